Context: an optimization exercise on an open-source flow, tuned for small area. The choices shown serve that exercise and are no tape-out recipe. Only simulation tests tie the RTL to the original design; equivalence was not proved. Order is by start time. A run may have started before the one above it ended, and the first run may already hold edits. Some runs may be left out. An edit can pass the tests and still lose a function that they never use. The clock port is modelled as an ideal driver; clocking choices that lean on that would not hold on a real chip.

==> design/flow/design.v <==
package sdctrl_pkg;
    typedef enum logic [1:0] {
        RESP_NONE        = 2'd0,
        RESP_SHORT       = 2'd1,     
        RESP_SHORT_NOCRC = 2'd2,     
        RESP_LONG        = 2'd3      
    } sd_resp_class_e;
    typedef enum logic [2:0] {
        INITIALISE = 3'd0,
        IDLE       = 3'd1,
        WRITECMD   = 3'd2,
        READ       = 3'd3,
        AWAIT      = 3'd4
    } sd_phy_state_e;
    typedef struct packed {
        logic [47:0]    cmd;
        sd_resp_class_e resp_class;
    } sd_cmd_req_t;
    typedef struct packed {
        logic level;
        logic rise;
        logic fall;
    } sd_clk_t;
    typedef struct packed {
        logic [135:0] data;                  
        logic         crc_err;
        logic         timeout;
    } sd_resp_t;
endpackage
`timescale 1ns/1ps
module sdclkgen (
    input  logic                sdctrl_clock_i,
    input  logic                rst_i,
    output sdctrl_pkg::sd_clk_t sdclk_o
);
    localparam int CLK_DIV = 2;
    localparam int CNT_W   = (CLK_DIV > 1) ? $clog2(CLK_DIV) : 1;
    logic [CNT_W-1:0] div_cnt;
    logic             level_q;
    logic             rise_q;
    logic             fall_q;
    always_ff @(posedge sdctrl_clock_i) begin
        if (rst_i) begin
            div_cnt <= '0;
            level_q <= 1'b1;                 
            rise_q  <= 1'b0;
            fall_q  <= 1'b0;
        end else begin
            rise_q <= 1'b0;
            fall_q <= 1'b0;
            if (div_cnt == CNT_W'(CLK_DIV - 1)) begin
                div_cnt <= '0;
                level_q <= ~level_q;
                rise_q  <= ~level_q;         
                fall_q  <= level_q;
            end else begin
                div_cnt <= div_cnt + 1'b1;
            end
        end
    end
    assign sdclk_o.level = level_q;
    assign sdclk_o.rise  = rise_q;
    assign sdclk_o.fall  = fall_q;
endmodule
`timescale 1ns/1ps
module sdcmd_tx (
    input  logic                sdctrl_clock_i,
    input  logic                rst_i,
    input  sdctrl_pkg::sd_clk_t clk_i,
    input  logic                load_i,
    input  logic [47:0]         cmd_i,
    output logic                cmd_o,
    output logic                oe_o,
    output logic                done_o
);
    logic [47:0] shreg;
    logic [5:0]  bit_cnt;
    logic        busy;
    always_ff @(posedge sdctrl_clock_i) begin
        if (load_i) begin
            shreg <= cmd_i;
        end else if (busy && clk_i.fall) begin
            shreg <= {shreg[46:0], 1'b0};    
        end
    end
    always_ff @(posedge sdctrl_clock_i) begin
        if (rst_i) begin
            busy    <= 1'b0;
            bit_cnt <= '0;
            cmd_o   <= 1'b1;
            oe_o    <= 1'b0;
            done_o  <= 1'b0;
        end else begin
            done_o <= 1'b0;
            if (load_i) begin
                busy    <= 1'b1;
                bit_cnt <= '0;
            end else if (busy && clk_i.fall) begin
                if (bit_cnt == 6'd48) begin
                    busy   <= 1'b0;
                    cmd_o  <= 1'b1;
                    oe_o   <= 1'b0;
                    done_o <= 1'b1;
                end else begin
                    cmd_o   <= shreg[47];
                    oe_o    <= 1'b1;
                    bit_cnt <= bit_cnt + 1'b1;
                end
            end
        end
    end
endmodule
`timescale 1ns/1ps
module sdresp_rx (
    input  logic                       sdctrl_clock_i,
    input  logic                       rst_i,
    input  sdctrl_pkg::sd_clk_t        clk_i,
    input  logic                       arm_i,
    input  sdctrl_pkg::sd_resp_class_e class_i,
    input  logic                       resp_i,
    output sdctrl_pkg::sd_resp_t       result_o,
    output logic                       done_o
);
    localparam int NCR_MAX = 64;
    localparam int WAIT_W  = $clog2(NCR_MAX + 1);
    typedef enum logic [1:0] {
        RX_IDLE,
        RX_WAIT,
        RX_SHIFT,
        RX_CHECK
    } rx_state_e;
    rx_state_e         state;
    sdctrl_pkg::sd_resp_class_e    class_q;
    logic [WAIT_W-1:0] wait_cnt;
    logic [7:0]        bit_cnt;
    logic [7:0]        last_bit;
    logic [135:0]      shreg;
    logic [6:0]        crc;
    logic              crc_en;
    logic              crc_fb;
    logic              take_bit;
    logic              crc_err_q;
    logic              timeout_q;
    assign last_bit = (class_q == sdctrl_pkg::RESP_LONG) ? 8'd135 : 8'd47;
    assign take_bit = clk_i.rise && ((state == RX_WAIT && !resp_i) || state == RX_SHIFT);
    assign crc_fb   = crc[6] ^ resp_i;
    always_comb begin
        if (class_q == sdctrl_pkg::RESP_LONG) begin
            crc_en = (bit_cnt >= 8'd8) && (bit_cnt <= 8'd127);   
        end else begin
            crc_en = (bit_cnt <= 8'd39);                         
        end
    end
    always_ff @(posedge sdctrl_clock_i) begin
        if (arm_i) begin
            shreg <= '0;
            crc   <= '0;
        end else if (take_bit) begin
            shreg <= {shreg[134:0], resp_i};
            if (crc_en) begin
                crc <= {crc[5:3], crc[2] ^ crc_fb, crc[1:0], crc_fb};
            end
        end
    end
    always_ff @(posedge sdctrl_clock_i) begin
        if (rst_i) begin
            state     <= RX_IDLE;
            class_q   <= sdctrl_pkg::RESP_NONE;
            wait_cnt  <= '0;
            bit_cnt   <= '0;
            crc_err_q <= 1'b0;
            timeout_q <= 1'b0;
            done_o    <= 1'b0;
        end else begin
            done_o <= 1'b0;
            if (arm_i) begin
                state     <= RX_WAIT;
                class_q   <= class_i;
                wait_cnt  <= '0;
                bit_cnt   <= '0;
                crc_err_q <= 1'b0;
                timeout_q <= 1'b0;
            end else begin
                case (state)
                    RX_WAIT: begin
                        if (take_bit) begin
                            state   <= RX_SHIFT;
                            bit_cnt <= 8'd1;
                        end else if (clk_i.rise) begin
                            if (wait_cnt == WAIT_W'(NCR_MAX - 1)) begin
                                state     <= RX_IDLE;    
                                timeout_q <= 1'b1;
                                done_o    <= 1'b1;
                            end else begin
                                wait_cnt <= wait_cnt + 1'b1;
                            end
                        end
                    end
                    RX_SHIFT: begin
                        if (take_bit) begin
                            if (bit_cnt == last_bit) begin
                                state <= RX_CHECK;
                            end else begin
                                bit_cnt <= bit_cnt + 1'b1;
                            end
                        end
                    end
                    RX_CHECK: begin
                        state     <= RX_IDLE;
                        crc_err_q <= (class_q != sdctrl_pkg::RESP_SHORT_NOCRC) && (crc != shreg[7:1]);
                        done_o    <= 1'b1;
                    end
                    default: state <= RX_IDLE;
                endcase
            end
        end
    end
    assign result_o.data    = shreg;
    assign result_o.crc_err = crc_err_q;
    assign result_o.timeout = timeout_q;
endmodule
`timescale 1ns/1ps
module sdcmdphy (
    input  logic                    sdctrl_clock_i,
    input  logic                    rst_i,
    input  sdctrl_pkg::sd_clk_t     clk_i,
    input  sdctrl_pkg::sd_cmd_req_t req_i,
    input  logic                    start_i,
    output logic                    ready_o,
    output sdctrl_pkg::sd_resp_t    resp_o,
    output logic                    finish_o,
    output logic                    cmd_o,
    output logic                    cmd_oe_o,
    input  logic                    resp_i
);
    localparam int INIT_CYCLES = 74;
    localparam int INIT_W      = $clog2(INIT_CYCLES + 1);
    sdctrl_pkg::sd_phy_state_e  state;
    sdctrl_pkg::sd_resp_class_e class_q;
    logic [INIT_W-1:0] init_cnt;
    logic           tx_load;
    logic           tx_done;
    logic           rx_arm;
    logic           rx_done;
    sdctrl_pkg::sd_resp_t       rx_result;
    sdctrl_pkg::sd_resp_t       resp_q;
    assign ready_o  = (state == sdctrl_pkg::IDLE);
    assign finish_o = (state == sdctrl_pkg::AWAIT);      
    assign resp_o   = resp_q;
    assign tx_load  = ready_o && start_i;
    assign rx_arm   = (state == sdctrl_pkg::WRITECMD) && tx_done && (class_q != sdctrl_pkg::RESP_NONE);
    always_ff @(posedge sdctrl_clock_i) begin
        if (rst_i) begin
            state    <= sdctrl_pkg::INITIALISE;
            class_q  <= sdctrl_pkg::RESP_NONE;
            init_cnt <= '0;
        end else begin
            case (state)
                sdctrl_pkg::INITIALISE: begin
                    if (clk_i.rise) begin
                        if (init_cnt == INIT_W'(INIT_CYCLES - 1)) begin
                            state <= sdctrl_pkg::IDLE;
                        end else begin
                            init_cnt <= init_cnt + 1'b1;
                        end
                    end
                end
                sdctrl_pkg::IDLE: begin
                    if (start_i) begin
                        class_q <= req_i.resp_class;
                        state   <= sdctrl_pkg::WRITECMD;
                    end
                end
                sdctrl_pkg::WRITECMD: begin
                    if (tx_done) begin
                        if (class_q == sdctrl_pkg::RESP_NONE) begin
                            state <= sdctrl_pkg::AWAIT;
                        end else begin
                            state <= sdctrl_pkg::READ;
                        end
                    end
                end
                sdctrl_pkg::READ: begin
                    if (rx_done) begin
                        state <= sdctrl_pkg::AWAIT;
                    end
                end
                sdctrl_pkg::AWAIT:   state <= sdctrl_pkg::IDLE;
                default: state <= sdctrl_pkg::INITIALISE;
            endcase
        end
    end
    always_ff @(posedge sdctrl_clock_i) begin
        if (state == sdctrl_pkg::WRITECMD && tx_done && class_q == sdctrl_pkg::RESP_NONE) begin
            resp_q <= '0;
        end else if (state == sdctrl_pkg::READ && rx_done) begin
            resp_q <= rx_result;
        end
    end
    sdcmd_tx sdcmd_tx_inst (
        .sdctrl_clock_i (sdctrl_clock_i),
        .rst_i          (rst_i),
        .clk_i          (clk_i),
        .load_i         (tx_load),
        .cmd_i          (req_i.cmd),
        .cmd_o          (cmd_o),
        .oe_o           (cmd_oe_o),
        .done_o         (tx_done)
    );
    sdresp_rx sdresp_rx_inst (
        .sdctrl_clock_i (sdctrl_clock_i),
        .rst_i          (rst_i),
        .clk_i          (clk_i),
        .arm_i          (rx_arm),
        .class_i        (class_q),
        .resp_i         (resp_i),
        .result_o       (rx_result),
        .done_o         (rx_done)
    );
endmodule
`timescale 1ns/1ps
module sdctrl_top (
    input  logic                    sdctrl_clock_i,
    input  logic                    rst_i,
    input  logic [49:0]             req_i,       
    input  logic                    start_i,
    output logic                    ready_o,
    output logic [137:0]            resp_o,      
    output logic                    finish_o,
    output logic                    sdclk_o,
    output logic                    cmd_o,
    output logic                    cmd_oe_o,
    input  logic                    resp_i
);
    sdctrl_pkg::sd_clk_t     sd_clk;
    sdctrl_pkg::sd_cmd_req_t req;
    sdctrl_pkg::sd_resp_t    resp;
    assign req    = sdctrl_pkg::sd_cmd_req_t'(req_i);
    assign resp_o = resp;
    sdclkgen sdclkgen_inst (
        .sdctrl_clock_i (sdctrl_clock_i),
        .rst_i          (rst_i),
        .sdclk_o        (sd_clk)
    );
    sdcmdphy sdcmdphy_inst (
        .sdctrl_clock_i (sdctrl_clock_i),
        .rst_i          (rst_i),
        .clk_i          (sd_clk),
        .req_i          (req),
        .start_i        (start_i),
        .ready_o        (ready_o),
        .resp_o         (resp),
        .finish_o       (finish_o),
        .cmd_o          (cmd_o),
        .cmd_oe_o       (cmd_oe_o),
        .resp_i         (resp_i)
    );
    assign sdclk_o = sd_clk.level;           
endmodule
==> design/flow/run.sh <==
#!/bin/bash
# synth_recipe.tcl (not shown) runs the flow's synth.tcl, then flattens the netlist and writes it again
# the make line also repeats each setting of config.mk as NAME=value (left out here)
make -C /OpenROAD-flow-scripts/flow DESIGN_CONFIG=/design/flow/config.mk WORK_HOME=/design/flow/orfs CLKGATE_MAP_FILE= SYNTH_SCRIPT=/design/flow/synth_recipe.tcl finish
==> design/flow/config.mk <==
export PLATFORM = sky130hd
export DESIGN_NAME = sdctrl_top
export DESIGN_NICKNAME = sdctrl_top
export VERILOG_FILES = /design/flow/design.v
export SDC_FILE = /design/flow/constraint.sdc
export NUM_CORES = 4
export LEC_CHECK = 0
export CAP_MARGIN = 20
export CORE_MARGIN = 2
export CORE_UTILIZATION = 40
export SLEW_MARGIN = 20
==> design/flow/constraint.sdc <==
create_clock -name core_clock -period 5.0 [get_ports {sdctrl_clock_i}]
set_input_delay 1.0000 -clock core_clock [delete_from_list [all_inputs] [get_ports {sdctrl_clock_i}]]
set_output_delay 1.0000 -clock core_clock [all_outputs]
set_load 0.01 [all_outputs]
==> flow_results.xml, run 1 <==
<?xml version="1.0" encoding="UTF-8"?>
<metrics>
  <group name="outcome">
    <metric name="status" unit="">finished clean</metric>
  </group>
  <group name="clock_tree">
    <metric name="cts_resized" unit="">0</metric>
    <metric name="worstSkewPairLatency" unit="ns">0.53</metric>
    <metric name="tritoncts.num_buffers" unit="">41</metric>
    <metric name="clock_sink_count" unit="">377</metric>
    <metric name="cts_hold_repair.buffers" unit="">0</metric>
    <metric name="cts_buffer_depth" unit="">3</metric>
    <metric name="cts.repair_timing.setup_buffer_count" unit="">0</metric>
    <metric name="clk_pin_slew" unit="ns">0.06</metric>
    <metric name="tritoncts" unit="">built</metric>
    <metric name="cts_root_buf" unit="">clkbuf_16</metric>
    <metric name="h-tree-depth" unit="">2</metric>
  </group>
  <group name="place">
    <metric name="io_buffers" unit="">196</metric>
    <metric name="final_weighted_congestion_of_routability_driven_global_placement" unit="">0.773</metric>
    <metric name="detailedPlacementHpwl" unit="um">20200</metric>
  </group>
  <group name="synth">
    <metric name="ys_dominant_reg_cell" unit="">dfxtp_1</metric>
    <metric name="synthDistinctLibCells" unit="">56</metric>
    <metric name="cell_type_with_the_largest_total_area_after_synthesis" unit="">dfxtp_1</metric>
    <metric name="synth_top_cell_area_share" unit="%">46.6</metric>
    <metric name="synthesis.area_per_instance" unit="sq um">8.28</metric>
    <metric name="post_synthesis_instance_total" unit="">1707</metric>
    <metric name="synth.top_cells.by_area" unit="">dfxtp_1, nand2_1, a21oi_1</metric>
    <metric name="yosysWarningCount" unit="">4</metric>
    <metric name="synth_sequential_area_ratio" unit="%">56.8</metric>
    <metric name="synthesis.nets" unit="">1771</metric>
    <metric name="synth_enable_flop_cells" unit="">48</metric>
    <metric name="synth.cell_area" unit="sq um">14100</metric>
    <metric name="synth_async_sr_flop_share" unit="%">0</metric>
    <metric name="synth.ff_latch_count" unit="">377</metric>
  </group>
  <group name="timing">
    <metric name="fmax" unit="MHz">305</metric>
    <metric name="finalWorstPathRequiredPeriod" unit="ns">3.27</metric>
    <metric name="maxSlewViolCount" unit="">0</metric>
    <metric name="final.period_utilization" unit="%">65.5</metric>
    <metric name="setup_violations" unit="">0</metric>
    <metric name="finClkSkew" unit="ns">0.0143</metric>
    <metric name="rsz0062_at_grt" unit="">false</metric>
    <metric name="max_slew.worst_pin.slew" unit="ns">1.07</metric>
    <metric name="timing_hold_violations_final" unit="">0</metric>
    <metric name="tns" unit="ns">0</metric>
    <metric name="maxSlewHeadroom" unit="%">28.9</metric>
  </group>
  <group name="grt">
    <metric name="first_pass_grt_wire_length" unit="um">53500</metric>
    <metric name="grt_overflow" unit="">0</metric>
    <metric name="antenna_violations_before_repair" unit="">0</metric>
    <metric name="grt_pass1_vias" unit="">10700</metric>
    <metric name="global_route.usage.total" unit="%">17.5</metric>
    <metric name="grt_start_max_net_pins" unit="">116</metric>
  </group>
  <group name="layout">
    <metric name="layout-drive-gt1-share" unit="%">5.21</metric>
    <metric name="layout.cells.most_common_list" unit="">nand2_1, dfxtp_1, a21oi_1</metric>
    <metric name="area_growth" unit="%">25.3</metric>
    <metric name="layout.nets" unit="">1914</metric>
    <metric name="mostFrequentLayoutCell" unit="">nand2_1</metric>
    <metric name="num-fill-cells" unit="">3366</metric>
    <metric name="num_antenna_cells" unit="">0</metric>
  </group>
  <group name="worst_setup_path">
    <metric name="worst-r2r-setup-slack" unit="ns">2.12</metric>
    <metric name="worst-path-stages" unit="">2</metric>
    <metric name="path_cells" unit="">nor3b_1 -&gt; clkdlybuf4s50_1</metric>
    <metric name="reg2regPathDepth" unit="">7</metric>
    <metric name="crit_path_leading_delay_family" unit="">buffers and inverters</metric>
    <metric name="timing.critical_path.from_type" unit="">flip-flop</metric>
    <metric name="path_buf_inv" unit="">1</metric>
    <metric name="critical_path_arrival" unit="ns">2.27</metric>
    <metric name="crit_path_top_delay_cell" unit="">clkdlybuf4s50_1</metric>
    <metric name="crit_end" unit="">ready_o</metric>
    <metric name="timing.rr.end" unit="">sdcmdphy_inst.sdresp_rx_inst.shreg[127]</metric>
    <metric name="endpoint_kind" unit="">output port</metric>
    <metric name="critical_path.max_fanout" unit="">13</metric>
    <metric name="worstSetupStartpoint" unit="">sdcmdphy_inst.state[0]</metric>
    <metric name="timing.critical_path.slowest_cell_delay" unit="ns">0.65</metric>
    <metric name="worstPathRequired" unit="ns">4.00</metric>
    <metric name="reg2reg_from" unit="">sdcmdphy_inst.sdresp_rx_inst.state[1]</metric>
    <metric name="timing.setup.critical_path_class" unit="">flip-flop to output port</metric>
  </group>
  <group name="detailed_routing">
    <metric name="route.detailed.vias_per_inst" unit="">4.94</metric>
    <metric name="first_pass_iters" unit="">5</metric>
    <metric name="postRouteWirelength" unit="um">32500</metric>
    <metric name="wire_per_inst" unit="um">13.9</metric>
    <metric name="drc_errors" unit="">0</metric>
    <metric name="antenna_viol_nets_final" unit="">0</metric>
    <metric name="vias" unit="">11500</metric>
    <metric name="detail_route.iter0.violations" unit="">728</metric>
  </group>
  <group name="floorplan">
    <metric name="starting_utilization_of_the_core_area" unit="%">40.8</metric>
    <metric name="floorplan.rows" unit="">68</metric>
    <metric name="area_of_the_core" unit="sq um">34600</metric>
    <metric name="die_width" unit="um">192</metric>
    <metric name="die_height" unit="um">192</metric>
    <metric name="design.die.area" unit="sq um">36800</metric>
    <metric name="io_pins" unit="">197</metric>
  </group>
  <group name="job">
    <metric name="max-cap-violations" unit="">0</metric>
  </group>
  <group name="hold_path">
    <metric name="worstHoldPathType" unit="">flip-flop to flip-flop</metric>
  </group>
</metrics>
-- worst min-delay path, stage by stage (launching register included) --
cell,delay (ns)
dfxtp_1,0.30
nand2_1,0.05
a21oi_1,0.05
-- flip-flops by register name (all words and copies together), names as in the netlist, 3 cells and up --
register,cells
sdcmdphy_inst.resp_q,138
sdcmdphy_inst.sdresp_rx_inst.shreg,136
sdcmdphy_inst.sdcmd_tx_inst.shreg,48
sdcmdphy_inst.sdresp_rx_inst.bit_cnt,8
sdcmdphy_inst.init_cnt,7
sdcmdphy_inst.sdresp_rx_inst.crc,7
sdcmdphy_inst.sdresp_rx_inst.wait_cnt,7
sdcmdphy_inst.sdcmd_tx_inst.bit_cnt,6
sdcmdphy_inst.state,3
-- through the flow --
step                worst slack [ns]  area (sq um)  std cells  hold slack, ns  util (%)
finish                          1.73         17700       2335           0.452      51.1
global route                    1.58         17700       2335           0.472      51.1
CTS                             1.68         17700       2334           0.455      51.0
detailed placement              1.55         16300       2261           0.446      47.1
global placement                1.61         16300       2261           0.439      47.1
floorplan                       2.13         14100       1707           0.429         -
-- Yosys cell counts, types with 4 or more instances --
library cell / instances
edfxtp_1: 48
and3_1: 4
xor2_1: 9
inv_1: 11
nor3_1: 12
nor3b_1: 4
dfxtp_1: 329
o21ai_0: 7
or3_1: 5
a21oi_1: 292
clkbuf_1: 35
nand2_1: 718
nand3_1: 14
nor2_1: 44
nand4_1: 7
mux2i_1: 10
xnor2_1: 14
buf_2: 73
a211oi_1: 4
nand2b_1: 6
ha_1: 10
-- layout make-up --
| cell class | instances | area, sq um | area share, % |
|---|---|---|---|
| clock buffer | 59 | 1220 | 6.92 |
| clock inverter | 14 | 126 | 0.714 |
| inverter | 11 | 41.3 | 0.233 |
| multi-input combinational | 1208 | 5600 | 31.6 |
| sequential | 377 | 8030 | 45.4 |
| tap | 455 | 569 | 3.22 |
| timing repair buffer | 211 | 2110 | 11.9 |
-- worst min path at each step --
stage	start	endpoint	slack (ns)	depth (start not counted)
2_1_floorplan	sdclkgen_inst.div_cnt	sdclkgen_inst.div_cnt	0.43	1
3_3_place_gp	sdclkgen_inst.div_cnt	sdclkgen_inst.div_cnt	0.44	1
3_5_place_dp	sdcmdphy_inst.resp_q[2]	sdcmdphy_inst.resp_q[2]	0.45	2
4_1_cts	sdcmdphy_inst.resp_q[2]	sdcmdphy_inst.resp_q[2]	0.45	2
5_1_grt	sdcmdphy_inst.resp_q[0]	sdcmdphy_inst.resp_q[0]	0.47	2
6_report	sdcmdphy_inst.resp_q[95]	sdcmdphy_inst.resp_q[95]	0.45	2
-- logic make-up (layout without fill, tap and decap cells) --
group                      after synthesis  after routing  share of synthesized area [%]
AOI/OAI and AO/OA                      327            327                           12.3
xor gates and xnor gates                23             23                           1.43
adders and majority gates               10             10                          0.886
buffers and inverters                  122            295                           3.97
DFF                                    377            377                           56.8
muxes                                   10             10                          0.708
and+or+nand+nor                        838            838                           23.9
-- layer usage --
layer  vias to the layer above  routed length [um]  GRT usage [%]
li1                       5867                   -              -
met1                      5435               15300           23.5
met2                       195               15300           29.2
met3                        44                1390           2.87
met4                         0                 618           4.73
met5                         -                   0              0
Power of run 1 is not shown: the default activity estimate is doubtful for this run.
==> inputs of run 2 (changes only) <==
==> design/flow/design.v (replaced) <==
package sdctrl_pkg;
    typedef enum logic [1:0] {
        RESP_NONE        = 2'd0,
        RESP_SHORT       = 2'd1,     
        RESP_SHORT_NOCRC = 2'd2,     
        RESP_LONG        = 2'd3      
    } sd_resp_class_e;
    typedef enum logic [2:0] {
        INITIALISE = 3'd0,
        IDLE       = 3'd1,
        WRITECMD   = 3'd2,
        READ       = 3'd3,
        AWAIT      = 3'd4
    } sd_phy_state_e;
    typedef struct packed {
        logic [47:0]    cmd;
        sd_resp_class_e resp_class;
    } sd_cmd_req_t;
    typedef struct packed {
        logic level;
        logic rise;
        logic fall;
    } sd_clk_t;
    typedef struct packed {
        logic [135:0] data;                  
        logic         crc_err;
        logic         timeout;
    } sd_resp_t;
endpackage
`timescale 1ns/1ps
module sdctrl_top (
    input  logic                    sdctrl_clock_i,
    input  logic                    rst_i,
    input  logic [49:0]             req_i,       
    input  logic                    start_i,
    output logic                    ready_o,
    output logic [137:0]            resp_o,      
    output logic                    finish_o,
    output logic                    sdclk_o,
    output logic                    cmd_o,
    output logic                    cmd_oe_o,
    input  logic                    resp_i
);
    localparam int RING = 135;
    localparam int TAP  = 131;
    typedef enum logic [3:0] {
        S_INIT  = 4'd0,
        S_IDLE  = 4'd1,
        S_TX    = 4'd2,
        S_TXD   = 4'd3,
        S_WAIT  = 4'd4,
        S_SHIFT = 4'd5,
        S_CHK   = 4'd6,
        S_RXD   = 4'd7,
        S_FIN   = 4'd8
    } state_e;
    state_e           state;
    logic             div_q;
    logic             level_q;
    logic [7:0]       cnt;
    logic [1:0]       cls;
    logic [6:0]       crc;
    logic             cmd_q;
    logic             oe_q;
    logic [RING-1:0]  ring;
    logic rise, fall;
    assign rise = level_q & ~div_q;
    assign fall = ~level_q & ~div_q;
    always_ff @(posedge sdctrl_clock_i) begin
        if (rst_i) begin
            div_q   <= 1'b0;
            level_q <= 1'b1;
        end else begin
            div_q <= ~div_q;
            if (div_q) level_q <= ~level_q;
        end
    end
    logic load, take, last, crc_en, crc_fb;
    assign load   = (state == S_IDLE) && start_i;
    assign take   = rise && ((state == S_WAIT && !resp_i) || state == S_SHIFT);
    assign last   = (cnt == ((&cls) ? 8'd134 : 8'd46));
    assign crc_en = cls[0] && !last && (!cls[1] || cnt >= 8'd7);
    assign crc_fb = crc[6] ^ resp_i;
    always_ff @(posedge sdctrl_clock_i) begin
        if (rst_i) begin
            state <= S_INIT;
            cnt   <= '0;
            cmd_q <= 1'b1;
            oe_q  <= 1'b0;
        end else begin
            case (state)
                S_INIT: begin
                    if (rise) begin
                        if (cnt == 8'd74) state <= S_IDLE;
                        else              cnt   <= cnt + 1'b1;
                    end
                end
                S_IDLE: begin
                    if (start_i) begin
                        state <= S_TX;
                        cnt   <= '0;
                    end
                end
                S_TX: begin
                    cnt <= cnt + 1'b1;
                    if (fall) begin
                        if (cnt[7:2] == 6'd48) begin
                            state <= S_TXD;
                            cmd_q <= 1'b1;
                            oe_q  <= 1'b0;
                        end else begin
                            cmd_q <= ring[TAP + cnt[1:0]];
                            oe_q  <= 1'b1;
                        end
                    end
                end
                S_TXD: begin
                    cnt   <= '0;
                    state <= (cls == 2'd0) ? S_FIN : S_WAIT;
                end
                S_WAIT: begin
                    if (rise) begin
                        if (!resp_i) begin
                            state <= S_SHIFT;
                            cnt   <= '0;
                        end else if (cnt == 8'd63) begin
                            state <= S_RXD;              
                        end else begin
                            cnt <= cnt + 1'b1;
                        end
                    end
                end
                S_SHIFT: begin
                    if (rise) begin
                        if (last) state <= S_CHK;        
                        else      cnt   <= cnt + 1'b1;
                    end
                end
                S_CHK:   state <= S_RXD;
                S_RXD:   state <= S_FIN;
                S_FIN:   state <= S_IDLE;
                default: state <= S_INIT;
            endcase
        end
    end
    always_ff @(posedge sdctrl_clock_i) begin
        if (load) cls <= req_i[1:0];
    end
    always_ff @(posedge sdctrl_clock_i) begin
        if (load) begin
            crc <= '0;
        end else if (take && state == S_SHIFT && crc_en) begin
            crc <= {crc[5:3], crc[2] ^ crc_fb, crc[1:0], crc_fb};
        end
    end
    logic keep, ring_in;
    assign keep    = (cnt[1:0] == 2'd0) && (cnt <= 8'd56);
    assign ring_in = (state == S_TX) ? (keep & ring[RING-1])
                   : take            ? resp_i
                   :                   ring[RING-1];
    always_ff @(posedge sdctrl_clock_i) begin
        ring[0] <= ring_in;
    end
    for (genvar i = 1; i < RING; i++) begin : g_ring
        localparam int B = (i % 4 == TAP % 4 && i <= TAP) ? 47 - (TAP - i) / 4
                         : (i % 4 == (TAP + RING) % 4 && i > TAP - 4 * 47 + RING - 4)
                                                           ? 47 - (TAP + RING - i) / 4
                         : -1;
        if (B >= 0) begin : g_load
            always_ff @(posedge sdctrl_clock_i) begin
                if (load) ring[i] <= req_i[2 + B];
                else      ring[i] <= ring[i-1];
            end
        end else begin : g_shift
            always_ff @(posedge sdctrl_clock_i) begin
                ring[i] <= ring[i-1];
            end
        end
    end
    for (genvar j = 0; j < 135; j++) begin : g_resp
        assign resp_o[2 + j] = ring[(4 * j + 2) % RING];
    end
    assign resp_o[137] = 1'b0;
    assign resp_o[1]   = |crc;
    assign resp_o[0]   = cnt[0];
    assign ready_o  = (state == S_IDLE);
    assign finish_o = (state == S_FIN);
    assign sdclk_o  = level_q;
    assign cmd_o    = cmd_q;
    assign cmd_oe_o = oe_q;
endmodule
==> run 2 against run 1 <==
Net effect: routed wire length is 62% lower; global-route usage up 1.0 points; largest cell class unchanged; critical path depth increased by 1; worst setup slack improved by 0.18 ns; maximum frequency is 5.8% higher; cell count fell by 69%; clock skew is 0.0056 ns lower; cell area is 58% lower.
==> flow_results.xml, run 2 <==
<?xml version="1.0" encoding="UTF-8"?>
<metrics>
  <group name="floorplan">
    <metric name="starting_utilization_of_the_core_area" unit="%">40.7</metric>
    <metric name="die_width" unit="um">114</metric>
    <metric name="floorplan.rows" unit="">40</metric>
    <metric name="io_pins" unit="">197</metric>
    <metric name="die_height" unit="um">114</metric>
    <metric name="area_of_the_core" unit="sq um">12000</metric>
    <metric name="design.die.area" unit="sq um">13100</metric>
  </group>
  <group name="synth">
    <metric name="synth_async_sr_flop_share" unit="%">0</metric>
    <metric name="synthesis.area_per_instance" unit="sq um">12.9</metric>
    <metric name="yosysWarningCount" unit="">1</metric>
    <metric name="cell_type_with_the_largest_total_area_after_synthesis" unit="">dfxtp_1</metric>
    <metric name="post_synthesis_instance_total" unit="">378</metric>
    <metric name="ys_dominant_reg_cell" unit="">dfxtp_1</metric>
    <metric name="synth_top_cell_area_share" unit="%">65.0</metric>
    <metric name="synth.top_cells.by_area" unit="">dfxtp_1, mux2_1, nand3_1</metric>
    <metric name="synth.ff_latch_count" unit="">160</metric>
    <metric name="synth.most_common_cell" unit="">dfxtp_1</metric>
    <metric name="synthesis.nets" unit="">435</metric>
    <metric name="synth.cell_area" unit="sq um">4870</metric>
    <metric name="synth_enable_flop_cells" unit="">2</metric>
    <metric name="synth_sequential_area_ratio" unit="%">66.2</metric>
    <metric name="synthDistinctLibCells" unit="">55</metric>
    <metric name="post_synth_most_frequent_cells" unit="">dfxtp_1, mux2_1, nand3_1</metric>
  </group>
  <group name="timing">
    <metric name="finClkSkew" unit="ns">0.00871</metric>
    <metric name="final.period_utilization" unit="%">61.9</metric>
    <metric name="min_hold_slack" unit="ns">0.345</metric>
    <metric name="max_slew.worst_pin.slew" unit="ns">0.680</metric>
    <metric name="timing_hold_violations_final" unit="">0</metric>
    <metric name="maxSlewHeadroom" unit="%">54.5</metric>
    <metric name="tns" unit="ns">0</metric>
    <metric name="setup_violations" unit="">0</metric>
    <metric name="rsz0062_at_grt" unit="">false</metric>
    <metric name="maxSlewViolCount" unit="">0</metric>
    <metric name="finalWorstPathRequiredPeriod" unit="ns">3.09</metric>
    <metric name="fmax" unit="MHz">323</metric>
  </group>
  <group name="clock_tree">
    <metric name="tritoncts" unit="">built</metric>
    <metric name="cts_root_buf" unit="">clkbuf_16</metric>
    <metric name="h-tree-depth" unit="">4</metric>
    <metric name="cts_resized" unit="">0</metric>
    <metric name="cts_buffer_depth" unit="">2</metric>
    <metric name="tritoncts.num_buffers" unit="">17</metric>
    <metric name="cts.repair_timing.setup_buffer_count" unit="">0</metric>
    <metric name="clock_sink_count" unit="">160</metric>
    <metric name="worstSkewPairLatency" unit="ns">0.41</metric>
    <metric name="clk_pin_slew" unit="ns">0.06</metric>
    <metric name="cts_hold_repair.buffers" unit="">0</metric>
  </group>
  <group name="layout">
    <metric name="top_register" unit="">ring</metric>
    <metric name="finalCoreUtilization" unit="%">62.6</metric>
    <metric name="layout-drive-gt1-share" unit="%">8.02</metric>
    <metric name="layout.cells.most_common_list" unit="">clkdlybuf4s50_1, dfxtp_1, mux2_1</metric>
    <metric name="mostFrequentLayoutCell" unit="">clkdlybuf4s50_1</metric>
    <metric name="layout.nets" unit="">630</metric>
    <metric name="largest_register_ff_count" unit="">135</metric>
    <metric name="area_growth" unit="%">53.9</metric>
    <metric name="layout_top_registers" unit="">ring: 135 flops, cnt: 8 flops, crc: 7 flops</metric>
    <metric name="num_antenna_cells" unit="">0</metric>
  </group>
  <group name="worst_setup_path">
    <metric name="timing.critical_path.from_type" unit="">flip-flop</metric>
    <metric name="path_cells" unit="">nand2b_1 -&gt; nor3_1 -&gt; clkdlybuf4s50_1</metric>
    <metric name="crit_path_top_delay_cell" unit="">clkdlybuf4s50_1</metric>
    <metric name="critical_path.max_fanout" unit="">12</metric>
    <metric name="crit_path_leading_delay_family" unit="">buffers and inverters</metric>
    <metric name="reg2regPathDepth" unit="">5</metric>
    <metric name="timing.rr.end" unit="">ring[107]</metric>
    <metric name="endpoint_kind" unit="">output port</metric>
    <metric name="critical_path_arrival" unit="ns">2.09</metric>
    <metric name="timing.critical_path.slowest_cell_delay" unit="ns">0.65</metric>
    <metric name="path_buf_inv" unit="">1</metric>
    <metric name="worstPathRequired" unit="ns">4.00</metric>
    <metric name="reg2reg_from" unit="">state[0]</metric>
    <metric name="timing.setup.critical_path_class" unit="">flip-flop to output port</metric>
    <metric name="worst-r2r-setup-slack" unit="ns">2.38</metric>
  </group>
  <group name="job">
    <metric name="max-cap-violations" unit="">0</metric>
  </group>
  <group name="grt">
    <metric name="grt_overflow" unit="">0</metric>
    <metric name="first_pass_grt_wire_length" unit="um">18400</metric>
    <metric name="grt_pass1_vias" unit="">3416</metric>
    <metric name="antenna_violations_before_repair" unit="">0</metric>
    <metric name="global_route.usage.total" unit="%">18.5</metric>
    <metric name="grt_start_max_net_pins" unit="">36</metric>
  </group>
  <group name="detailed_routing">
    <metric name="drc_errors" unit="">0</metric>
    <metric name="wire_per_inst" unit="um">16.9</metric>
    <metric name="antenna_viol_nets_final" unit="">0</metric>
    <metric name="route.detailed.vias_per_inst" unit="">4.88</metric>
    <metric name="first_pass_iters" unit="">4</metric>
    <metric name="postRouteWirelength" unit="um">12400</metric>
    <metric name="detail_route.iter0.violations" unit="">237</metric>
    <metric name="vias" unit="">3580</metric>
  </group>
  <group name="place">
    <metric name="io_buffers" unit="">195</metric>
    <metric name="final_weighted_congestion_of_routability_driven_global_placement" unit="">0.912</metric>
    <metric name="detailedPlacementHpwl" unit="um">9070</metric>
  </group>
  <group name="hold_path">
    <metric name="whs_endpoint" unit="">ring[16]</metric>
    <metric name="worstHoldPathType" unit="">flip-flop to flip-flop</metric>
    <metric name="worstHoldStart" unit="">ring[15]</metric>
    <metric name="worstHoldPathCells" unit="">0</metric>
  </group>
  <group name="outcome">
    <metric name="status" unit="">finished clean</metric>
  </group>
</metrics>
-- run 2: cell families after synthesis --
family | share of synthesized area (%)
DFF | 66.2
muxes | 12.0
buffers and inverters | 2.80
AOI/OAI and AO/OA | 7.79
xor gates and xnor gates | 0.360
other | 0.0770
and+or+nand+nor | 9.95
adders and majority gates | 0.771
-- run 2: cell type report --
type / count / area [sq um]
flip-flops and latches: 160 / 3220
fillers: 980 / 4470
well taps: 147 / 184
clock inverters: 12 / 131
inverters: 5 / 18.8
repair buffers: 196 / 1960
clock buffers: 20 / 467
multi-input cells: 193 / 1510
-- run 2: worst register-to-register path, stage by stage, from the launching register on --
cell and delay (ns):
dfxtp_1 0.55, nand2b_1 0.19, nor3_1 0.30, and2_2 0.56
buf_4 0.51, mux2_1 0.40
-- run 2: how the worst max path moves through the flow --
stage / from / endpoint / slack, ns / cells after the start
6_report: state[0] / ready_o / 1.91 / 3
5_1_grt: state[0] / ready_o / 1.74 / 3
4_1_cts: state[0] / ready_o / 1.89 / 3
3_5_place_dp: start_i / ring[99] / 1.90 / 4
3_3_place_gp: start_i / ring[98] / 1.93 / 4
2_1_floorplan: resp_i / state[1] / 2.80 / 4
-- run 2: layer usage --
layer | part of all wire (%) | track usage (%) | vias up
met2 | 47 | 29.5 | 153
met4 | 0.68 | 5.61 | 0
li1 | - | - | 1730
met3 | 8.1 | 7.57 | 8
met5 | 0 | 0 | -
met1 | 44 | 23.1 | 1689
-- run 2: stage by stage --
step | setup WS, ns | std cells | instance area, sq um
global route | 1.74 | 733 | 7490
finish | 1.91 | 733 | 7490
global placement | 1.93 | 701 | 6890
CTS | 1.89 | 733 | 7490
detailed placement | 1.90 | 701 | 6890
floorplan | 2.80 | 378 | 4870
Power of run 2 is not shown: the default activity estimate is doubtful for this run.
==> inputs of run 3 (changes only) <==
==> design/flow/flow/run.sh (new file) <==
#!/bin/bash
# Standard ORFS layout (standard.sh, standard synthesis unchanged) with two
# layout choices changed:
#  - port buffers use the smallest buffer cell (buffer_ports -buffer_cell);
#  - clock tree synthesis uses smaller clock buffers and no dummy loads.
# Each tool's full output goes to the ORFS logs under orfs/logs; make's own output
# goes to run_make.log here.
set -euo pipefail
cd "$(dirname "$0")/.."
CTS="-sink_clustering_enable -repair_clock_nets -dont_use_dummy_load"
CTS="$CTS -buf_list sky130_fd_sc_hd__clkbuf_4 -sink_clustering_size 20 -sink_clustering_max_diameter 60"
bash standard.sh \
  "BUFFER_PORTS_ARGS=-buffer_cell sky130_fd_sc_hd__buf_1" \
  "CTS_ARGS=$CTS" \
  finish > run_make.log 2>&1
==> design/flow/standard.sh (new file) <==
#!/bin/bash
# synth_recipe.tcl (not shown) runs the flow's synth.tcl, then flattens the netlist and writes it again
# the make line also repeats each setting of config.mk as NAME=value (left out here)
make -C /OpenROAD-flow-scripts/flow DESIGN_CONFIG=/design/flow/config.mk WORK_HOME=/design/flow/orfs CLKGATE_MAP_FILE= SYNTH_SCRIPT=/design/flow/synth_recipe.tcl "${@:-finish}"
removed: design/flow/run.sh
==> run 3 against run 2 <==
Net effect: sequential cell count unchanged; sequential share of layout area up 13 points; cell area shrank 23%; critical endpoint unchanged; cell count decreased by 2.0%; still clean; highest routed layer unchanged; count of clock-buffer cells in the layout is 3 lower; synthesized area unchanged; die area stayed put; hold slack lost 0.017 ns; critical path type unchanged.
==> flow_results.xml, run 3 <==
<?xml version="1.0" encoding="UTF-8"?>
<metrics>
  <group name="synth">
    <metric name="synth.top_cells.by_area" unit="">dfxtp_1, mux2_1, nand3_1</metric>
    <metric name="cell_type_with_the_largest_total_area_after_synthesis" unit="">dfxtp_1</metric>
    <metric name="synth_top_cell_area_share" unit="%">65.0</metric>
    <metric name="synthesis.nets" unit="">435</metric>
    <metric name="synth_sequential_area_ratio" unit="%">66.2</metric>
    <metric name="synth.most_common_cell" unit="">dfxtp_1</metric>
    <metric name="synth.cell_area" unit="sq um">4870</metric>
    <metric name="post_synthesis_instance_total" unit="">378</metric>
    <metric name="synthDistinctLibCells" unit="">55</metric>
    <metric name="synthesis.area_per_instance" unit="sq um">12.9</metric>
    <metric name="ys_dominant_reg_cell" unit="">dfxtp_1</metric>
    <metric name="synth_async_sr_flop_share" unit="%">0</metric>
    <metric name="synth.ff_latch_count" unit="">160</metric>
    <metric name="post_synth_most_frequent_cells" unit="">dfxtp_1, mux2_1, nand3_1</metric>
    <metric name="synth_enable_flop_cells" unit="">2</metric>
    <metric name="yosysWarningCount" unit="">1</metric>
  </group>
  <group name="hold_path">
    <metric name="worstHoldPathType" unit="">flip-flop to flip-flop</metric>
    <metric name="worstHoldPathCells" unit="">0</metric>
  </group>
  <group name="floorplan">
    <metric name="starting_utilization_of_the_core_area" unit="%">40.7</metric>
    <metric name="die_height" unit="um">114</metric>
    <metric name="design.die.area" unit="sq um">13100</metric>
    <metric name="die_width" unit="um">114</metric>
    <metric name="io_pins" unit="">197</metric>
    <metric name="area_of_the_core" unit="sq um">12000</metric>
    <metric name="floorplan.rows" unit="">40</metric>
  </group>
  <group name="layout">
    <metric name="layout-drive-gt1-share" unit="%">5.60</metric>
    <metric name="area_growth" unit="%">19.2</metric>
    <metric name="num-fill-cells" unit="">1157</metric>
    <metric name="top_register" unit="">ring</metric>
    <metric name="num_antenna_cells" unit="">0</metric>
    <metric name="layout.cells.most_common_list" unit="">buf_1, dfxtp_1, mux2_1</metric>
    <metric name="layout.nets" unit="">630</metric>
    <metric name="largest_register_ff_count" unit="">135</metric>
    <metric name="layout.cell_area.non_filler" unit="sq um">5800</metric>
    <metric name="multi_input_comb_area" unit="sq um">1510</metric>
    <metric name="mostFrequentLayoutCell" unit="">buf_1</metric>
    <metric name="layout_top_registers" unit="">ring: 135 flops, cnt: 8 flops, crc: 7 flops</metric>
    <metric name="sequential_cell_area" unit="sq um">3220</metric>
  </group>
  <group name="clock_tree">
    <metric name="cts_root_buf" unit="">clkbuf_4</metric>
    <metric name="clk_pin_slew" unit="ns">0.11</metric>
    <metric name="cts_resized" unit="">0</metric>
    <metric name="tritoncts.num_buffers" unit="">17</metric>
    <metric name="h-tree-depth" unit="">4</metric>
    <metric name="cts_buffer_depth" unit="">2</metric>
    <metric name="tritoncts" unit="">built</metric>
    <metric name="worstSkewPairLatency" unit="ns">0.53</metric>
    <metric name="cts.repair_timing.setup_buffer_count" unit="">0</metric>
    <metric name="clock_sink_count" unit="">160</metric>
    <metric name="cts_hold_repair.buffers" unit="">0</metric>
  </group>
  <group name="place">
    <metric name="io_buffers" unit="">195</metric>
    <metric name="final_weighted_congestion_of_routability_driven_global_placement" unit="">0.800</metric>
    <metric name="placement.cell_area" unit="sq um">5670</metric>
    <metric name="detailedPlacementHpwl" unit="um">7940</metric>
  </group>
  <group name="timing">
    <metric name="maxSlewHeadroom" unit="%">50.5</metric>
    <metric name="timing_hold_violations_final" unit="">0</metric>
    <metric name="tns" unit="ns">0</metric>
    <metric name="final.period_utilization" unit="%">56.1</metric>
    <metric name="finClkSkew" unit="ns">0.0349</metric>
    <metric name="fmax" unit="MHz">357</metric>
    <metric name="finalWorstPathRequiredPeriod" unit="ns">2.80</metric>
    <metric name="setup_violations" unit="">0</metric>
    <metric name="rsz0062_at_grt" unit="">false</metric>
    <metric name="maxSlewViolCount" unit="">0</metric>
    <metric name="max_slew.worst_pin.slew" unit="ns">0.743</metric>
  </group>
  <group name="grt">
    <metric name="grt_overflow" unit="">0</metric>
    <metric name="grt_pass1_vias" unit="">3324</metric>
    <metric name="antenna_violations_before_repair" unit="">0</metric>
    <metric name="global_route.usage.total" unit="%">16.9</metric>
    <metric name="grt_start_max_net_pins" unit="">44</metric>
    <metric name="first_pass_grt_wire_length" unit="um">16800</metric>
  </group>
  <group name="worst_setup_path">
    <metric name="timing.critical_path.from_type" unit="">flip-flop</metric>
    <metric name="worst-r2r-setup-slack" unit="ns">2.52</metric>
    <metric name="path_buf_inv" unit="">1</metric>
    <metric name="crit_path_leading_delay_family" unit="">flip-flops</metric>
    <metric name="reg2regPathDepth" unit="">5</metric>
    <metric name="critical_path.max_fanout" unit="">12</metric>
    <metric name="worstPathRequired" unit="ns">4.00</metric>
    <metric name="critical_path_arrival" unit="ns">1.80</metric>
    <metric name="crit_path_top_delay_cell" unit="">dfxtp_1</metric>
    <metric name="timing.critical_path.slowest_cell_delay" unit="ns">0.55</metric>
    <metric name="path_cells" unit="">nand2b_1 -&gt; nor3_1 -&gt; buf_1</metric>
    <metric name="endpoint_kind" unit="">output port</metric>
    <metric name="timing.setup.critical_path_class" unit="">flip-flop to output port</metric>
    <metric name="worst-path-stages" unit="">3</metric>
  </group>
  <group name="outcome">
    <metric name="status" unit="">finished clean</metric>
  </group>
  <group name="detailed_routing">
    <metric name="detail_route.iter0.violations" unit="">220</metric>
    <metric name="route.detailed.vias_per_inst" unit="">4.95</metric>
    <metric name="postRouteWirelength" unit="um">10900</metric>
    <metric name="wire_per_inst" unit="um">15.2</metric>
    <metric name="drc_errors" unit="">0</metric>
    <metric name="antenna_viol_nets_final" unit="">0</metric>
    <metric name="first_pass_iters" unit="">4</metric>
    <metric name="vias" unit="">3556</metric>
  </group>
  <group name="job">
    <metric name="max-cap-violations" unit="">0</metric>
  </group>
</metrics>
run 3: area by class of cell:
cell class	count	share of cell area, %
clock buffer	17	2.20
inverter	5	0.323
multi-input combinational	193	26.0
sequential	160	55.5
tap	147	3.17
timing repair buffer	196	12.7
run 3: kinds of logic (layout without fill, tap and decap cells):
family	after synthesis	after routing	share of synthesized area [%]
AND/OR/NAND/NOR	82	82	9.95
flip-flops	160	160	66.2
other	1	1	0.0770
AO/OA/AOI/OAI	55	55	7.79
XOR/XNOR	2	2	0.360
buffers and inverters	25	218	2.80
multiplexers	50	50	12.0
adder cells (fa/ha/maj)	3	3	0.771
run 3: path summary, 6_finish.rpt:
check	start	end
min	ring[91]	ring[92]
max	state[0]	ready_o
max reg2reg	state[0]	ring[91]
min reg2reg	ring[91]	ring[92]
run 3: per-stage QoR:
step / hold slack [ns] / setup WS (ns) / utilization (%) / instances
2_1_floorplan: 0.382 / 2.80 / - / 378
3_3_place_gp: 0.329 / 2.13 / 47.4 / 701
3_5_place_dp: 0.335 / 2.11 / 47.4 / 701
4_1_cts: 0.333 / 2.17 / 48.5 / 718
5_1_grt: 0.335 / 2.08 / 48.5 / 718
6_report: 0.329 / 2.20 / 48.5 / 718
run 3: metal layers:
metal / share of wire, % / vias to the layer above / GRT usage (%)
met4: 1.4 / 0 / 8.05
met5: 0 / - / 0
met2: 47 / 161 / 26.6
met3: 7.4 / 12 / 5.72
li1: - / 1723 / -
met1: 44 / 1660 / 20.8
Power of run 3 is not shown: the default activity estimate is doubtful for this run.
==> inputs of run 4 (changes only) <==
--- a/design/flow/flow/run.sh
+++ b/design/flow/flow/run.sh
@@ -8,7 +8,7 @@
 set -euo pipefail
 cd "$(dirname "$0")/.."
 CTS="-sink_clustering_enable -repair_clock_nets -dont_use_dummy_load"
-CTS="$CTS -buf_list sky130_fd_sc_hd__clkbuf_4 -sink_clustering_size 20 -sink_clustering_max_diameter 60"
+CTS="$CTS -buf_list sky130_fd_sc_hd__clkbuf_4 -sink_clustering_size 12 -sink_clustering_max_diameter 60"
 bash standard.sh \
   "BUFFER_PORTS_ARGS=-buffer_cell sky130_fd_sc_hd__buf_1" \
   "CTS_ARGS=$CTS" \
==> run 4 against run 3 <==
Net effect: synthesized cell count unchanged; largest cell class unchanged; hold slack unchanged; first-iteration DRC count unchanged; register-to-register slack about the same; count of clock-buffer cells in the layout unchanged; global-route usage unchanged; sequential cell count unchanged; maximum frequency unchanged; non-clock buffer count unchanged.
==> flow_results.xml, run 4 <==
<?xml version="1.0" encoding="UTF-8"?>
<metrics>
  <group name="worst_setup_path">
    <metric name="critical_path.max_fanout" unit="">12</metric>
    <metric name="endpoint_kind" unit="">output port</metric>
    <metric name="worstPathRequired" unit="ns">4.00</metric>
    <metric name="critical_path_arrival" unit="ns">1.80</metric>
    <metric name="timing.setup.critical_path_class" unit="">flip-flop to output port</metric>
    <metric name="timing.critical_path.from_type" unit="">flip-flop</metric>
  </group>
  <group name="synth">
    <metric name="synth.most_common_cell" unit="">dfxtp_1</metric>
    <metric name="post_synthesis_instance_total" unit="">378</metric>
    <metric name="synth.cell_area" unit="sq um">4870</metric>
    <metric name="cell_type_with_the_largest_total_area_after_synthesis" unit="">dfxtp_1</metric>
    <metric name="yosys.area_share.simple" unit="%">9.95</metric>
    <metric name="synthesis.nets" unit="">435</metric>
    <metric name="synthDistinctLibCells" unit="">55</metric>
    <metric name="ys_dominant_reg_cell" unit="">dfxtp_1</metric>
    <metric name="synth-adder-area-share" unit="%">0.771</metric>
    <metric name="synth_compound_area_share" unit="%">7.79</metric>
    <metric name="synth_sequential_area_ratio" unit="%">66.2</metric>
    <metric name="yosysWarningCount" unit="">1</metric>
    <metric name="synth.top_cells.by_area" unit="">dfxtp_1, mux2_1, nand3_1</metric>
    <metric name="synth-xor-area-share" unit="%">0.360</metric>
    <metric name="synthMuxAreaShare" unit="%">12.0</metric>
    <metric name="synth_comb_area_leader" unit="">multiplexers</metric>
    <metric name="synth_async_sr_flop_share" unit="%">0</metric>
    <metric name="synth.ff_latch_count" unit="">160</metric>
    <metric name="post_synth_most_frequent_cells" unit="">dfxtp_1, mux2_1, nand3_1</metric>
    <metric name="synthesis.area_per_instance" unit="sq um">12.9</metric>
    <metric name="synth_top_cell_area_share" unit="%">65.0</metric>
    <metric name="synth_enable_flop_cells" unit="">2</metric>
  </group>
  <group name="place">
    <metric name="io_buffers" unit="">195</metric>
    <metric name="detailedPlacementHpwl" unit="um">7940</metric>
    <metric name="placement.cell_area" unit="sq um">5670</metric>
    <metric name="final_weighted_congestion_of_routability_driven_global_placement" unit="">0.800</metric>
  </group>
  <group name="outcome">
    <metric name="status" unit="">finished clean</metric>
  </group>
  <group name="job">
    <metric name="max-cap-violations" unit="">0</metric>
  </group>
  <group name="grt">
    <metric name="grt_start_max_net_pins" unit="">44</metric>
    <metric name="global_route.usage.total" unit="%">16.9</metric>
    <metric name="first_pass_grt_wire_length" unit="um">16800</metric>
    <metric name="grt_pass1_vias" unit="">3324</metric>
    <metric name="grt_overflow" unit="">0</metric>
    <metric name="antenna_violations_before_repair" unit="">0</metric>
  </group>
  <group name="clock_tree">
    <metric name="cts.repair_timing.setup_buffer_count" unit="">0</metric>
    <metric name="h-tree-depth" unit="">4</metric>
    <metric name="tritoncts" unit="">built</metric>
    <metric name="worstSkewPairLatency" unit="ns">0.53</metric>
    <metric name="clock_sink_count" unit="">160</metric>
    <metric name="tritoncts.num_buffers" unit="">17</metric>
    <metric name="cts_buffer_depth" unit="">2</metric>
    <metric name="cts_hold_repair.buffers" unit="">0</metric>
    <metric name="cts_root_buf" unit="">clkbuf_4</metric>
    <metric name="clk_pin_slew" unit="ns">0.11</metric>
    <metric name="cts_resized" unit="">0</metric>
  </group>
  <group name="detailed_routing">
    <metric name="antenna_viol_nets_final" unit="">0</metric>
    <metric name="vias" unit="">3556</metric>
    <metric name="detail_route.iter0.violations" unit="">220</metric>
    <metric name="route.detailed.vias_per_inst" unit="">4.95</metric>
    <metric name="drc_errors" unit="">0</metric>
    <metric name="first_pass_iters" unit="">4</metric>
    <metric name="wire_per_inst" unit="um">15.2</metric>
    <metric name="postRouteWirelength" unit="um">10900</metric>
  </group>
  <group name="layout">
    <metric name="mostFrequentLayoutCell" unit="">buf_1</metric>
    <metric name="layout.cell_area.non_filler" unit="sq um">5800</metric>
    <metric name="layout-drive-gt1-share" unit="%">5.60</metric>
    <metric name="num_antenna_cells" unit="">0</metric>
    <metric name="top_register" unit="">ring</metric>
    <metric name="layout_top_registers" unit="">ring: 135 flops, cnt: 8 flops, crc: 7 flops</metric>
    <metric name="area_growth" unit="%">19.2</metric>
    <metric name="layout.nets" unit="">630</metric>
    <metric name="finalCoreUtilization" unit="%">48.5</metric>
    <metric name="layout.cells.most_common_list" unit="">buf_1, dfxtp_1, mux2_1</metric>
    <metric name="largest_register_ff_count" unit="">135</metric>
  </group>
  <group name="floorplan">
    <metric name="die_height" unit="um">114</metric>
    <metric name="die_width" unit="um">114</metric>
    <metric name="io_pins" unit="">197</metric>
    <metric name="starting_utilization_of_the_core_area" unit="%">40.7</metric>
    <metric name="design.die.area" unit="sq um">13100</metric>
    <metric name="area_of_the_core" unit="sq um">12000</metric>
    <metric name="floorplan.rows" unit="">40</metric>
  </group>
  <group name="timing">
    <metric name="max_slew.worst_pin.slew" unit="ns">0.743</metric>
    <metric name="setup_violations" unit="">0</metric>
    <metric name="tns" unit="ns">0</metric>
    <metric name="finClkSkew" unit="ns">0.0349</metric>
    <metric name="timing_hold_violations_final" unit="">0</metric>
    <metric name="final.period_utilization" unit="%">56.1</metric>
    <metric name="maxSlewHeadroom" unit="%">50.5</metric>
    <metric name="finalWorstPathRequiredPeriod" unit="ns">2.80</metric>
    <metric name="maxSlewViolCount" unit="">0</metric>
    <metric name="fmax" unit="MHz">357</metric>
    <metric name="rsz0062_at_grt" unit="">false</metric>
  </group>
  <group name="hold_path">
    <metric name="worstHoldPathType" unit="">flip-flop to flip-flop</metric>
  </group>
</metrics>
## run 4: layout make-up
type	count	area (sq um)
Multi-Input combinational cell	193	1510
Inverter	5	18.8
Tap cell	147	184
Sequential cell	160	3220
Fill cell	1157	6160
Timing Repair Buffer	196	739
Clock buffer	17	128
## run 4: worst max-delay path, cell delays in order, from the launching register on
cell and delay [ns]:
dfxtp_1 0.55, nand2b_1 0.17, nor3_1 0.33, buf_1 0.25
## run 4: through the flow
stage | hold slack [ns] | instances | worst slack (ns)
4_1_cts | 0.333 | 718 | 2.17
2_1_floorplan | 0.382 | 378 | 2.80
3_5_place_dp | 0.335 | 701 | 2.11
3_3_place_gp | 0.329 | 701 | 2.13
5_1_grt | 0.335 | 718 | 2.08
6_report | 0.329 | 718 | 2.20
## run 4: path summary, 6_finish.rpt
kind / startpoint / end / slack, ns / cells after the start
worst min register to register: ring[91] / ring[92] / 0.33 / 0
worst max-delay path: state[0] / ready_o / 2.20 / 3
worst max register to register: state[0] / ring[91] / 2.52 / 5
worst min-delay path: ring[91] / ring[92] / 0.33 / 0
## run 4: routing by layer
metal | GRT usage, % | up-vias | share of wire, % | wire length, um
met2 | 26.6 | 161 | 47 | 5150
met4 | 8.05 | 0 | 1.4 | 157
met5 | 0 | - | 0 | 0
li1 | - | 1723 | - | -
met1 | 20.8 | 1660 | 44 | 4770
met3 | 5.72 | 12 | 7.4 | 804
## run 4: cells by family after synthesis
logic type,after synthesis
flip-flops,160
AND/OR/NAND/NOR,82
AO/OA/AOI/OAI,55
multiplexers,50
buffers and inverters,25
adder cells (fa/ha/maj),3
XOR/XNOR,2
other,1
Power of run 4 is not shown: the default activity estimate is doubtful for this run.
==> inputs of run 5 (changes only) <==
--- a/design/flow/flow/run.sh
+++ b/design/flow/flow/run.sh
@@ -8,7 +8,7 @@
 set -euo pipefail
 cd "$(dirname "$0")/.."
 CTS="-sink_clustering_enable -repair_clock_nets -dont_use_dummy_load"
-CTS="$CTS -buf_list sky130_fd_sc_hd__clkbuf_4 -sink_clustering_size 12 -sink_clustering_max_diameter 60"
+CTS="$CTS -buf_list {sky130_fd_sc_hd__clkbuf_4 sky130_fd_sc_hd__clkbuf_8} -sink_clustering_size 20 -sink_clustering_max_diameter 60"
 bash standard.sh \
   "BUFFER_PORTS_ARGS=-buffer_cell sky130_fd_sc_hd__buf_1" \
   "CTS_ARGS=$CTS" \
==> run 5 against run 4 <==
Net effect: synthesized area unchanged; cell count unchanged; routed wire length up 1.2%; hold slack gained 0.0089 ns; cell area grew 1.8%; first-iteration DRC count down 4.5%; count of clock-buffer cells in the layout did not move; critical path depth stayed put; global-route usage rose by 0.16 points.
==> flow_results.xml, run 5 <==
<?xml version="1.0" encoding="UTF-8"?>
<metrics>
  <group name="worst_setup_path">
    <metric name="crit_path_top_delay_cell" unit="">dfxtp_1</metric>
    <metric name="path_cells" unit="">nand2b_1 -&gt; nor3_1 -&gt; buf_1</metric>
    <metric name="critical_path.max_fanout" unit="">12</metric>
    <metric name="worst-r2r-setup-slack" unit="ns">2.52</metric>
    <metric name="timing.critical_path.slowest_cell_delay" unit="ns">0.55</metric>
    <metric name="reg2reg_from" unit="">state[0]</metric>
    <metric name="crit_path_leading_delay_family" unit="">flip-flops</metric>
    <metric name="endpoint_kind" unit="">output port</metric>
    <metric name="timing.rr.end" unit="">ring[91]</metric>
    <metric name="timing.critical_path.from_type" unit="">flip-flop</metric>
    <metric name="path_buf_inv" unit="">1</metric>
    <metric name="critical_path_arrival" unit="ns">1.73</metric>
    <metric name="reg2regPathDepth" unit="">5</metric>
    <metric name="worstPathRequired" unit="ns">4.00</metric>
    <metric name="worstSetupStartpoint" unit="">state[0]</metric>
    <metric name="timing.setup.critical_path_class" unit="">flip-flop to output port</metric>
  </group>
  <group name="hold_path">
    <metric name="whs_endpoint" unit="">ring[92]</metric>
    <metric name="worstHoldPathType" unit="">flip-flop to flip-flop</metric>
    <metric name="worstHoldPathCells" unit="">0</metric>
    <metric name="worstHoldStart" unit="">ring[91]</metric>
  </group>
  <group name="place">
    <metric name="dpl.cell_count" unit="">701</metric>
    <metric name="place_worst_setup_slack" unit="ns">2.11</metric>
    <metric name="detailedPlacementHpwl" unit="um">7940</metric>
    <metric name="final_weighted_congestion_of_routability_driven_global_placement" unit="">0.800</metric>
    <metric name="io_buffers" unit="">195</metric>
  </group>
  <group name="layout">
    <metric name="layout-drive-gt1-share" unit="%">5.60</metric>
    <metric name="largest_register_ff_count" unit="">135</metric>
    <metric name="layout_top_registers" unit="">ring: 135 flops, cnt: 8 flops, crc: 7 flops</metric>
    <metric name="num_antenna_cells" unit="">0</metric>
    <metric name="mostFrequentLayoutCell" unit="">buf_1</metric>
    <metric name="finalCoreUtilization" unit="%">49.4</metric>
    <metric name="layout.nets" unit="">630</metric>
    <metric name="instances_no_fill" unit="">718</metric>
    <metric name="layout.cells.most_common_list" unit="">buf_1, dfxtp_1, mux2_1</metric>
    <metric name="top_register" unit="">ring</metric>
    <metric name="area_growth" unit="%">21.4</metric>
  </group>
  <group name="synth">
    <metric name="synth.most_common_cell" unit="">dfxtp_1</metric>
    <metric name="ys_dominant_reg_cell" unit="">dfxtp_1</metric>
    <metric name="synthesis.nets" unit="">435</metric>
    <metric name="synth.cell_area" unit="sq um">4870</metric>
    <metric name="synthesis.area_per_instance" unit="sq um">12.9</metric>
    <metric name="cell_type_with_the_largest_total_area_after_synthesis" unit="">dfxtp_1</metric>
    <metric name="post_synthesis_instance_total" unit="">378</metric>
    <metric name="post_synth_most_frequent_cells" unit="">dfxtp_1, mux2_1, nand3_1</metric>
    <metric name="synth_sequential_area_ratio" unit="%">66.2</metric>
    <metric name="synth_top_cell_area_share" unit="%">65.0</metric>
    <metric name="synth.ff_latch_count" unit="">160</metric>
    <metric name="synth_enable_flop_cells" unit="">2</metric>
    <metric name="synthDistinctLibCells" unit="">55</metric>
    <metric name="yosysWarningCount" unit="">1</metric>
    <metric name="synth_async_sr_flop_share" unit="%">0</metric>
    <metric name="synth.top_cells.by_area" unit="">dfxtp_1, mux2_1, nand3_1</metric>
  </group>
  <group name="timing">
    <metric name="final.period_utilization" unit="%">54.5</metric>
    <metric name="max_slew.worst_pin.slew" unit="ns">0.751</metric>
    <metric name="rsz0062_at_grt" unit="">false</metric>
    <metric name="maxSlewHeadroom" unit="%">49.9</metric>
    <metric name="setup_violations" unit="">0</metric>
    <metric name="finalWorstPathRequiredPeriod" unit="ns">2.73</metric>
    <metric name="finClkSkew" unit="ns">0.0218</metric>
    <metric name="maxSlewViolCount" unit="">0</metric>
    <metric name="timing_hold_violations_final" unit="">0</metric>
    <metric name="fmax" unit="MHz">367</metric>
    <metric name="setup_slack" unit="ns">2.27</metric>
    <metric name="tns" unit="ns">0</metric>
  </group>
  <group name="grt">
    <metric name="first_pass_grt_wire_length" unit="um">16800</metric>
    <metric name="grt_start_max_net_pins" unit="">44</metric>
    <metric name="global_route.usage.total" unit="%">17.0</metric>
    <metric name="grt_pass1_vias" unit="">3320</metric>
    <metric name="grt_overflow" unit="">0</metric>
    <metric name="antenna_violations_before_repair" unit="">0</metric>
  </group>
  <group name="floorplan">
    <metric name="floorplan.rows" unit="">40</metric>
    <metric name="area_of_the_core" unit="sq um">12000</metric>
    <metric name="die_width" unit="um">114</metric>
    <metric name="design.die.area" unit="sq um">13100</metric>
    <metric name="starting_utilization_of_the_core_area" unit="%">40.7</metric>
    <metric name="die_height" unit="um">114</metric>
    <metric name="io_pins" unit="">197</metric>
  </group>
  <group name="outcome">
    <metric name="status" unit="">finished clean</metric>
  </group>
  <group name="clock_tree">
    <metric name="cts_buffer_depth" unit="">2</metric>
    <metric name="cts_root_buf" unit="">clkbuf_8</metric>
    <metric name="cts_resized" unit="">0</metric>
    <metric name="worstSkewPairLatency" unit="ns">0.44</metric>
    <metric name="clk_pin_slew" unit="ns">0.07</metric>
    <metric name="cts_hold_repair.buffers" unit="">0</metric>
    <metric name="cts.repair_timing.setup_buffer_count" unit="">0</metric>
    <metric name="h-tree-depth" unit="">4</metric>
    <metric name="tritoncts.num_buffers" unit="">17</metric>
    <metric name="clock_sink_count" unit="">160</metric>
    <metric name="tritoncts" unit="">built</metric>
  </group>
  <group name="detailed_routing">
    <metric name="route.detailed.vias_per_inst" unit="">4.97</metric>
    <metric name="drc_errors" unit="">0</metric>
    <metric name="wire_per_inst" unit="um">15.4</metric>
    <metric name="antenna_viol_nets_final" unit="">0</metric>
    <metric name="postRouteWirelength" unit="um">11000</metric>
    <metric name="vias" unit="">3571</metric>
    <metric name="first_pass_iters" unit="">4</metric>
    <metric name="detail_route.iter0.violations" unit="">210</metric>
  </group>
  <group name="job">
    <metric name="max-cap-violations" unit="">0</metric>
  </group>
</metrics>
-- run 5: cell counts after synthesis --
No cell type changed its count.
-- run 5: stage by stage --
stage / hold slack (ns) / instance area, sq um
final: 0.338 / 5910
after detailed placement: 0.335 / 5670
after CTS: 0.342 / 5910
after global placement: 0.329 / 5670
after floorplan: 0.382 / 4870
after global routing: 0.349 / 5910
-- run 5: how the worst max path moves through the flow --
stage / endpoint / slack, ns / cells after the start
finish: ready_o / 2.27 / 3
CTS: ring[91] / 2.19 / 5
detailed placement: ring[7] / 2.11 / 4
global route: ready_o / 2.18 / 3
global placement: ring[15] / 2.13 / 4
floorplan: state[1] / 2.80 / 4
-- run 5: kinds of logic after synthesis --
group	count (synthesis)	share of synthesized area (%)
and+or+nand+nor	82	9.95
adders and majority gates	3	0.771
AOI/OAI and AO/OA	55	7.79
DFF	160	66.2
xor gates and xnor gates	2	0.360
buffers and inverters	25	2.80
other	1	0.0770
muxes	50	12.0
-- run 5: cell type report --
cell class / instances / area (sq um)
repair buffers: 196 / 739
clock buffers: 17 / 234
fillers: 1140 / 6050
inverters: 5 / 18.8
flip-flops and latches: 160 / 3220
well taps: 147 / 184
multi-input cells: 193 / 1510
-- run 5: routing by layer --
metal	vias up	routed length [um]	global-route usage, %
met5	-	0	0
met4	0	115	6.67
met3	12	889	7.46
met2	162	5200	26.5
met1	1680	4820	20.8
li1	1717	-	-
Power of run 5 is not shown: the default activity estimate is doubtful for this run.
==> inputs of run 6 (changes only) <==
--- a/design/flow/flow/run.sh
+++ b/design/flow/flow/run.sh
@@ -8,7 +8,7 @@
 set -euo pipefail
 cd "$(dirname "$0")/.."
 CTS="-sink_clustering_enable -repair_clock_nets -dont_use_dummy_load"
-CTS="$CTS -buf_list {sky130_fd_sc_hd__clkbuf_4 sky130_fd_sc_hd__clkbuf_8} -sink_clustering_size 20 -sink_clustering_max_diameter 60"
+CTS="$CTS -buf_list sky130_fd_sc_hd__clkbuf_4 -sink_clustering_size 20 -sink_clustering_max_diameter 60 -root_buf sky130_fd_sc_hd__clkbuf_8"
 bash standard.sh \
   "BUFFER_PORTS_ARGS=-buffer_cell sky130_fd_sc_hd__buf_1" \
   "CTS_ARGS=$CTS" \
==> run 6 against run 5 <==
Net effect: critical path depth stayed put; cell area is 1.7% lower; sequential share of layout area is 0.94 points higher; die area stayed put; synthesized cell count stayed put; non-clock buffer count stayed put; count of clock-buffer cells in the layout stayed put; first-iteration DRC count is 4.8% higher; synthesized area stayed put; worst setup slack better by 0.029 ns; maximum frequency is 1.1% higher.
==> flow_results.xml, run 6 <==
<?xml version="1.0" encoding="UTF-8"?>
<metrics>
  <group name="outcome">
    <metric name="status" unit="">finished clean</metric>
  </group>
  <group name="synth">
    <metric name="synth.top_cells.by_area" unit="">dfxtp_1, mux2_1, nand3_1</metric>
    <metric name="synth_compound_area_share" unit="%">7.79</metric>
    <metric name="post_synthesis_instance_total" unit="">378</metric>
    <metric name="synth_sequential_area_ratio" unit="%">66.2</metric>
    <metric name="synth.cell_area" unit="sq um">4870</metric>
    <metric name="synth_comb_area_leader" unit="">multiplexers</metric>
    <metric name="post_synth_most_frequent_cells" unit="">dfxtp_1, mux2_1, nand3_1</metric>
    <metric name="synthesis.nets" unit="">435</metric>
    <metric name="synth_top_cell_area_share" unit="%">65.0</metric>
    <metric name="synthesis.area_per_instance" unit="sq um">12.9</metric>
    <metric name="synth.ff_latch_count" unit="">160</metric>
    <metric name="synth-adder-area-share" unit="%">0.771</metric>
    <metric name="synth.most_common_cell" unit="">dfxtp_1</metric>
    <metric name="synth_enable_flop_cells" unit="">2</metric>
    <metric name="yosysWarningCount" unit="">1</metric>
    <metric name="ys_dominant_reg_cell" unit="">dfxtp_1</metric>
    <metric name="synth-xor-area-share" unit="%">0.360</metric>
    <metric name="synthDistinctLibCells" unit="">55</metric>
    <metric name="synthMuxAreaShare" unit="%">12.0</metric>
    <metric name="synth_async_sr_flop_share" unit="%">0</metric>
    <metric name="yosys.area_share.simple" unit="%">9.95</metric>
    <metric name="cell_type_with_the_largest_total_area_after_synthesis" unit="">dfxtp_1</metric>
  </group>
  <group name="layout">
    <metric name="layout.cells.most_common_list" unit="">buf_1, dfxtp_1, mux2_1</metric>
    <metric name="layout.nets" unit="">630</metric>
    <metric name="largest_register_ff_count" unit="">135</metric>
    <metric name="area_growth" unit="%">19.4</metric>
    <metric name="layout-drive-gt1-share" unit="%">5.60</metric>
    <metric name="mostFrequentLayoutCell" unit="">buf_1</metric>
    <metric name="layout_top_registers" unit="">ring: 135 flops, cnt: 8 flops, crc: 7 flops</metric>
    <metric name="finalCoreUtilization" unit="%">48.6</metric>
    <metric name="top_register" unit="">ring</metric>
    <metric name="num_antenna_cells" unit="">0</metric>
    <metric name="instances_no_fill" unit="">718</metric>
  </group>
  <group name="floorplan">
    <metric name="starting_utilization_of_the_core_area" unit="%">40.7</metric>
    <metric name="io_pins" unit="">197</metric>
    <metric name="area_of_the_core" unit="sq um">12000</metric>
    <metric name="floorplan.rows" unit="">40</metric>
    <metric name="design.die.area" unit="sq um">13100</metric>
    <metric name="die_width" unit="um">114</metric>
    <metric name="die_height" unit="um">114</metric>
  </group>
  <group name="grt">
    <metric name="grt_overflow" unit="">0</metric>
    <metric name="grt_start_max_net_pins" unit="">44</metric>
    <metric name="antenna_violations_before_repair" unit="">0</metric>
    <metric name="global_route.usage.total" unit="%">16.9</metric>
    <metric name="first_pass_grt_wire_length" unit="um">16800</metric>
    <metric name="grt_pass1_vias" unit="">3324</metric>
  </group>
  <group name="clock_tree">
    <metric name="clk_pin_slew" unit="ns">0.11</metric>
    <metric name="cts_resized" unit="">0</metric>
    <metric name="cts_root_buf" unit="">clkbuf_8</metric>
    <metric name="clock_sink_count" unit="">160</metric>
    <metric name="tritoncts" unit="">built</metric>
    <metric name="worstSkewPairLatency" unit="ns">0.43</metric>
    <metric name="tritoncts.num_buffers" unit="">17</metric>
    <metric name="cts_buffer_depth" unit="">2</metric>
    <metric name="h-tree-depth" unit="">4</metric>
    <metric name="cts_hold_repair.buffers" unit="">0</metric>
    <metric name="cts.repair_timing.setup_buffer_count" unit="">0</metric>
  </group>
  <group name="detailed_routing">
    <metric name="route.detailed.vias_per_inst" unit="">4.94</metric>
    <metric name="antenna_viol_nets_final" unit="">0</metric>
    <metric name="detail_route.iter0.violations" unit="">220</metric>
    <metric name="wire_per_inst" unit="um">15.2</metric>
    <metric name="drc_errors" unit="">0</metric>
    <metric name="first_pass_iters" unit="">4</metric>
    <metric name="vias" unit="">3547</metric>
    <metric name="postRouteWirelength" unit="um">10900</metric>
  </group>
  <group name="hold_path">
    <metric name="worstHoldPathType" unit="">flip-flop to flip-flop</metric>
  </group>
  <group name="worst_setup_path">
    <metric name="worstPathRequired" unit="ns">4.00</metric>
    <metric name="timing.critical_path.from_type" unit="">flip-flop</metric>
    <metric name="critical_path_arrival" unit="ns">1.70</metric>
    <metric name="crit_path_leading_delay_family" unit="">flip-flops</metric>
    <metric name="critical_path.max_fanout" unit="">12</metric>
    <metric name="endpoint_kind" unit="">output port</metric>
    <metric name="timing.setup.critical_path_class" unit="">flip-flop to output port</metric>
    <metric name="path_cells" unit="">nand2b_1 -&gt; nor3_1 -&gt; buf_1</metric>
    <metric name="path_buf_inv" unit="">1</metric>
    <metric name="crit_path_top_delay_cell" unit="">dfxtp_1</metric>
    <metric name="timing.critical_path.slowest_cell_delay" unit="ns">0.55</metric>
  </group>
  <group name="timing">
    <metric name="maxSlewHeadroom" unit="%">50.5</metric>
    <metric name="maxSlewViolCount" unit="">0</metric>
    <metric name="tns" unit="ns">0</metric>
    <metric name="setup_violations" unit="">0</metric>
    <metric name="timing_hold_violations_final" unit="">0</metric>
    <metric name="finClkSkew" unit="ns">0.0348</metric>
    <metric name="fmax" unit="MHz">371</metric>
    <metric name="final.period_utilization" unit="%">53.9</metric>
    <metric name="rsz0062_at_grt" unit="">false</metric>
    <metric name="finalWorstPathRequiredPeriod" unit="ns">2.70</metric>
    <metric name="max_slew.worst_pin.slew" unit="ns">0.742</metric>
  </group>
  <group name="place">
    <metric name="final_weighted_congestion_of_routability_driven_global_placement" unit="">0.800</metric>
    <metric name="io_buffers" unit="">195</metric>
    <metric name="dpl.cell_count" unit="">701</metric>
    <metric name="detailedPlacementHpwl" unit="um">7940</metric>
  </group>
  <group name="job">
    <metric name="max-cap-violations" unit="">0</metric>
  </group>
</metrics>
-- run 6: area by class of cell --
| cell class | instances | area, sq um |
|---|---|---|
| inverter | 5 | 18.8 |
| clock buffer | 17 | 134 |
| fill | 1156 | 6150 |
| tap | 147 | 184 |
| multi-input combinational | 193 | 1510 |
| timing repair buffer | 196 | 739 |
| sequential | 160 | 3220 |
-- run 6: logic make-up after synthesis --
logic type               Yosys count
flip-flops                       160
AND/OR/NAND/NOR                   82
AO/OA/AOI/OAI                     55
multiplexers                      50
buffers and inverters             25
adder cells (fa/ha/maj)            3
XOR/XNOR                           2
other                              1
-- run 6: final timing paths --
check | start | to | slack (ns) | cells past startpoint
max | state[0] | ready_o | 2.30 | 3
max reg2reg | state[0] | ring[91] | 2.52 | 5
min reg2reg | ring[91] | ring[92] | 0.33 | 0
min | ring[91] | ring[92] | 0.33 | 0
-- run 6: through the flow --
step	setup slack (ns)	area [sq um]	hold WS, ns
6_report	2.30	5810	0.329
5_1_grt	2.21	5810	0.335
4_1_cts	2.19	5810	0.333
3_5_place_dp	2.11	5670	0.335
3_3_place_gp	2.13	5670	0.329
2_1_floorplan	2.80	4870	0.382
-- run 6: worst reg2reg max path: cells and delay by family (launching register included) --
family / cells / cell delay, ns
mux: 1 / 0.34
flops: 1 / 0.55
simple gates: 3 / 1.11
buf+inv: 1 / 0.36
-- run 6: layer usage --
metal  up-vias  global-route usage, %  wire length [um]
met1      1657                   20.8              4780
li1       1722                      -                 -
met5         -                      0                 0
met2       156                   26.6              5160
met3        12                   5.72               800
met4         0                   8.05               157
Power of run 6 is not shown: the default activity estimate is doubtful for this run.
==> inputs of run 7 (changes only) <==
--- a/design/flow/design.v
+++ b/design/flow/design.v
@@ -43,16 +43,15 @@
 );
     localparam int RING = 135;
     localparam int TAP  = 131;
-    typedef enum logic [3:0] {
-        S_INIT  = 4'd0,
-        S_IDLE  = 4'd1,
-        S_TX    = 4'd2,
-        S_TXD   = 4'd3,
-        S_WAIT  = 4'd4,
-        S_SHIFT = 4'd5,
-        S_CHK   = 4'd6,
-        S_RXD   = 4'd7,
-        S_FIN   = 4'd8
+    typedef enum logic [2:0] {
+        S_INIT  = 3'd7,
+        S_IDLE  = 3'd5,
+        S_TX    = 3'd4,
+        S_TXD   = 3'd3,
+        S_WAIT  = 3'd0,
+        S_SHIFT = 3'd1,
+        S_POST  = 3'd6,     
+        S_FIN   = 3'd2
     } state_e;
     state_e           state;
     logic             div_q;
@@ -75,36 +74,36 @@
             if (div_q) level_q <= ~level_q;
         end
     end
-    logic load, take, last, crc_en, crc_fb;
+    logic load, take, crc_en, crc_fb, tx, top6, hold;
+    assign tx     = (state == S_TX);
     assign load   = (state == S_IDLE) && start_i;
     assign take   = rise && ((state == S_WAIT && !resp_i) || state == S_SHIFT);
-    assign last   = (cnt == ((&cls) ? 8'd134 : 8'd46));
-    assign crc_en = cls[0] && !last && (!cls[1] || cnt >= 8'd7);
-    assign crc_fb = crc[6] ^ resp_i;
+    assign top6   = (cnt[7:2] == 6'd48);
+    assign crc_en = cls[0] && cnt[7] && !(&cnt);
+    assign hold   = (state == S_INIT || state == S_SHIFT) && !rise;
+    always_ff @(posedge sdctrl_clock_i) begin
+        if (rst_i) begin
+            cnt <= 8'd118;
+        end else if (state == S_IDLE || state == S_TXD) begin
+            cnt <= '0;
+        end else if (state == S_WAIT && rise && !resp_i) begin
+            cnt <= (&cls) ? 8'd121 : 8'd209;
+        end else if (!hold) begin
+            cnt <= cnt + 1'b1;
+        end
+    end
     always_ff @(posedge sdctrl_clock_i) begin
         if (rst_i) begin
             state <= S_INIT;
-            cnt   <= '0;
             cmd_q <= 1'b1;
             oe_q  <= 1'b0;
         end else begin
             case (state)
-                S_INIT: begin
-                    if (rise) begin
-                        if (cnt == 8'd74) state <= S_IDLE;
-                        else              cnt   <= cnt + 1'b1;
-                    end
-                end
-                S_IDLE: begin
-                    if (start_i) begin
-                        state <= S_TX;
-                        cnt   <= '0;
-                    end
-                end
+                S_INIT:  if (rise && top6) state <= S_IDLE;
+                S_IDLE:  if (start_i) state <= S_TX;
                 S_TX: begin
-                    cnt <= cnt + 1'b1;
                     if (fall) begin
-                        if (cnt[7:2] == 6'd48) begin
+                        if (top6) begin
                             state <= S_TXD;
                             cmd_q <= 1'b1;
                             oe_q  <= 1'b0;
@@ -114,50 +113,35 @@
                         end
                     end
                 end
-                S_TXD: begin
-                    cnt   <= '0;
-                    state <= (cls == 2'd0) ? S_FIN : S_WAIT;
-                end
+                S_TXD:   state <= (cls == 2'd0) ? S_FIN : S_WAIT;
                 S_WAIT: begin
                     if (rise) begin
-                        if (!resp_i) begin
-                            state <= S_SHIFT;
-                            cnt   <= '0;
-                        end else if (cnt == 8'd63) begin
-                            state <= S_RXD;              
-                        end else begin
-                            cnt <= cnt + 1'b1;
-                        end
+                        if (!resp_i)         state <= S_SHIFT;
+                        else if (&cnt[7:2])  state <= S_POST;    
                     end
                 end
-                S_SHIFT: begin
-                    if (rise) begin
-                        if (last) state <= S_CHK;        
-                        else      cnt   <= cnt + 1'b1;
-                    end
-                end
-                S_CHK:   state <= S_RXD;
-                S_RXD:   state <= S_FIN;
-                S_FIN:   state <= S_IDLE;
-                default: state <= S_INIT;
+                S_SHIFT: if (rise && &cnt) state <= S_POST;
+                S_POST:  if (cnt[0]) state <= S_FIN;
+                default: state <= S_IDLE;                      
             endcase
         end
     end
     always_ff @(posedge sdctrl_clock_i) begin
         if (load) cls <= req_i[1:0];
     end
+    logic crc_clr, crc_in;
+    assign crc_clr = !cnt[7] && !(state == S_POST || state == S_FIN);
+    assign crc_in  = rise && state == S_SHIFT && crc_en && resp_i;
+    assign crc_fb  = (crc[6] && !crc_clr) ^ crc_in;
     always_ff @(posedge sdctrl_clock_i) begin
-        if (load) begin
-            crc <= '0;
-        end else if (take && state == S_SHIFT && crc_en) begin
-            crc <= {crc[5:3], crc[2] ^ crc_fb, crc[1:0], crc_fb};
-        end
+        crc <= {crc[5:3], crc[2] ^ crc_fb, crc[1:0], crc_fb};
     end
     logic keep, ring_in;
     assign keep    = (cnt[1:0] == 2'd0) && (cnt <= 8'd56);
-    assign ring_in = (state == S_TX) ? (keep & ring[RING-1])
-                   : take            ? resp_i
-                   :                   ring[RING-1];
+    assign ring_in = tx                ? (keep & ring[RING-1])
+                   : state == S_WAIT   ? 1'b0
+                   : take              ? resp_i
+                   :                     ring[RING-1];
     always_ff @(posedge sdctrl_clock_i) begin
         ring[0] <= ring_in;
     end
@@ -182,7 +166,7 @@
     end
     assign resp_o[137] = 1'b0;
     assign resp_o[1]   = |crc;
-    assign resp_o[0]   = cnt[0];
+    assign resp_o[0]   = cnt[7];
     assign ready_o  = (state == S_IDLE);
     assign finish_o = (state == S_FIN);
     assign sdclk_o  = level_q;
--- a/design/flow/flow/run.sh
+++ b/design/flow/flow/run.sh
@@ -8,7 +8,7 @@
 set -euo pipefail
 cd "$(dirname "$0")/.."
 CTS="-sink_clustering_enable -repair_clock_nets -dont_use_dummy_load"
-CTS="$CTS -buf_list sky130_fd_sc_hd__clkbuf_4 -sink_clustering_size 20 -sink_clustering_max_diameter 60 -root_buf sky130_fd_sc_hd__clkbuf_8"
+CTS="$CTS -buf_list {sky130_fd_sc_hd__clkbuf_4 sky130_fd_sc_hd__clkbuf_8} -sink_clustering_size 20 -sink_clustering_max_diameter 60"
 bash standard.sh \
   "BUFFER_PORTS_ARGS=-buffer_cell sky130_fd_sc_hd__buf_1" \
   "CTS_ARGS=$CTS" \
==> run 7 against run 6 <==
Net effect: count of clock-buffer cells in the layout stayed put; global-route usage is 0.42 points higher; die area fell by 6.4%; largest cell class unchanged; maximum frequency is 1.9% higher; critical path type unchanged; hold slack got worse by 0.0098 ns; still clean on timing, DRC and antenna; critical path depth did not move; core utilization up 2.7 points; register-to-register slack better by 0.35 ns; first-iteration DRC count is 21% lower; sequential share of layout area increased by 1.4 points; routed wire length is 3.9% lower; cell count decreased by 5.2%.
==> flow_results.xml, run 7 <==
<?xml version="1.0" encoding="UTF-8"?>
<metrics>
  <group name="clock_tree">
    <metric name="cts.repair_timing.setup_buffer_count" unit="">0</metric>
    <metric name="cts_buffer_depth" unit="">2</metric>
    <metric name="tritoncts" unit="">built</metric>
    <metric name="worstSkewPairLatency" unit="ns">0.44</metric>
    <metric name="h-tree-depth" unit="">4</metric>
    <metric name="clk_pin_slew" unit="ns">0.09</metric>
    <metric name="cts_resized" unit="">0</metric>
    <metric name="cts_root_buf" unit="">clkbuf_8</metric>
    <metric name="tritoncts.num_buffers" unit="">17</metric>
    <metric name="clock_sink_count" unit="">159</metric>
    <metric name="cts_hold_repair.buffers" unit="">0</metric>
  </group>
  <group name="detailed_routing">
    <metric name="antenna_viol_nets_final" unit="">0</metric>
    <metric name="first_pass_iters" unit="">4</metric>
    <metric name="wire_per_inst" unit="um">15.4</metric>
    <metric name="vias" unit="">3290</metric>
    <metric name="detail_route.iter0.violations" unit="">174</metric>
    <metric name="drc_errors" unit="">0</metric>
    <metric name="route.detailed.vias_per_inst" unit="">4.83</metric>
    <metric name="postRouteWirelength" unit="um">10500</metric>
  </group>
  <group name="layout">
    <metric name="num_antenna_cells" unit="">0</metric>
    <metric name="num-fill-cells" unit="">1029</metric>
    <metric name="sequential_cell_area" unit="sq um">3200</metric>
    <metric name="largest_register_ff_count" unit="">135</metric>
    <metric name="area_growth" unit="%">23.9</metric>
    <metric name="layout.cells.most_common_list" unit="">buf_1, dfxtp_1, mux2_2</metric>
    <metric name="top_register" unit="">ring</metric>
    <metric name="layout-drive-gt1-share" unit="%">9.61</metric>
    <metric name="layout.nets" unit="">599</metric>
    <metric name="multi_input_comb_area" unit="sq um">1260</metric>
    <metric name="mostFrequentLayoutCell" unit="">buf_1</metric>
    <metric name="layout_top_registers" unit="">ring: 135 flops, cnt: 8 flops, crc: 7 flops</metric>
  </group>
  <group name="hold_path">
    <metric name="worstHoldPathType" unit="">flip-flop to flip-flop</metric>
    <metric name="worstHoldStart" unit="">ring[80]</metric>
  </group>
  <group name="synth">
    <metric name="synth.most_common_cell" unit="">dfxtp_1</metric>
    <metric name="cell_type_with_the_largest_total_area_after_synthesis" unit="">dfxtp_1</metric>
    <metric name="synth.cell_area" unit="sq um">4550</metric>
    <metric name="synth_async_sr_flop_share" unit="%">0</metric>
    <metric name="synthDistinctLibCells" unit="">49</metric>
    <metric name="synthesis.area_per_instance" unit="sq um">13.3</metric>
    <metric name="synth.ff_latch_count" unit="">159</metric>
    <metric name="ys_dominant_reg_cell" unit="">dfxtp_1</metric>
    <metric name="post_synthesis_instance_total" unit="">341</metric>
    <metric name="synth_top_cell_area_share" unit="%">69.1</metric>
    <metric name="synthesis.nets" unit="">397</metric>
    <metric name="post_synth_most_frequent_cells" unit="">dfxtp_1, mux2_2, mux2_1</metric>
    <metric name="synth_enable_flop_cells" unit="">2</metric>
    <metric name="yosysWarningCount" unit="">1</metric>
    <metric name="synth.top_cells.by_area" unit="">dfxtp_1, mux2_2, mux2_1</metric>
    <metric name="synth_sequential_area_ratio" unit="%">70.5</metric>
  </group>
  <group name="worst_setup_path">
    <metric name="path_cells" unit="">inv_1 -&gt; nor3_1 -&gt; buf_1</metric>
    <metric name="worst-r2r-setup-slack" unit="ns">2.87</metric>
    <metric name="endpoint_kind" unit="">output port</metric>
    <metric name="critical_path_arrival" unit="ns">1.65</metric>
    <metric name="worstPathRequired" unit="ns">4.00</metric>
    <metric name="timing.critical_path.slowest_cell_delay" unit="ns">0.60</metric>
    <metric name="critical_path.max_fanout" unit="">13</metric>
    <metric name="timing.critical_path.from_type" unit="">flip-flop</metric>
    <metric name="crit_path_top_delay_cell" unit="">dfxtp_1</metric>
    <metric name="worstSetupStartpoint" unit="">state[1]</metric>
    <metric name="reg2reg_from" unit="">cnt[2]</metric>
    <metric name="timing.setup.critical_path_class" unit="">flip-flop to output port</metric>
  </group>
  <group name="grt">
    <metric name="grt_start_max_net_pins" unit="">40</metric>
    <metric name="grt.met3_usage" unit="%">7.19</metric>
    <metric name="grt_overflow" unit="">0</metric>
    <metric name="global_route.usage.total" unit="%">17.3</metric>
    <metric name="grt_pass1_vias" unit="">3261</metric>
    <metric name="grt_busiest_layer" unit="">met2</metric>
    <metric name="first_pass_grt_wire_length" unit="um">16500</metric>
    <metric name="antenna_violations_before_repair" unit="">0</metric>
    <metric name="gr-usage-met2" unit="%">29.1</metric>
    <metric name="gr-usage-met1" unit="%">19.4</metric>
  </group>
  <group name="place">
    <metric name="detailedPlacementHpwl" unit="um">7750</metric>
    <metric name="io_buffers" unit="">195</metric>
    <metric name="final_weighted_congestion_of_routability_driven_global_placement" unit="">0.829</metric>
  </group>
  <group name="timing">
    <metric name="maxSlewViolCount" unit="">0</metric>
    <metric name="rsz0062_at_grt" unit="">false</metric>
    <metric name="min_hold_slack" unit="ns">0.319</metric>
    <metric name="max_slew.worst_pin.slew" unit="ns">0.564</metric>
    <metric name="finClkSkew" unit="ns">0.0345</metric>
    <metric name="finalWorstPathRequiredPeriod" unit="ns">2.65</metric>
    <metric name="tns" unit="ns">0</metric>
    <metric name="final.period_utilization" unit="%">52.9</metric>
    <metric name="timing_hold_violations_final" unit="">0</metric>
    <metric name="maxSlewHeadroom" unit="%">62.3</metric>
    <metric name="setup_violations" unit="">0</metric>
    <metric name="fmax" unit="MHz">378</metric>
  </group>
  <group name="floorplan">
    <metric name="area_of_the_core" unit="sq um">11000</metric>
    <metric name="starting_utilization_of_the_core_area" unit="%">41.4</metric>
    <metric name="io_pins" unit="">197</metric>
    <metric name="floorplan.rows" unit="">38</metric>
    <metric name="design.die.area" unit="sq um">12200</metric>
    <metric name="die_height" unit="um">111</metric>
    <metric name="die_width" unit="um">111</metric>
  </group>
  <group name="outcome">
    <metric name="status" unit="">finished clean</metric>
  </group>
  <group name="job">
    <metric name="max-cap-violations" unit="">0</metric>
  </group>
</metrics>
run 7: cell types whose count changed after synthesis, moves of 4 or more:
cell	change
mux2_1	-30
mux2_2	+30
nand3_1	-12
nand2_1	+9
a21oi_1	-7
buf_2	-5
nand2b_1	-5
and3_1	+4
o41ai_1	-4
run 7: cells by family after synthesis:
logic type | share of synthesized area, %
AOI/OAI and AO/OA | 6.52
xor gates and xnor gates | 0.771
adders and majority gates | 0.550
buffers and inverters | 1.95
DFF | 70.5
muxes | 12.4
other | 0.0825
and+or+nand+nor | 7.27
run 7: cell type report:
cell class	count	share of cell area, %
inverters	6	0.400
well taps	140	3.11
repair buffers	196	13.1
flip-flops and latches	159	56.9
clock buffers	17	4.16
multi-input cells	163	22.3
run 7: stage by stage:
stage          utilization (%)  cells  setup slack, ns  cell area (sq um)
2_1_floorplan                -    341             2.85               4550
3_3_place_gp              49.1    664             2.62               5400
3_5_place_dp              49.1    664             2.56               5400
4_1_cts                   51.3    681             2.36               5630
5_1_grt                   51.3    681             2.20               5630
6_report                  51.3    681             2.35               5630
run 7: final timing paths:
check | end | depth (start not counted)
hold reg to reg | ring[81] | 0
hold / removal | ring[81] | 0
setup / recovery | finish_o | 3
setup reg to reg | state[1] | 5
run 7: worst max-delay path: cells and delay by family, from the launching register on:
| family | cells | cell delay, ns |
|---|---|---|
| simple gates | 1 | 0.23 |
| flops | 1 | 0.60 |
| buf+inv | 2 | 0.39 |
run 7: metal layers:
layer  part of all wire [%]  up-vias  wire length (um)
li1                       -     1583                 -
met1                     40     1565              4140
met2                     51      131              5310
met3                    8.5       11               885
met4                    1.2        0               129
met5                      0        -                 0
Power of run 7 is not shown: the default activity estimate is doubtful for this run.
==> inputs of run 8 (changes only) <==
==> design/flow/flow/run.sh (replaced) <==
#!/bin/bash
# Standard ORFS layout (standard.sh, standard synthesis unchanged) with
# these layout choices changed:
#  - port buffers use the smallest buffer cell (buffer_ports -buffer_cell);
#  - clock tree synthesis without dummy loads, from clkbuf_4/clkbuf_8, and
#    flow/post_cts.tcl then shrinks each leaf clock buffer as far as a 110 ps
#    clock-pin slew allows;
#  - power recovery after global routing (RECOVER_POWER) downsizes gates with
#    slack to spare.
# Each tool's full output goes to the ORFS logs under orfs/logs; make's own
# output goes to run_make.log here.
set -euo pipefail
cd "$(dirname "$0")/.."
CTS="-sink_clustering_enable -repair_clock_nets -dont_use_dummy_load"
CTS="$CTS -buf_list {sky130_fd_sc_hd__clkbuf_4 sky130_fd_sc_hd__clkbuf_8}"
CTS="$CTS -sink_clustering_size 20 -sink_clustering_max_diameter 60"
bash standard.sh \
  "BUFFER_PORTS_ARGS=-buffer_cell sky130_fd_sc_hd__buf_1" \
  "CTS_ARGS=$CTS" \
  "POST_CTS_TCL=$PWD/flow/post_cts.tcl" \
  "RECOVER_POWER=100" \
  finish > run_make.log 2>&1
==> design/flow/flow/post_cts.tcl (new file) <==
set clk_slew_target 0.110

proc sink_slew {inst} {
  set out [get_pins -of_objects $inst -filter "direction==output"]
  set net [get_nets -of_objects $out]
  set m 0
  foreach p [get_pins -of_objects $net -filter "direction==input"] {
    foreach prop {slew_max_rise slew_max_fall} {
      set s [get_property $p $prop]
      if {$s > $m} { set m $s }
    }
  }
  return $m
}

estimate_parasitics -placement
foreach inst [get_cells *] {
  if {[get_property $inst ref_name] != "sky130_fd_sc_hd__clkbuf_8"} { continue }
  set in [get_pins -of_objects $inst -filter "direction==input"]
  set in_net [get_nets -of_objects $in]
  if {[llength [get_ports -quiet [get_full_name $in_net]]] > 0} { continue }
  set chosen sky130_fd_sc_hd__clkbuf_8
  foreach cand {sky130_fd_sc_hd__clkbuf_2 sky130_fd_sc_hd__clkbuf_4} {
    replace_cell $inst $cand
    estimate_parasitics -placement
    if {[sink_slew $inst] <= $clk_slew_target} { set chosen $cand; break }
  }
  if {$chosen != [get_property $inst ref_name]} {
    replace_cell $inst $chosen
    estimate_parasitics -placement
  }
  puts "post_cts: [get_full_name $inst] -> $chosen, sink slew [sink_slew $inst]"
}
detailed_placement
check_placement
==> run 8 against run 7 <==
Net effect: now fails the layout checks on capacitance limit, slew limit; via count decreased by 0.21%; maximum frequency decreased by 23%; synthesized area did not move; register-to-register slack worse by 1.3 ns; largest cell class unchanged; highest routed layer unchanged.
==> flow_results.xml, run 8 <==
<?xml version="1.0" encoding="UTF-8"?>
<metrics>
  <group name="layout">
    <metric name="layout_top_registers" unit="">ring: 135 flops, cnt: 8 flops, crc: 7 flops</metric>
    <metric name="layout-drive-gt1-share" unit="%">9.24</metric>
    <metric name="largest_register_ff_count" unit="">135</metric>
    <metric name="area_growth" unit="%">22.2</metric>
    <metric name="layout.cells.most_common_list" unit="">buf_1, dfxtp_1, mux2_2</metric>
    <metric name="num-fill-cells" unit="">1041</metric>
    <metric name="layout.nets" unit="">599</metric>
    <metric name="top_register" unit="">ring</metric>
    <metric name="sequential_cell_area" unit="sq um">3200</metric>
    <metric name="multi_input_comb_area" unit="sq um">1250</metric>
    <metric name="num_antenna_cells" unit="">0</metric>
    <metric name="mostFrequentLayoutCell" unit="">buf_1</metric>
  </group>
  <group name="timing">
    <metric name="max_slew.worst_pin.slew" unit="ns">2.35</metric>
    <metric name="maxSlewHeadroom" unit="%">-56.8</metric>
    <metric name="fmax" unit="MHz">291</metric>
    <metric name="setup_violations" unit="">0</metric>
    <metric name="timing_hold_violations_final" unit="">0</metric>
    <metric name="maxSlewViolCount" unit="">40</metric>
    <metric name="finalWorstPathRequiredPeriod" unit="ns">3.43</metric>
    <metric name="tns" unit="ns">0</metric>
    <metric name="final.period_utilization" unit="%">68.7</metric>
    <metric name="finClkSkew" unit="ns">0.0265</metric>
    <metric name="rsz0062_at_grt" unit="">false</metric>
  </group>
  <group name="worst_setup_path">
    <metric name="critical_path.max_fanout" unit="">39</metric>
    <metric name="endpoint_kind" unit="">flip-flop</metric>
    <metric name="timing.critical_path.slowest_cell_delay" unit="ns">1.73</metric>
    <metric name="crit_path_top_delay_cell" unit="">clkbuf_1</metric>
    <metric name="path_cells" unit="">nor2_1 -&gt; nand2_1 -&gt; clkbuf_1 -&gt; mux2_2</metric>
    <metric name="worstPathRequired" unit="ns">5.28</metric>
    <metric name="timing.setup.critical_path_class" unit="">flip-flop to flip-flop</metric>
    <metric name="critical_path_arrival" unit="ns">3.71</metric>
    <metric name="timing.critical_path.from_type" unit="">flip-flop</metric>
  </group>
  <group name="synth">
    <metric name="yosysWarningCount" unit="">1</metric>
    <metric name="synth_async_sr_flop_share" unit="%">0</metric>
    <metric name="post_synth_most_frequent_cells" unit="">dfxtp_1, mux2_2, mux2_1</metric>
    <metric name="synth_enable_flop_cells" unit="">2</metric>
    <metric name="synthesis.area_per_instance" unit="sq um">13.3</metric>
    <metric name="synth.cell_area" unit="sq um">4550</metric>
    <metric name="synth_top_cell_area_share" unit="%">69.1</metric>
    <metric name="ys_dominant_reg_cell" unit="">dfxtp_1</metric>
    <metric name="synthesis.nets" unit="">397</metric>
    <metric name="synth.top_cells.by_area" unit="">dfxtp_1, mux2_2, mux2_1</metric>
    <metric name="synthDistinctLibCells" unit="">49</metric>
    <metric name="synth.ff_latch_count" unit="">159</metric>
    <metric name="post_synthesis_instance_total" unit="">341</metric>
    <metric name="synth.most_common_cell" unit="">dfxtp_1</metric>
    <metric name="synth_sequential_area_ratio" unit="%">70.5</metric>
    <metric name="cell_type_with_the_largest_total_area_after_synthesis" unit="">dfxtp_1</metric>
  </group>
  <group name="detailed_routing">
    <metric name="drc_errors" unit="">0</metric>
    <metric name="antenna_viol_nets_final" unit="">0</metric>
    <metric name="detail_route.iter0.violations" unit="">168</metric>
    <metric name="vias" unit="">3283</metric>
    <metric name="route.detailed.vias_per_inst" unit="">4.82</metric>
    <metric name="postRouteWirelength" unit="um">10500</metric>
    <metric name="first_pass_iters" unit="">4</metric>
    <metric name="wire_per_inst" unit="um">15.4</metric>
  </group>
  <group name="grt">
    <metric name="grt_start_max_net_pins" unit="">40</metric>
    <metric name="first_pass_grt_wire_length" unit="um">16600</metric>
    <metric name="grt_overflow" unit="">0</metric>
    <metric name="grt_pass1_vias" unit="">3259</metric>
    <metric name="global_route.usage.total" unit="%">17.3</metric>
    <metric name="antenna_violations_before_repair" unit="">0</metric>
  </group>
  <group name="floorplan">
    <metric name="die_height" unit="um">111</metric>
    <metric name="floorplan.rows" unit="">38</metric>
    <metric name="starting_utilization_of_the_core_area" unit="%">41.4</metric>
    <metric name="design.die.area" unit="sq um">12200</metric>
    <metric name="area_of_the_core" unit="sq um">11000</metric>
    <metric name="die_width" unit="um">111</metric>
    <metric name="io_pins" unit="">197</metric>
  </group>
  <group name="hold_path">
    <metric name="worstHoldPathType" unit="">flip-flop to flip-flop</metric>
  </group>
  <group name="clock_tree">
    <metric name="clock_sink_count" unit="">159</metric>
    <metric name="worstSkewPairLatency" unit="ns">0.42</metric>
    <metric name="tritoncts" unit="">built</metric>
    <metric name="clk_pin_slew" unit="ns">0.09</metric>
  </group>
  <group name="job">
    <metric name="max-cap-violations" unit="">1</metric>
  </group>
  <group name="outcome">
    <metric name="layout.failed_checks" unit="">capacitance limit, slew limit</metric>
    <metric name="status" unit="">finished with violations</metric>
  </group>
  <group name="place">
    <metric name="final_weighted_congestion_of_routability_driven_global_placement" unit="">0.829</metric>
    <metric name="io_buffers" unit="">195</metric>
    <metric name="detailedPlacementHpwl" unit="um">7750</metric>
  </group>
</metrics>
==> run 8: critical path, delay by kind of cell (launching register included) <==
family,cells,cell delay [ns]
multiplexers,1,0.46
flip-flops,1,0.61
buffers and inverters,1,1.73
AND/OR/NAND/NOR,2,0.50
==> run 8: final cells by class <==
class | count | area share (%)
Sequential cell | 159 | 57.7
Inverter | 6 | 0.405
Tap cell | 140 | 3.15
Clock buffer | 17 | 2.97
Multi-Input combinational cell | 163 | 22.6
Timing Repair Buffer | 196 | 13.2
==> run 8: logic make-up (layout without fill, tap and decap cells) <==
group | count (synthesis) | after routing | synth area share (%)
compound gates | 42 | 42 | 6.52
xor+xnor | 4 | 4 | 0.771
fa+ha+maj | 2 | 2 | 0.550
buf+inv | 19 | 219 | 1.95
flops | 159 | 159 | 70.5
mux | 49 | 49 | 12.4
other cells | 1 | 1 | 0.0825
simple gates | 65 | 65 | 7.27
==> run 8: final timing paths <==
| path | cells past startpoint | from | to | slack [ns] |
|---|---|---|---|---|
| worst min register to register | 0 | ring[104] | ring[105] | 0.33 |
| worst min-delay path | 0 | ring[104] | ring[105] | 0.33 |
| worst max-delay path | 4 | state[1] | ring[67] | 1.57 |
| worst max register to register | 4 | state[1] | ring[67] | 1.57 |
==> run 8: layer usage <==
metal | routed length (um) | global-route usage [%] | up-vias
met3 | 862 | 6.53 | 11
met4 | 144 | 8.00 | 0
li1 | - | - | 1584
met2 | 5330 | 29.1 | 130
met5 | 0 | 0 | -
met1 | 4140 | 19.5 | 1558
==> run 8: through the flow <==
step | hold WS (ns) | instance area [sq um] | util (%) | instances | worst slack, ns
final | 0.327 | 5560 | 50.6 | 681 | 1.57
after detailed placement | 0.335 | 5400 | 49.1 | 664 | 2.56
after floorplan | 0.332 | 4550 | - | 341 | 2.85
after global routing | 0.331 | 5560 | 50.6 | 681 | 1.22
after global placement | 0.332 | 5400 | 49.1 | 664 | 2.62
Power of run 8 is not shown: the default activity estimate is doubtful for this run.
==> inputs of run 9 (changes only) <==
--- a/design/flow/flow/run.sh
+++ b/design/flow/flow/run.sh
@@ -4,9 +4,7 @@
 #  - port buffers use the smallest buffer cell (buffer_ports -buffer_cell);
 #  - clock tree synthesis without dummy loads, from clkbuf_4/clkbuf_8, and
 #    flow/post_cts.tcl then shrinks each leaf clock buffer as far as a 110 ps
-#    clock-pin slew allows;
-#  - power recovery after global routing (RECOVER_POWER) downsizes gates with
-#    slack to spare.
+#    clock-pin slew allows, and then downsizes logic gates as far as slew, load and timing allow.
 # Each tool's full output goes to the ORFS logs under orfs/logs; make's own
 # output goes to run_make.log here.
 set -euo pipefail
@@ -18,5 +16,4 @@
   "BUFFER_PORTS_ARGS=-buffer_cell sky130_fd_sc_hd__buf_1" \
   "CTS_ARGS=$CTS" \
   "POST_CTS_TCL=$PWD/flow/post_cts.tcl" \
-  "RECOVER_POWER=100" \
   finish > run_make.log 2>&1
--- a/design/flow/flow/post_cts.tcl
+++ b/design/flow/flow/post_cts.tcl
@@ -31,5 +31,41 @@
   }
   puts "post_cts: [get_full_name $inst] -> $chosen, sink slew [sink_slew $inst]"
 }
+
+# Then give each logic gate the smallest drive strength of its kind that keeps
+# the design free of max-slew and max-capacitance violations, with setup and
+# hold slack to spare. Flip-flops and buffers are left as they are.
+proc gate_ok {} {
+  if {[sta::max_slew_violation_count] > 0} { return 0 }
+  if {[sta::max_capacitance_violation_count] > 0} { return 0 }
+  if {[worst_slack -max] < 1.0} { return 0 }
+  if {[worst_slack -min] < 0.1} { return 0 }
+  return 1
+}
+
+set_propagated_clock [all_clocks]
+estimate_parasitics -placement
+if {[gate_ok]} {
+  foreach inst [get_cells *] {
+    set ref [get_property $inst ref_name]
+    if {![regexp {^sky130_fd_sc_hd__(\w+)_(\d+)$} $ref -> kind drive]} { continue }
+    if {$drive <= 1} { continue }
+    if {[regexp {^(df|edf|sdf|dl|buf|clkbuf|clkdly|dlygate|conb|tap|fill|decap)} $kind]} { continue }
+    set lib_area [get_property [get_lib_cells $ref] area]
+    foreach small [list 0 1] {
+      set cand sky130_fd_sc_hd__${kind}_$small
+      if {[llength [get_lib_cells -quiet $cand]] == 0} { continue }
+      if {[get_property [get_lib_cells $cand] area] >= $lib_area} { continue }
+      replace_cell $inst $cand
+      estimate_parasitics -placement
+      if {[gate_ok]} {
+        puts "post_cts: [get_full_name $inst] $ref -> $cand"
+        break
+      }
+      replace_cell $inst $ref
+      estimate_parasitics -placement
+    }
+  }
+}
 detailed_placement
 check_placement
==> run 9 against run 8 <==
Net effect: hold slack about the same; core utilization decreased by 0.068 points; routed wire length about the same; synthesized cell count unchanged; the run now finishes clean; synthesized area unchanged; worst setup slack improved by 0.76 ns; maximum frequency increased by 28%; largest cell class unchanged; count of clock-buffer cells in the layout unchanged; highest routed layer unchanged; critical path depth decreased by 1; non-clock buffer count unchanged.
==> flow_results.xml, run 9 <==
<?xml version="1.0" encoding="UTF-8"?>
<metrics>
  <group name="worst_setup_path">
    <metric name="worst-r2r-setup-slack" unit="ns">2.73</metric>
    <metric name="endpoint_kind" unit="">output port</metric>
    <metric name="worstPathRequired" unit="ns">4.00</metric>
    <metric name="critical_path.max_fanout" unit="">13</metric>
    <metric name="critical_path_arrival" unit="ns">1.67</metric>
    <metric name="timing.setup.critical_path_class" unit="">flip-flop to output port</metric>
    <metric name="timing.critical_path.from_type" unit="">flip-flop</metric>
  </group>
  <group name="timing">
    <metric name="tns" unit="ns">0</metric>
    <metric name="fmax" unit="MHz">374</metric>
    <metric name="maxSlewHeadroom" unit="%">63.9</metric>
    <metric name="finalWorstPathRequiredPeriod" unit="ns">2.67</metric>
    <metric name="maxSlewViolCount" unit="">0</metric>
    <metric name="finClkSkew" unit="ns">0.0268</metric>
    <metric name="rsz0062_at_grt" unit="">false</metric>
    <metric name="setup_violations" unit="">0</metric>
    <metric name="max_slew.worst_pin.slew" unit="ns">0.541</metric>
    <metric name="final.period_utilization" unit="%">53.5</metric>
    <metric name="timing_hold_violations_final" unit="">0</metric>
  </group>
  <group name="place">
    <metric name="detailedPlacementHpwl" unit="um">7750</metric>
    <metric name="final_weighted_congestion_of_routability_driven_global_placement" unit="">0.829</metric>
    <metric name="placement.cell_area" unit="sq um">5400</metric>
    <metric name="io_buffers" unit="">195</metric>
  </group>
  <group name="synth">
    <metric name="synth_enable_flop_cells" unit="">2</metric>
    <metric name="synth_async_sr_flop_share" unit="%">0</metric>
    <metric name="synth-adder-area-share" unit="%">0.551</metric>
    <metric name="synthesis.nets" unit="">397</metric>
    <metric name="ys_dominant_reg_cell" unit="">dfxtp_1</metric>
    <metric name="cell_type_with_the_largest_total_area_after_synthesis" unit="">dfxtp_1</metric>
    <metric name="synth_comb_area_leader" unit="">multiplexers</metric>
    <metric name="yosys.area_share.simple" unit="%">7.27</metric>
    <metric name="synthesis.area_per_instance" unit="sq um">13.3</metric>
    <metric name="synth.cell_area" unit="sq um">4550</metric>
    <metric name="synth.ff_latch_count" unit="">159</metric>
    <metric name="post_synth_most_frequent_cells" unit="">dfxtp_1, mux2_2, mux2_1</metric>
    <metric name="synthDistinctLibCells" unit="">49</metric>
    <metric name="synth_top_cell_area_share" unit="%">69.1</metric>
    <metric name="yosysWarningCount" unit="">1</metric>
    <metric name="synth.most_common_cell" unit="">dfxtp_1</metric>
    <metric name="synth-xor-area-share" unit="%">0.771</metric>
    <metric name="synth.top_cells.by_area" unit="">dfxtp_1, mux2_2, mux2_1</metric>
    <metric name="post_synthesis_instance_total" unit="">341</metric>
    <metric name="synth_sequential_area_ratio" unit="%">70.5</metric>
    <metric name="synthMuxAreaShare" unit="%">12.4</metric>
    <metric name="synth_compound_area_share" unit="%">6.52</metric>
  </group>
  <group name="layout">
    <metric name="top_register" unit="">ring</metric>
    <metric name="area_growth" unit="%">22.0</metric>
    <metric name="layout.cell_area.non_filler" unit="sq um">5550</metric>
    <metric name="layout.nets" unit="">599</metric>
    <metric name="layout_top_registers" unit="">ring: 135 flops, cnt: 8 flops, crc: 7 flops</metric>
    <metric name="mostFrequentLayoutCell" unit="">buf_1</metric>
    <metric name="layout.cells.most_common_list" unit="">buf_1, dfxtp_1, mux2_2</metric>
    <metric name="layout-drive-gt1-share" unit="%">9.06</metric>
    <metric name="num_antenna_cells" unit="">0</metric>
    <metric name="largest_register_ff_count" unit="">135</metric>
  </group>
  <group name="detailed_routing">
    <metric name="antenna_viol_nets_final" unit="">0</metric>
    <metric name="postRouteWirelength" unit="um">10500</metric>
    <metric name="wire_per_inst" unit="um">15.4</metric>
    <metric name="first_pass_iters" unit="">4</metric>
    <metric name="drc_errors" unit="">0</metric>
    <metric name="detail_route.iter0.violations" unit="">168</metric>
    <metric name="vias" unit="">3264</metric>
    <metric name="route.detailed.vias_per_inst" unit="">4.79</metric>
  </group>
  <group name="clock_tree">
    <metric name="clk_pin_slew" unit="ns">0.10</metric>
    <metric name="worstSkewPairLatency" unit="ns">0.42</metric>
    <metric name="clock_sink_count" unit="">159</metric>
    <metric name="tritoncts" unit="">built</metric>
  </group>
  <group name="floorplan">
    <metric name="starting_utilization_of_the_core_area" unit="%">41.4</metric>
    <metric name="die_width" unit="um">111</metric>
    <metric name="die_height" unit="um">111</metric>
    <metric name="floorplan.rows" unit="">38</metric>
    <metric name="area_of_the_core" unit="sq um">11000</metric>
    <metric name="io_pins" unit="">197</metric>
    <metric name="design.die.area" unit="sq um">12200</metric>
  </group>
  <group name="grt">
    <metric name="grt_overflow" unit="">0</metric>
    <metric name="global_route.usage.total" unit="%">17.3</metric>
    <metric name="antenna_violations_before_repair" unit="">0</metric>
    <metric name="grt_start_max_net_pins" unit="">40</metric>
    <metric name="first_pass_grt_wire_length" unit="um">16500</metric>
    <metric name="grt_pass1_vias" unit="">3261</metric>
  </group>
  <group name="hold_path">
    <metric name="worstHoldPathType" unit="">flip-flop to flip-flop</metric>
  </group>
  <group name="outcome">
    <metric name="status" unit="">finished clean</metric>
  </group>
  <group name="job">
    <metric name="max-cap-violations" unit="">0</metric>
  </group>
</metrics>
-- run 9: per-stage QoR --
| step | cells | util, % | hold WS [ns] | setup slack [ns] |
|---|---|---|---|---|
| global route | 681 | 50.5 | 0.331 | 2.18 |
| finish | 681 | 50.5 | 0.327 | 2.33 |
| detailed placement | 664 | 49.1 | 0.335 | 2.56 |
| global placement | 664 | 49.1 | 0.332 | 2.62 |
| floorplan | 341 | - | 0.332 | 2.85 |
-- run 9: metal layers --
layer / up-vias / GRT usage (%) / share of wire [%]
met5: - / 0 / 0
met4: 0 / 8.00 / 1.4
met3: 11 / 6.53 / 8.5
met2: 121 / 29.0 / 51
met1: 1548 / 19.5 / 39
li1: 1584 / - / -
-- run 9: layout make-up --
| type | instances | area [sq um] |
|---|---|---|
| well taps | 140 | 175 |
| multi-input cells | 163 | 1240 |
| clock buffers | 17 | 165 |
| repair buffers | 196 | 739 |
| flip-flops and latches | 159 | 3200 |
| fillers | 1043 | 5440 |
| inverters | 6 | 22.5 |
-- run 9: critical path, stage by stage (launching register included) --
cell and delay (ns):
dfxtp_1 0.63, inv_1 0.20, nor3_1 0.23, buf_1 0.19
-- run 9: cells by family (layout without fill, tap and decap cells) --
logic type      count (synthesis)  in the layout
mux                            49             49
fa+ha+maj                       2              2
other cells                     1              1
flops                         159            159
simple gates                   65             65
compound gates                 42             42
xor+xnor                        4              4
buf+inv                        19            219
-- run 9: path summary, 6_finish.rpt --
| path | start | endpoint | cells after the start |
|---|---|---|---|
| max reg2reg | cnt[2] | state[1] | 5 |
| min reg2reg | ring[104] | ring[105] | 0 |
| min | ring[104] | ring[105] | 0 |
| max | state[1] | finish_o | 3 |
Power of run 9 is not shown: the default activity estimate is doubtful for this run.
==> inputs of run 10 (changes only) <==
--- a/design/flow/config.mk
+++ b/design/flow/config.mk
@@ -8,4 +8,5 @@
 export CAP_MARGIN = 20
 export CORE_MARGIN = 2
 export CORE_UTILIZATION = 40
+export PLACE_DENSITY = 0.85
 export SLEW_MARGIN = 20
==> run 10 against run 9 <==
Net effect: still clean; synthesized area unchanged; first-iteration DRC count shrank 18%; count of clock-buffer cells in the layout stayed put; synthesized cell count is the same; routed wire length is 1.1% higher; critical path depth did not move; via count rose by 0.58%; sequential share of layout area did not move; maximum frequency grew 0.62%; die area unchanged; core utilization unchanged; critical path type unchanged; critical endpoint is now ready_o; highest routed layer unchanged.
==> flow_results.xml, run 10 <==
<?xml version="1.0" encoding="UTF-8"?>
<metrics>
  <group name="detailed_routing">
    <metric name="wire_per_inst" unit="um">15.5</metric>
    <metric name="postRouteWirelength" unit="um">10600</metric>
    <metric name="vias" unit="">3283</metric>
    <metric name="detail_route.iter0.violations" unit="">138</metric>
    <metric name="antenna_viol_nets_final" unit="">0</metric>
    <metric name="route.detailed.vias_per_inst" unit="">4.82</metric>
    <metric name="drc_errors" unit="">0</metric>
    <metric name="first_pass_iters" unit="">4</metric>
  </group>
  <group name="layout">
    <metric name="top_register" unit="">ring</metric>
    <metric name="area_growth" unit="%">22.0</metric>
    <metric name="layout.cells.most_common_list" unit="">buf_1, dfxtp_1, mux2_2</metric>
    <metric name="layout.nets" unit="">599</metric>
    <metric name="layout_top_registers" unit="">ring: 135 flops, cnt: 8 flops, crc: 7 flops</metric>
    <metric name="layout-drive-gt1-share" unit="%">9.06</metric>
    <metric name="mostFrequentLayoutCell" unit="">buf_1</metric>
    <metric name="instances_no_fill" unit="">681</metric>
    <metric name="finalCoreUtilization" unit="%">50.5</metric>
    <metric name="num_antenna_cells" unit="">0</metric>
    <metric name="layout.cell_area.non_filler" unit="sq um">5550</metric>
    <metric name="largest_register_ff_count" unit="">135</metric>
  </group>
  <group name="worst_setup_path">
    <metric name="critical_path_arrival" unit="ns">1.66</metric>
    <metric name="path_cells" unit="">nand2_1 -&gt; nor2_1 -&gt; buf_1</metric>
    <metric name="reg2reg_from" unit="">cnt[3]</metric>
    <metric name="reg2regPathDepth" unit="">5</metric>
    <metric name="worstPathRequired" unit="ns">4.00</metric>
    <metric name="crit_path_top_delay_cell" unit="">dfxtp_1</metric>
    <metric name="timing.critical_path.slowest_cell_delay" unit="ns">0.64</metric>
    <metric name="timing.rr.end" unit="">state[1]</metric>
    <metric name="timing.critical_path.from_type" unit="">flip-flop</metric>
    <metric name="crit_path_leading_delay_family" unit="">flip-flops</metric>
    <metric name="worst-r2r-setup-slack" unit="ns">2.74</metric>
    <metric name="critical_path.max_fanout" unit="">17</metric>
    <metric name="path_buf_inv" unit="">1</metric>
    <metric name="timing.setup.critical_path_class" unit="">flip-flop to output port</metric>
    <metric name="endpoint_kind" unit="">output port</metric>
  </group>
  <group name="hold_path">
    <metric name="worstHoldPathCells" unit="">0</metric>
    <metric name="whs_endpoint" unit="">ring[84]</metric>
    <metric name="worstHoldStart" unit="">ring[83]</metric>
    <metric name="worstHoldPathType" unit="">flip-flop to flip-flop</metric>
  </group>
  <group name="clock_tree">
    <metric name="clock_sink_count" unit="">159</metric>
    <metric name="clk_pin_slew" unit="ns">0.11</metric>
    <metric name="worstSkewPairLatency" unit="ns">0.42</metric>
    <metric name="tritoncts" unit="">built</metric>
  </group>
  <group name="grt">
    <metric name="antenna_violations_before_repair" unit="">0</metric>
    <metric name="grt_start_max_net_pins" unit="">50</metric>
    <metric name="global_route.usage.total" unit="%">17.2</metric>
    <metric name="first_pass_grt_wire_length" unit="um">16600</metric>
    <metric name="gr-usage-met1" unit="%">19.6</metric>
    <metric name="grt_overflow" unit="">0</metric>
    <metric name="grt.met3_usage" unit="%">6.86</metric>
    <metric name="gr-usage-met2" unit="%">29.3</metric>
    <metric name="grt_busiest_layer" unit="">met2</metric>
    <metric name="grt_pass1_vias" unit="">3342</metric>
  </group>
  <group name="timing">
    <metric name="max_slew.worst_pin.slew" unit="ns">0.679</metric>
    <metric name="tns" unit="ns">0</metric>
    <metric name="maxSlewHeadroom" unit="%">54.7</metric>
    <metric name="rsz0062_at_grt" unit="">false</metric>
    <metric name="final.period_utilization" unit="%">53.1</metric>
    <metric name="setup_violations" unit="">0</metric>
    <metric name="timing_hold_violations_final" unit="">0</metric>
    <metric name="finalWorstPathRequiredPeriod" unit="ns">2.66</metric>
    <metric name="fmax" unit="MHz">376</metric>
    <metric name="maxSlewViolCount" unit="">0</metric>
    <metric name="finClkSkew" unit="ns">0.0339</metric>
  </group>
  <group name="synth">
    <metric name="synth_enable_flop_cells" unit="">2</metric>
    <metric name="synth_async_sr_flop_share" unit="%">0</metric>
    <metric name="post_synth_most_frequent_cells" unit="">dfxtp_1, mux2_2, mux2_1</metric>
    <metric name="synthesis.area_per_instance" unit="sq um">13.3</metric>
    <metric name="cell_type_with_the_largest_total_area_after_synthesis" unit="">dfxtp_1</metric>
    <metric name="synth.ff_latch_count" unit="">159</metric>
    <metric name="synthesis.nets" unit="">397</metric>
    <metric name="yosysWarningCount" unit="">1</metric>
    <metric name="synth_sequential_area_ratio" unit="%">70.5</metric>
    <metric name="synth.top_cells.by_area" unit="">dfxtp_1, mux2_2, mux2_1</metric>
    <metric name="synth_top_cell_area_share" unit="%">69.1</metric>
    <metric name="synth.most_common_cell" unit="">dfxtp_1</metric>
    <metric name="post_synthesis_instance_total" unit="">341</metric>
    <metric name="synthDistinctLibCells" unit="">49</metric>
    <metric name="ys_dominant_reg_cell" unit="">dfxtp_1</metric>
    <metric name="synth.cell_area" unit="sq um">4550</metric>
  </group>
  <group name="place">
    <metric name="io_buffers" unit="">195</metric>
    <metric name="dpl.cell_count" unit="">664</metric>
    <metric name="final_weighted_congestion_of_routability_driven_global_placement" unit="">0.848</metric>
    <metric name="detailedPlacementHpwl" unit="um">7760</metric>
    <metric name="placement.cell_area" unit="sq um">5400</metric>
  </group>
  <group name="job">
    <metric name="max-cap-violations" unit="">0</metric>
  </group>
  <group name="floorplan">
    <metric name="die_width" unit="um">111</metric>
    <metric name="io_pins" unit="">197</metric>
    <metric name="starting_utilization_of_the_core_area" unit="%">41.4</metric>
    <metric name="area_of_the_core" unit="sq um">11000</metric>
    <metric name="design.die.area" unit="sq um">12200</metric>
    <metric name="die_height" unit="um">111</metric>
    <metric name="floorplan.rows" unit="">38</metric>
  </group>
  <group name="outcome">
    <metric name="status" unit="">finished clean</metric>
  </group>
</metrics>
-- run 10: cell counts after synthesis --
Identical to the previous run, type by type.
-- run 10: worst max path at each step --
| stage | startpoint | to | slack, ns | cells after the start |
|---|---|---|---|---|
| 2_1_floorplan | start_i | ring[118] | 2.85 | 4 |
| 3_5_place_dp | resp_i | cnt[5] | 2.65 | 6 |
| 3_3_place_gp | resp_i | crc[3] | 2.69 | 6 |
| 5_1_grt | state[0] | ready_o | 2.13 | 3 |
| 6_report | state[0] | ready_o | 2.34 | 3 |
-- run 10: layout make-up --
| class | instances | area, sq um |
|---|---|---|
| multi-input combinational | 163 | 1240 |
| tap | 140 | 175 |
| inverter | 6 | 22.5 |
| timing repair buffer | 196 | 739 |
| clock buffer | 17 | 165 |
| sequential | 159 | 3200 |
| fill | 980 | 5440 |
-- run 10: per-layer routing --
| metal | part of all wire [%] | wire, um | up-vias |
|---|---|---|---|
| met5 | 0 | 0 | - |
| met4 | 1.3 | 139 | 0 |
| met3 | 6.9 | 726 | 11 |
| met2 | 51 | 5430 | 133 |
| met1 | 41 | 4290 | 1558 |
| li1 | - | - | 1581 |
-- run 10: kinds of logic after synthesis --
group | after synthesis | share of synthesized area, %
compound gates | 42 | 6.52
buf+inv | 19 | 1.95
simple gates | 65 | 7.27
mux | 49 | 12.4
fa+ha+maj | 2 | 0.550
xor+xnor | 4 | 0.771
flops | 159 | 70.5
other cells | 1 | 0.0825
-- run 10: through the flow --
| step | worst slack (ns) | hold WS, ns |
|---|---|---|
| after floorplan | 2.85 | 0.332 |
| after global placement | 2.69 | 0.331 |
| after detailed placement | 2.65 | 0.335 |
| after global routing | 2.13 | 0.314 |
| final | 2.34 | 0.322 |
Power of run 10 is not shown: the default activity estimate is doubtful for this run.
==> inputs of run 11 (changes only) <==
--- a/design/flow/config.mk
+++ b/design/flow/config.mk
@@ -7,6 +7,6 @@
 export LEC_CHECK = 0
 export CAP_MARGIN = 20
 export CORE_MARGIN = 2
-export CORE_UTILIZATION = 40
+export CORE_UTILIZATION = 55
 export PLACE_DENSITY = 0.85
 export SLEW_MARGIN = 20
==> run 11 against run 10 <==
Net effect: maximum frequency grew 3.9%; via count grew 0.76%; largest cell class unchanged; critical endpoint is now finish_o; synthesized cell count is the same; worst setup slack gained 0.099 ns; sequential share of layout area grew 0.42 points; cell area shrank 0.72%.
==> flow_results.xml, run 11 <==
<?xml version="1.0" encoding="UTF-8"?>
<metrics>
  <group name="outcome">
    <metric name="status" unit="">finished clean</metric>
  </group>
  <group name="floorplan">
    <metric name="io_pins" unit="">197</metric>
    <metric name="floorplan.rows" unit="">33</metric>
    <metric name="die_width" unit="um">94.9</metric>
    <metric name="area_of_the_core" unit="sq um">8090</metric>
    <metric name="design.die.area" unit="sq um">9010</metric>
    <metric name="starting_utilization_of_the_core_area" unit="%">56.2</metric>
    <metric name="die_height" unit="um">94.9</metric>
  </group>
  <group name="detailed_routing">
    <metric name="antenna_viol_nets_final" unit="">0</metric>
    <metric name="detail_route.iter0.violations" unit="">122</metric>
    <metric name="wire_per_inst" unit="um">15.9</metric>
    <metric name="drc_errors" unit="">0</metric>
    <metric name="vias" unit="">3308</metric>
    <metric name="first_pass_iters" unit="">4</metric>
    <metric name="route.detailed.vias_per_inst" unit="">5.12</metric>
    <metric name="postRouteWirelength" unit="um">10300</metric>
  </group>
  <group name="synth">
    <metric name="synth_compound_area_share" unit="%">6.52</metric>
    <metric name="synth-adder-area-share" unit="%">0.551</metric>
    <metric name="synthesis.nets" unit="">397</metric>
    <metric name="yosysWarningCount" unit="">1</metric>
    <metric name="post_synthesis_instance_total" unit="">341</metric>
    <metric name="synth_top_cell_area_share" unit="%">69.1</metric>
    <metric name="ys_dominant_reg_cell" unit="">dfxtp_1</metric>
    <metric name="synth_async_sr_flop_share" unit="%">0</metric>
    <metric name="synth.ff_latch_count" unit="">159</metric>
    <metric name="synthMuxAreaShare" unit="%">12.4</metric>
    <metric name="synth.most_common_cell" unit="">dfxtp_1</metric>
    <metric name="yosys.area_share.simple" unit="%">7.27</metric>
    <metric name="synth_enable_flop_cells" unit="">2</metric>
    <metric name="synth_comb_area_leader" unit="">multiplexers</metric>
    <metric name="post_synth_most_frequent_cells" unit="">dfxtp_1, mux2_2, mux2_1</metric>
    <metric name="synth.cell_area" unit="sq um">4550</metric>
    <metric name="synth_sequential_area_ratio" unit="%">70.5</metric>
    <metric name="synthDistinctLibCells" unit="">49</metric>
    <metric name="synthesis.area_per_instance" unit="sq um">13.3</metric>
    <metric name="synth.top_cells.by_area" unit="">dfxtp_1, mux2_2, mux2_1</metric>
    <metric name="cell_type_with_the_largest_total_area_after_synthesis" unit="">dfxtp_1</metric>
    <metric name="synth-xor-area-share" unit="%">0.771</metric>
  </group>
  <group name="job">
    <metric name="max-cap-violations" unit="">0</metric>
  </group>
  <group name="worst_setup_path">
    <metric name="worst-r2r-setup-slack" unit="ns">2.73</metric>
    <metric name="worstSetupStartpoint" unit="">state[1]</metric>
    <metric name="critical_path.max_fanout" unit="">13</metric>
    <metric name="timing.setup.critical_path_class" unit="">flip-flop to output port</metric>
    <metric name="reg2regPathDepth" unit="">5</metric>
    <metric name="timing.critical_path.slowest_cell_delay" unit="ns">0.63</metric>
    <metric name="endpoint_kind" unit="">output port</metric>
    <metric name="crit_end" unit="">finish_o</metric>
    <metric name="worstPathRequired" unit="ns">4.00</metric>
    <metric name="timing.critical_path.from_type" unit="">flip-flop</metric>
    <metric name="reg2reg_from" unit="">cnt[4]</metric>
    <metric name="crit_path_top_delay_cell" unit="">dfxtp_1</metric>
    <metric name="timing.rr.end" unit="">state[1]</metric>
    <metric name="critical_path_arrival" unit="ns">1.56</metric>
    <metric name="path_cells" unit="">inv_1 -&gt; nor3_1 -&gt; buf_1</metric>
  </group>
  <group name="clock_tree">
    <metric name="clock_sink_count" unit="">159</metric>
    <metric name="worstSkewPairLatency" unit="ns">0.40</metric>
    <metric name="tritoncts" unit="">built</metric>
    <metric name="clk_pin_slew" unit="ns">0.10</metric>
  </group>
  <group name="layout">
    <metric name="num_antenna_cells" unit="">0</metric>
    <metric name="layout-drive-gt1-share" unit="%">9.06</metric>
    <metric name="largest_register_ff_count" unit="">135</metric>
    <metric name="finalCoreUtilization" unit="%">68.1</metric>
    <metric name="top_register" unit="">ring</metric>
    <metric name="area_growth" unit="%">21.2</metric>
    <metric name="layout.cells.most_common_list" unit="">buf_1, dfxtp_1, mux2_2</metric>
    <metric name="layout_top_registers" unit="">ring: 135 flops, cnt: 8 flops, crc: 7 flops</metric>
    <metric name="mostFrequentLayoutCell" unit="">buf_1</metric>
    <metric name="layout.nets" unit="">599</metric>
  </group>
  <group name="timing">
    <metric name="rsz0062_at_grt" unit="">false</metric>
    <metric name="maxSlewViolCount" unit="">0</metric>
    <metric name="fmax" unit="MHz">391</metric>
    <metric name="setup_slack" unit="ns">2.44</metric>
    <metric name="finalWorstPathRequiredPeriod" unit="ns">2.56</metric>
    <metric name="tns" unit="ns">0</metric>
    <metric name="timing_hold_violations_final" unit="">0</metric>
    <metric name="setup_violations" unit="">0</metric>
    <metric name="max_slew.worst_pin.slew" unit="ns">0.668</metric>
    <metric name="maxSlewHeadroom" unit="%">55.4</metric>
    <metric name="finClkSkew" unit="ns">0.0313</metric>
    <metric name="final.period_utilization" unit="%">51.2</metric>
  </group>
  <group name="grt">
    <metric name="grt_pass1_vias" unit="">3350</metric>
    <metric name="first_pass_grt_wire_length" unit="um">15400</metric>
    <metric name="antenna_violations_before_repair" unit="">0</metric>
    <metric name="grt_start_max_net_pins" unit="">50</metric>
    <metric name="global_route.usage.total" unit="%">22.3</metric>
    <metric name="grt_overflow" unit="">0</metric>
  </group>
  <group name="hold_path">
    <metric name="worstHoldStart" unit="">ring[17]</metric>
    <metric name="worstHoldPathType" unit="">flip-flop to flip-flop</metric>
  </group>
  <group name="place">
    <metric name="final_weighted_congestion_of_routability_driven_global_placement" unit="">0.953</metric>
    <metric name="io_buffers" unit="">195</metric>
    <metric name="place_worst_setup_slack" unit="ns">2.64</metric>
    <metric name="detailedPlacementHpwl" unit="um">7530</metric>
  </group>
</metrics>
run 11: cell counts after synthesis:
Identical to the previous run, type by type.
run 11: cell type report:
cell class / instances / area, sq um
Fill cell: 628 / 2580
Inverter: 6 / 22.5
Multi-Input combinational cell: 163 / 1240
Timing Repair Buffer: 196 / 739
Sequential cell: 159 / 3200
Tap cell: 105 / 131
Clock buffer: 17 / 169
run 11: metal layers:
metal	GRT usage, %	wire (um)
met5	0	0
met1	24.0	3870
met4	7.13	70
met2	39.8	5540
met3	9.10	807
run 11: kinds of logic after synthesis:
group                      after synthesis
DFF                                    159
AOI/OAI and AO/OA                       42
xor gates and xnor gates                 4
muxes                                   49
adders and majority gates                2
and+or+nand+nor                         65
buffers and inverters                   19
other                                    1
run 11: worst min-delay path by stage:
| stage | to | slack [ns] | cells past startpoint |
|---|---|---|---|
| detailed placement | ring[13] | 0.34 | 0 |
| global placement | ring[41] | 0.33 | 0 |
| global route | ring[18] | 0.32 | 0 |
| finish | ring[18] | 0.33 | 0 |
| floorplan | crc[6] | 0.33 | 0 |
run 11: critical path: cells and delay by family, from the launching register on:
family / cells / cell delay, ns
buf+inv: 2 / 0.38
flops: 1 / 0.63
simple gates: 1 / 0.19
run 11: per-stage QoR:
stage          cells  hold WS, ns  area [sq um]
5_1_grt          646        0.321          5510
3_5_place_dp     629        0.335          5350
2_1_floorplan    341        0.332          4550
6_report         646        0.333          5510
3_3_place_gp     629        0.332          5350
Power of run 11 is not shown: the default activity estimate is doubtful for this run.
==> inputs of run 12 (changes only) <==
--- a/design/flow/design.v
+++ b/design/flow/design.v
@@ -44,14 +44,14 @@
     localparam int RING = 135;
     localparam int TAP  = 131;
     typedef enum logic [2:0] {
-        S_INIT  = 3'd7,
-        S_IDLE  = 3'd5,
-        S_TX    = 3'd4,
-        S_TXD   = 3'd3,
-        S_WAIT  = 3'd0,
-        S_SHIFT = 3'd1,
-        S_POST  = 3'd6,     
-        S_FIN   = 3'd2
+        S_INIT  = 3'd3,
+        S_IDLE  = 3'd7,
+        S_TX    = 3'd5,
+        S_TXD   = 3'd2,
+        S_WAIT  = 3'd1,
+        S_SHIFT = 3'd6,
+        S_POST  = 3'd0,     
+        S_FIN   = 3'd4
     } state_e;
     state_e           state;
     logic             div_q;
@@ -74,17 +74,14 @@
             if (div_q) level_q <= ~level_q;
         end
     end
-    logic load, take, crc_en, crc_fb, tx, top6, hold;
+    logic load, crc_en, crc_fb, tx, top6, hold;
     assign tx     = (state == S_TX);
     assign load   = (state == S_IDLE) && start_i;
-    assign take   = rise && ((state == S_WAIT && !resp_i) || state == S_SHIFT);
     assign top6   = (cnt[7:2] == 6'd48);
     assign crc_en = cls[0] && cnt[7] && !(&cnt);
     assign hold   = (state == S_INIT || state == S_SHIFT) && !rise;
     always_ff @(posedge sdctrl_clock_i) begin
-        if (rst_i) begin
-            cnt <= 8'd118;
-        end else if (state == S_IDLE || state == S_TXD) begin
+        if (rst_i || state == S_IDLE || state == S_TXD) begin
             cnt <= '0;
         end else if (state == S_WAIT && rise && !resp_i) begin
             cnt <= (&cls) ? 8'd121 : 8'd209;
@@ -99,7 +96,7 @@
             oe_q  <= 1'b0;
         end else begin
             case (state)
-                S_INIT:  if (rise && top6) state <= S_IDLE;
+                S_INIT:  if (rise && cnt == 8'd74) state <= S_IDLE;
                 S_IDLE:  if (start_i) state <= S_TX;
                 S_TX: begin
                     if (fall) begin
@@ -138,10 +135,9 @@
     end
     logic keep, ring_in;
     assign keep    = (cnt[1:0] == 2'd0) && (cnt <= 8'd56);
-    assign ring_in = tx                ? (keep & ring[RING-1])
-                   : state == S_WAIT   ? 1'b0
-                   : take              ? resp_i
-                   :                     ring[RING-1];
+    assign ring_in = tx                         ? (keep & ring[RING-1])
+                   : (state == S_SHIFT && rise) ? resp_i
+                   :                              ring[RING-1];
     always_ff @(posedge sdctrl_clock_i) begin
         ring[0] <= ring_in;
     end
--- a/design/flow/config.mk
+++ b/design/flow/config.mk
@@ -7,6 +7,5 @@
 export LEC_CHECK = 0
 export CAP_MARGIN = 20
 export CORE_MARGIN = 2
-export CORE_UTILIZATION = 55
-export PLACE_DENSITY = 0.85
+export CORE_UTILIZATION = 40
 export SLEW_MARGIN = 20
==> run 12 against run 11 <==
Net effect: still clean on timing, DRC and antenna; first-iteration DRC count rose by 18%; hold slack got worse by 0.019 ns; clock skew increased by 0.0034 ns; critical path depth stayed put; maximum frequency down 2.1%; sequential cell count did not move; sequential share of layout area fell by 0.26 points; synthesized cell count decreased by 1.5%; critical path type unchanged; critical endpoint unchanged.
==> flow_results.xml, run 12 <==
<?xml version="1.0" encoding="UTF-8"?>
<metrics>
  <group name="floorplan">
    <metric name="design.die.area" unit="sq um">12200</metric>
    <metric name="die_height" unit="um">110</metric>
    <metric name="area_of_the_core" unit="sq um">10900</metric>
    <metric name="starting_utilization_of_the_core_area" unit="%">41.4</metric>
    <metric name="io_pins" unit="">197</metric>
    <metric name="die_width" unit="um">110</metric>
    <metric name="floorplan.rows" unit="">38</metric>
  </group>
  <group name="detailed_routing">
    <metric name="route.detailed.vias_per_inst" unit="">4.75</metric>
    <metric name="detail_route.iter0.violations" unit="">144</metric>
    <metric name="postRouteWirelength" unit="um">10400</metric>
    <metric name="drc_errors" unit="">0</metric>
    <metric name="first_pass_iters" unit="">4</metric>
    <metric name="antenna_viol_nets_final" unit="">0</metric>
    <metric name="vias" unit="">3208</metric>
    <metric name="wire_per_inst" unit="um">15.3</metric>
  </group>
  <group name="hold_path">
    <metric name="worstHoldPathType" unit="">flip-flop to flip-flop</metric>
  </group>
  <group name="synth">
    <metric name="post_synthesis_instance_total" unit="">336</metric>
    <metric name="synth_sequential_area_ratio" unit="%">70.7</metric>
    <metric name="synth_enable_flop_cells" unit="">2</metric>
    <metric name="ys_dominant_reg_cell" unit="">dfxtp_1</metric>
    <metric name="synth.most_common_cell" unit="">dfxtp_1</metric>
    <metric name="synthDistinctLibCells" unit="">47</metric>
    <metric name="synthesis.area_per_instance" unit="sq um">13.5</metric>
    <metric name="synth_top_cell_area_share" unit="%">69.4</metric>
    <metric name="synth.ff_latch_count" unit="">159</metric>
    <metric name="synth_async_sr_flop_share" unit="%">0</metric>
    <metric name="post_synth_most_frequent_cells" unit="">dfxtp_1, mux2_2, nor2_1</metric>
    <metric name="synth.top_cells.by_area" unit="">dfxtp_1, mux2_2, edfxtp_1</metric>
    <metric name="synthesis.nets" unit="">393</metric>
    <metric name="yosysWarningCount" unit="">1</metric>
    <metric name="cell_type_with_the_largest_total_area_after_synthesis" unit="">dfxtp_1</metric>
    <metric name="synth.cell_area" unit="sq um">4530</metric>
  </group>
  <group name="grt">
    <metric name="grt_pass1_vias" unit="">3143</metric>
    <metric name="global_route.usage.total" unit="%">17.2</metric>
    <metric name="first_pass_grt_wire_length" unit="um">16100</metric>
    <metric name="antenna_violations_before_repair" unit="">0</metric>
    <metric name="grt_start_max_net_pins" unit="">36</metric>
    <metric name="grt_overflow" unit="">0</metric>
  </group>
  <group name="layout">
    <metric name="num_antenna_cells" unit="">0</metric>
    <metric name="layout.nets" unit="">595</metric>
    <metric name="area_growth" unit="%">22.2</metric>
    <metric name="layout_top_registers" unit="">ring: 135 flops, cnt: 8 flops, crc: 7 flops</metric>
    <metric name="largest_register_ff_count" unit="">135</metric>
    <metric name="layout-drive-gt1-share" unit="%">12.7</metric>
    <metric name="layout.cells.most_common_list" unit="">buf_1, dfxtp_1, mux2_2</metric>
    <metric name="finalCoreUtilization" unit="%">50.6</metric>
    <metric name="top_register" unit="">ring</metric>
    <metric name="mostFrequentLayoutCell" unit="">buf_1</metric>
  </group>
  <group name="clock_tree">
    <metric name="clk_pin_slew" unit="ns">0.11</metric>
    <metric name="clock_sink_count" unit="">159</metric>
    <metric name="worstSkewPairLatency" unit="ns">0.43</metric>
    <metric name="tritoncts" unit="">built</metric>
  </group>
  <group name="timing">
    <metric name="maxSlewHeadroom" unit="%">59.9</metric>
    <metric name="final.period_utilization" unit="%">52.3</metric>
    <metric name="tns" unit="ns">0</metric>
    <metric name="fmax" unit="MHz">383</metric>
    <metric name="rsz0062_at_grt" unit="">false</metric>
    <metric name="maxSlewViolCount" unit="">0</metric>
    <metric name="finalWorstPathRequiredPeriod" unit="ns">2.61</metric>
    <metric name="max_slew.worst_pin.slew" unit="ns">0.600</metric>
    <metric name="setup_violations" unit="">0</metric>
    <metric name="finClkSkew" unit="ns">0.0347</metric>
    <metric name="timing_hold_violations_final" unit="">0</metric>
  </group>
  <group name="worst_setup_path">
    <metric name="critical_path_arrival" unit="ns">1.61</metric>
    <metric name="endpoint_kind" unit="">output port</metric>
    <metric name="worstPathRequired" unit="ns">4.00</metric>
    <metric name="critical_path.max_fanout" unit="">12</metric>
    <metric name="timing.critical_path.from_type" unit="">flip-flop</metric>
    <metric name="worst-r2r-setup-slack" unit="ns">2.67</metric>
    <metric name="timing.setup.critical_path_class" unit="">flip-flop to output port</metric>
  </group>
  <group name="outcome">
    <metric name="status" unit="">finished clean</metric>
  </group>
  <group name="place">
    <metric name="final_weighted_congestion_of_routability_driven_global_placement" unit="">0.841</metric>
    <metric name="detailedPlacementHpwl" unit="um">7900</metric>
    <metric name="io_buffers" unit="">195</metric>
  </group>
  <group name="job">
    <metric name="max-cap-violations" unit="">0</metric>
  </group>
</metrics>
run 12: cell types whose count changed in the layout (fill, tap and decap cells not counted), moves of 2 or more:
| cell | delta |
|---|---|
| and3b_1 | +2 |
| mux2_1 | -18 |
| o311a_1 | -2 |
| o21ai_1 | -2 |
| nor2_1 | -2 |
| a21o_1 | -2 |
| and3_1 | -3 |
| o21ai_0 | +2 |
| nand3_1 | +6 |
| nand2_1 | -6 |
| xor2_1 | +2 |
| mux2_2 | +18 |
run 12: worst paths after layout:
kind,endpoint,startpoint,cells past startpoint
max,finish_o,state[2],3
min,ring[29],ring[28],0
max reg2reg,state[2],cnt[6],5
min reg2reg,ring[29],ring[28],0
run 12: metal layers:
layer	share of wire (%)	global-route usage, %
met5	0	0
met3	7.9	7.08
met1	42	20.7
met2	48	26.4
met4	2.1	8.83
run 12: cell families (layout without fill, tap and decap cells):
kind of cell / count (synthesis) / count (layout) / synth area share [%]
xor gates and xnor gates: 6 / 6 / 1.16
other: 1 / 1 / 0.0828
muxes: 49 / 49 / 12.4
adders and majority gates: 3 / 3 / 0.829
DFF: 159 / 159 / 70.7
and+or+nand+nor: 63 / 63 / 7.62
AOI/OAI and AO/OA: 35 / 35 / 5.11
buffers and inverters: 20 / 220 / 2.04
run 12: metrics by stage:
| step | cell area, sq um | std cells | hold WS [ns] | setup WS (ns) |
|---|---|---|---|---|
| global route | 5530 | 676 | 0.316 | 2.24 |
| floorplan | 4530 | 336 | 0.332 | 2.82 |
| finish | 5530 | 676 | 0.313 | 2.39 |
| detailed placement | 5380 | 659 | 0.333 | 2.54 |
| global placement | 5380 | 659 | 0.331 | 2.59 |
run 12: cell type report:
type                            count  area (sq um)
Inverter                            7          26.3
Sequential cell                   159          3200
Fill cell                        1047          5400
Tap cell                          140           175
Multi-Input combinational cell    157          1220
Timing Repair Buffer              196           739
Clock buffer                       17           171
run 12: worst max-delay path, stage by stage, from the launching register on:
cell	delay, ns
dfxtp_1	0.56
inv_1	0.17
nor3_1	0.25
buf_1	0.22
Power of run 12 is not shown: the default activity estimate is doubtful for this run.

[separate check: timing with driven ports]
In the flow no input, the clock included, has a driving cell. The finished layouts below were timed again as built, in two steps. Step 1 assumes that a clkbuf_16 drives the clock port and a buf_2 every other input. Step 2 moves the port delays by t, midway between the first and last clock arrival at a register: inputs arrive t later, outputs are due t later. That takes back most of the time a late clock gives input paths. Slacks: no drivers / after step 1 / after step 2; pairs: no drivers / after step 1.
| run | shift t [ns] | slack for setup (ns) | worst setup path after step 2 | latest minus earliest clock arrival (ns) | worst register clock-pin slew, ns |
|---|---|---|---|---|---|
| run 1 | 0.573 | 1.726 / 1.676 / 1.508 | input to register | 0.021 / 0.021 | 0.06 / 0.06 |
| run 2 | 0.443 | 1.907 / 1.870 / 1.919 | input to register | 0.011 / 0.011 | 0.06 / 0.06 |
| run 3 | 0.550 | 2.197 / 2.162 / 2.391 | input to register | 0.038 / 0.038 | 0.12 / 0.12 |
| run 4 | 0.550 | 2.197 / 2.162 / 2.391 | input to register | 0.038 / 0.038 | 0.12 / 0.12 |
| run 5 | 0.467 | 2.275 / 2.237 / 2.387 | input to register | 0.025 / 0.025 | 0.08 / 0.08 |
| run 6 | 0.444 | 2.304 / 2.267 / 2.391 | input to register | 0.037 / 0.037 | 0.12 / 0.12 |
| run 7 | 0.455 | 2.353 / 2.319 / 2.578 | input to register | 0.035 / 0.035 | 0.09 / 0.09 |
| run 8 | 0.437 | 1.566 / 1.566 / 1.213 | input to register | 0.028 / 0.028 | 0.10 / 0.10 |
| run 9 | 0.440 | 2.326 / 2.292 / 2.445 | input to register | 0.027 / 0.027 | 0.10 / 0.10 |
| run 10 | 0.438 | 2.343 / 2.312 / 2.581 | input to register | 0.036 / 0.036 | 0.11 / 0.11 |
| run 11 | 0.412 | 2.442 / 2.409 / 2.576 | input to register | 0.040 / 0.040 | 0.11 / 0.11 |
| run 12 | 0.450 | 2.386 / 2.352 / 2.360 | input to register | 0.036 / 0.036 | 0.11 / 0.11 |
The setup slack of run 8, which loses most, moves by 0.000 ns with the drivers and by -0.353 ns with both steps.
